This is an optimization exercise on Yosys and OpenROAD, whose aim is small area, a short achievable clock period and few clock cycles, not a production implementation.
The RTL was checked by simulation tests, not by an equivalence proof against the original design.
Order is by start time. A run may have started before the one above it ended, and the first run may already hold edits.
Some runs may be left out. An edit can pass the tests and still lose a function that they never use.
Power and IR drop assume default switching activity.

`flow/constraint.sdc`:
```
create_clock -name core_clock -period 13.0 [get_ports {clock}]
set_input_delay 2.6000 -clock core_clock [delete_from_list [all_inputs] [get_ports {clock}]]
set_output_delay 2.6000 -clock core_clock [all_outputs]
set_load 0.01 [all_outputs]
```
`flow/design.v`:
```
`default_nettype none
package rau_pkg;
   typedef enum logic [1:0] {
      MODE_ADD = 2'd0,
      MODE_SUB = 2'd1,
      MODE_MUL = 2'd2,
      MODE_DIV = 2'd3
   } mode_type;
   typedef struct packed {
      mode_type           mode;
      logic signed [31:0] left_numerator;
      logic [30:0]        left_denominator;
      logic signed [31:0] right_numerator;
      logic [30:0]        right_denominator;
   } req_type;
   typedef struct packed {
      logic signed [63:0] whole_part;
      logic signed [31:0] frac_numerator;
      logic [62:0]        frac_denominator;
      logic               divide_by_zero;
   } rsp_type;
   typedef enum logic [1:0] {
      ALU_MUL = 2'd0,
      ALU_DIV = 2'd1,
      ALU_GCD = 2'd2
   } alu_op_type;
   typedef struct packed {
      alu_op_type  op;
      logic [63:0] a;
      logic [63:0] b;
      logic [63:0] q;
   } alu_req_type;
   typedef struct packed {
      logic [63:0] a;
      logic [63:0] b;
      logic [63:0] q;
      logic        k_inc;
      logic        gcd_done;
   } alu_res_type;
   localparam logic [5:0] DIV_LAST = 6'd63;
   localparam logic [30:0] FRAC_MAX = 31'h7FFF_FFFF;
endpackage
`default_nettype wire
`default_nettype none
module rau_alu (
   input  wire rau_pkg::alu_req_type alu_req,
   output rau_pkg::alu_res_type      alu_res
);
   logic [63:0] product;
   logic [63:0] shifted;
   logic [64:0] minuend;
   logic [64:0] diff;
   logic        borrow;
   always_comb begin
      product = alu_req.a[31:0] * alu_req.b[31:0];
      shifted = {alu_req.a[62:0], alu_req.q[63]};
      minuend = (alu_req.op == rau_pkg::ALU_DIV) ? {1'b0, shifted} : {1'b0, alu_req.a};
      diff    = minuend - {1'b0, alu_req.b};
      borrow  = diff[64];
   end
   always_comb begin
      alu_res.a        = alu_req.a;
      alu_res.b        = alu_req.b;
      alu_res.q        = alu_req.q;
      alu_res.k_inc    = 1'b0;
      alu_res.gcd_done = 1'b0;
      case (alu_req.op)
         rau_pkg::ALU_MUL: begin
            alu_res.a = product;
         end
         rau_pkg::ALU_DIV: begin
            alu_res.a = borrow ? shifted : diff[63:0];
            alu_res.q = {alu_req.q[62:0], ~borrow};
         end
         rau_pkg::ALU_GCD: begin
            if (alu_req.a == 64'd0 || alu_req.b == 64'd0) begin
               alu_res.gcd_done = 1'b1;
            end else if (!alu_req.a[0] && !alu_req.b[0]) begin
               alu_res.a     = alu_req.a >> 1;
               alu_res.b     = alu_req.b >> 1;
               alu_res.k_inc = 1'b1;
            end else if (!alu_req.a[0]) begin
               alu_res.a = alu_req.a >> 1;
            end else if (!alu_req.b[0]) begin
               alu_res.b = alu_req.b >> 1;
            end else if (borrow) begin
               alu_res.a = alu_req.b;
               alu_res.b = alu_req.a;
            end else begin
               alu_res.a = diff[63:0] >> 1;
            end
         end
         default: begin
            alu_res.a = alu_req.a;
         end
      endcase
   end
endmodule
`default_nettype wire
`default_nettype none
module rational_arithmetic_unit #(
   parameter int OPERAND_WIDTH = 32
) (
   input  wire                   clock,
   input  wire                   reset,
   input  wire                   req_valid,
   output logic                  req_ready,
   input  wire [127:0]           req_payload,
   output logic                  rsp_valid,
   input  wire                   rsp_ready,
   output logic [159:0]          rsp_payload
);
   rau_pkg::req_type req_p;
   assign req_p = req_payload;
   localparam logic [30:0] DMASK = 31'((64'd1 << (OPERAND_WIDTH - 1)) - 64'd1);
   typedef enum logic [11:0] {
      S_IDLE = 12'b0000_0000_0001,
      S_GCD1 = 12'b0000_0000_0010,
      S_DIV1 = 12'b0000_0000_0100,
      S_DIV2 = 12'b0000_0000_1000,
      S_MUL  = 12'b0000_0001_0000,
      S_SUM  = 12'b0000_0010_0000,
      S_LOAD = 12'b0000_0100_0000,
      S_QUO  = 12'b0000_1000_0000,
      S_GCD2 = 12'b0001_0000_0000,
      S_DIV3 = 12'b0010_0000_0000,
      S_DIV4 = 12'b0100_0000_0000,
      S_OUT  = 12'b1000_0000_0000
   } state_type;
   state_type          state_ff, state_in;
   rau_pkg::mode_type  mode_ff, mode_in;
   logic [31:0]        n1mag_ff, n1mag_in, n2mag_ff, n2mag_in;
   logic               n1neg_ff, n1neg_in, n2neg_ff, n2neg_in;
   logic [30:0]        d1_ff, d1_in, d2_ff, d2_in;
   logic [30:0]        x1_ff, x1_in, x2_ff, x2_in;
   logic [63:0]        a_ff, a_in, b_ff, b_in, q_ff, q_in;
   logic [5:0]         k_ff, k_in, cnt_ff, cnt_in;
   logic [1:0]         mstep_ff, mstep_in;
   logic [63:0]        g_ff, g_in, p0_ff, p0_in, p1_ff, p1_in, den_ff, den_in;
   logic signed [63:0] num_ff, num_in;
   logic               numneg_ff, numneg_in;
   logic [63:0]        qmag_ff, qmag_in, rmag_ff, rmag_in;
   logic [63:0]        rred_ff, rred_in, dred_ff, dred_in;
   logic               err_ff, err_in;
   rau_pkg::rsp_type   rsp_ff, rsp_in;
   logic               rsp_valid_ff, rsp_valid_in;
   rau_pkg::alu_req_type alu_req;
   rau_pkg::alu_res_type alu_res;
   logic signed [32:0] n1_ext, n2_ext, n1_abs, n2_abs;
   logic [30:0]        d1_m, d2_m;
   logic               req_err, req_addsub, cur_addsub, mul_last, div_last, rsp_load;
   logic [63:0]        gcd_val, t1, t2;
   logic signed [63:0] sum_val;
   logic [30:0]        frac_mag;
   rau_pkg::rsp_type   out_val;
   rau_alu u_alu (
      .alu_req (alu_req),
      .alu_res (alu_res)
   );
   always_comb begin
      n1_ext = {{(33 - OPERAND_WIDTH){req_p.left_numerator[OPERAND_WIDTH - 1]}},
                req_p.left_numerator[OPERAND_WIDTH - 1:0]};
      n2_ext = {{(33 - OPERAND_WIDTH){req_p.right_numerator[OPERAND_WIDTH - 1]}},
                req_p.right_numerator[OPERAND_WIDTH - 1:0]};
      n1_abs = n1_ext[32] ? -n1_ext : n1_ext;
      n2_abs = n2_ext[32] ? -n2_ext : n2_ext;
      d1_m   = req_p.left_denominator & DMASK;
      d2_m   = req_p.right_denominator & DMASK;
      req_err = (d1_m == 31'd0) || (d2_m == 31'd0) ||
                (req_p.mode == rau_pkg::MODE_DIV && n2_ext == 33'sd0);
      req_addsub = (req_p.mode == rau_pkg::MODE_ADD) ||
                   (req_p.mode == rau_pkg::MODE_SUB);
   end
   always_comb begin
      cur_addsub = (mode_ff == rau_pkg::MODE_ADD) || (mode_ff == rau_pkg::MODE_SUB);
      mul_last   = cur_addsub ? (mstep_ff == 2'd2) : (mstep_ff == 2'd1);
      div_last   = (cnt_ff == rau_pkg::DIV_LAST);
      gcd_val    = (a_ff | b_ff) << k_ff;
      alu_req.op = rau_pkg::ALU_MUL;
      alu_req.a  = a_ff;
      alu_req.b  = b_ff;
      alu_req.q  = q_ff;
      case (state_ff)
         S_GCD1, S_GCD2: begin
            alu_req.op = rau_pkg::ALU_GCD;
         end
         S_DIV1, S_DIV2, S_QUO, S_DIV3, S_DIV4: begin
            alu_req.op = rau_pkg::ALU_DIV;
         end
         S_MUL: begin
            alu_req.op = rau_pkg::ALU_MUL;
            if (cur_addsub) begin
               case (mstep_ff)
                  2'd0: begin
                     alu_req.a = {32'd0, n1mag_ff};
                     alu_req.b = {33'd0, x2_ff};
                  end
                  2'd1: begin
                     alu_req.a = {32'd0, n2mag_ff};
                     alu_req.b = {33'd0, x1_ff};
                  end
                  default: begin
                     alu_req.a = {33'd0, x1_ff};
                     alu_req.b = {33'd0, d2_ff};
                  end
               endcase
            end else if (mstep_ff == 2'd0) begin
               alu_req.a = {32'd0, n1mag_ff};
               alu_req.b = (mode_ff == rau_pkg::MODE_MUL) ? {32'd0, n2mag_ff}
                                                           : {33'd0, d2_ff};
            end else begin
               alu_req.a = {33'd0, d1_ff};
               alu_req.b = (mode_ff == rau_pkg::MODE_MUL) ? {33'd0, d2_ff}
                                                           : {32'd0, n2mag_ff};
            end
         end
         default: begin
            alu_req.op = rau_pkg::ALU_MUL;
         end
      endcase
   end
   always_comb begin
      t1 = n1neg_ff ? -p0_ff : p0_ff;
      t2 = (n2neg_ff ^ (mode_ff == rau_pkg::MODE_SUB)) ? -p1_ff : p1_ff;
      if (cur_addsub) begin
         sum_val = $signed(t1 + t2);
      end else begin
         sum_val = (n1neg_ff ^ n2neg_ff) ? $signed(-p0_ff) : $signed(p0_ff);
      end
   end
   always_comb begin
      frac_mag = (rred_ff > {33'd0, rau_pkg::FRAC_MAX}) ? rau_pkg::FRAC_MAX : rred_ff[30:0];
      if (err_ff) begin
         out_val.whole_part       = 64'sd0;
         out_val.frac_numerator   = 32'sd0;
         out_val.frac_denominator = 63'd0;
         out_val.divide_by_zero   = 1'b1;
      end else begin
         out_val.whole_part       = numneg_ff ? $signed(-qmag_ff) : $signed(qmag_ff);
         out_val.frac_numerator   = numneg_ff ? $signed(-{1'b0, frac_mag})
                                              : $signed({1'b0, frac_mag});
         out_val.frac_denominator = dred_ff[62:0];
         out_val.divide_by_zero   = 1'b0;
      end
   end
   always_comb begin
      state_in  = state_ff;
      mode_in   = mode_ff;
      n1mag_in  = n1mag_ff;
      n2mag_in  = n2mag_ff;
      n1neg_in  = n1neg_ff;
      n2neg_in  = n2neg_ff;
      d1_in     = d1_ff;
      d2_in     = d2_ff;
      x1_in     = x1_ff;
      x2_in     = x2_ff;
      a_in      = a_ff;
      b_in      = b_ff;
      q_in      = q_ff;
      k_in      = k_ff;
      cnt_in    = cnt_ff;
      mstep_in  = mstep_ff;
      g_in      = g_ff;
      p0_in     = p0_ff;
      p1_in     = p1_ff;
      den_in    = den_ff;
      num_in    = num_ff;
      numneg_in = numneg_ff;
      qmag_in   = qmag_ff;
      rmag_in   = rmag_ff;
      rred_in   = rred_ff;
      dred_in   = dred_ff;
      err_in    = err_ff;
      rsp_load  = 1'b0;
      case (state_ff)
         S_IDLE: begin
            if (req_valid) begin
               mode_in  = req_p.mode;
               n1mag_in = n1_abs[31:0];
               n2mag_in = n2_abs[31:0];
               n1neg_in = n1_ext[32];
               n2neg_in = n2_ext[32];
               d1_in    = d1_m;
               d2_in    = d2_m;
               err_in   = req_err;
               a_in     = {33'd0, d1_m};
               b_in     = {33'd0, d2_m};
               k_in     = 6'd0;
               mstep_in = 2'd0;
               if (req_err) begin
                  state_in = S_OUT;
               end else if (req_addsub) begin
                  state_in = S_GCD1;
               end else begin
                  state_in = S_MUL;
               end
            end
         end
         S_GCD1, S_GCD2: begin
            a_in = alu_res.a;
            b_in = alu_res.b;
            k_in = k_ff + 6'(alu_res.k_inc);
            if (alu_res.gcd_done) begin
               g_in   = gcd_val;
               b_in   = gcd_val;
               a_in   = 64'd0;
               cnt_in = 6'd0;
               if (state_ff == S_GCD1) begin
                  q_in     = {33'd0, d1_ff};
                  state_in = S_DIV1;
               end else begin
                  q_in     = rmag_ff;
                  state_in = S_DIV3;
               end
            end
         end
         S_DIV1: begin
            a_in   = alu_res.a;
            q_in   = alu_res.q;
            cnt_in = cnt_ff + 6'd1;
            if (div_last) begin
               x1_in    = alu_res.q[30:0];
               q_in     = {33'd0, d2_ff};
               a_in     = 64'd0;
               b_in     = g_ff;
               cnt_in   = 6'd0;
               state_in = S_DIV2;
            end
         end
         S_DIV2: begin
            a_in   = alu_res.a;
            q_in   = alu_res.q;
            cnt_in = cnt_ff + 6'd1;
            if (div_last) begin
               x2_in    = alu_res.q[30:0];
               mstep_in = 2'd0;
               state_in = S_MUL;
            end
         end
         S_MUL: begin
            mstep_in = mstep_ff + 2'd1;
            if (mstep_ff == 2'd0) begin
               p0_in = alu_res.a;
            end else if (mstep_ff == 2'd1 && cur_addsub) begin
               p1_in = alu_res.a;
            end else begin
               den_in = alu_res.a;
            end
            if (mul_last) begin
               state_in = S_SUM;
            end
         end
         S_SUM: begin
            num_in   = sum_val;
            state_in = S_LOAD;
         end
         S_LOAD: begin
            numneg_in = num_ff[63];
            q_in      = num_ff[63] ? 64'(-num_ff) : 64'(num_ff);
            a_in      = 64'd0;
            b_in      = den_ff;
            cnt_in    = 6'd0;
            state_in  = S_QUO;
         end
         S_QUO: begin
            a_in   = alu_res.a;
            q_in   = alu_res.q;
            cnt_in = cnt_ff + 6'd1;
            if (div_last) begin
               qmag_in  = alu_res.q;
               rmag_in  = alu_res.a;
               a_in     = alu_res.a;
               b_in     = den_ff;
               k_in     = 6'd0;
               state_in = S_GCD2;
            end
         end
         S_DIV3: begin
            a_in   = alu_res.a;
            q_in   = alu_res.q;
            cnt_in = cnt_ff + 6'd1;
            if (div_last) begin
               rred_in  = alu_res.q;
               q_in     = den_ff;
               a_in     = 64'd0;
               b_in     = g_ff;
               cnt_in   = 6'd0;
               state_in = S_DIV4;
            end
         end
         S_DIV4: begin
            a_in   = alu_res.a;
            q_in   = alu_res.q;
            cnt_in = cnt_ff + 6'd1;
            if (div_last) begin
               dred_in  = alu_res.q;
               state_in = S_OUT;
            end
         end
         S_OUT: begin
            if (!rsp_valid_ff || rsp_ready) begin
               rsp_load = 1'b1;
               state_in = S_IDLE;
            end
         end
         default: begin
            state_in = S_IDLE;
         end
      endcase
      rsp_valid_in = rsp_load | (rsp_valid_ff & ~rsp_ready);
      rsp_in       = rsp_load ? out_val : rsp_ff;
   end
   always_ff @(posedge clock) begin
      if (reset) begin
         state_ff     <= S_IDLE;
         rsp_valid_ff <= 1'b0;
      end else begin
         state_ff     <= state_in;
         rsp_valid_ff <= rsp_valid_in;
      end
   end
   always_ff @(posedge clock) begin
      mode_ff   <= mode_in;
      n1mag_ff  <= n1mag_in;
      n2mag_ff  <= n2mag_in;
      n1neg_ff  <= n1neg_in;
      n2neg_ff  <= n2neg_in;
      d1_ff     <= d1_in;
      d2_ff     <= d2_in;
      x1_ff     <= x1_in;
      x2_ff     <= x2_in;
      a_ff      <= a_in;
      b_ff      <= b_in;
      q_ff      <= q_in;
      k_ff      <= k_in;
      cnt_ff    <= cnt_in;
      mstep_ff  <= mstep_in;
      g_ff      <= g_in;
      p0_ff     <= p0_in;
      p1_ff     <= p1_in;
      den_ff    <= den_in;
      num_ff    <= num_in;
      numneg_ff <= numneg_in;
      qmag_ff   <= qmag_in;
      rmag_ff   <= rmag_in;
      rred_ff   <= rred_in;
      dred_ff   <= dred_in;
      err_ff    <= err_in;
      rsp_ff    <= rsp_in;
   end
   assign req_ready   = (state_ff == S_IDLE);
   assign rsp_valid   = rsp_valid_ff;
   assign rsp_payload = rsp_ff;
endmodule
`default_nettype wire
```
`flow/config.mk`:
```
export PLATFORM = sky130hd
export DESIGN_NAME = rational_arithmetic_unit
export DESIGN_NICKNAME = rational_arithmetic_unit
export VERILOG_FILES = /design/flow/design.v
export SDC_FILE = /design/flow/constraint.sdc
export NUM_CORES = 4
export LEC_CHECK = 0
export CAP_MARGIN = 20
export CORE_MARGIN = 2
export CORE_UTILIZATION = 40
export SLEW_MARGIN = 20
```
`flow/run.sh`:
```
#!/bin/bash
# synth_recipe.tcl (not shown) runs the flow's synth.tcl, then flattens the netlist and writes it again
# the make line also repeats each setting of config.mk as NAME=value (left out here)
make -C /OpenROAD-flow-scripts/flow DESIGN_CONFIG=/design/flow/config.mk WORK_HOME=/design/flow/orfs CLKGATE_MAP_FILE= SYNTH_SCRIPT=/design/flow/synth_recipe.tcl finish
```
==> run_results.csv, run 1 <==
group,metric,value,unit
final_layout,largest_register_ff_count,160,
logic_synthesis,synth_common_cells,"nand2_1, nor2_1, edfxtp_1",
logic_synthesis,synth_most_common_cell,"nand2_1",
logic_synthesis,synth-seq-cells,1148,
critical_path,cp.required,13.43,ns
clock_network,clock-sinks,1148,
critical_path,crit_buf_inv,7,
grt,grt_antenna_before_repair,52,
timing,period_minus_slack,12.70,ns
logic_synthesis,yosysSeqAreaShare,33.4,%
grt,grt_overflow,0,
drt,num_vias,89926,
drt,drt-initial-drc-count,11543,
placement,place_hpwl,372,mm
timing,tns,0,ns
grt,grt_pass1_wl,667,mm
final_layout,fin_nets,12469,
grt,grt_pass1_vias,88931,
drt,drcViolationCount,0,
floorplan,die_y,511,um
grt,grt_start_max_net_pins,161,
clock_network,cts_tree,"built",
timing,drv_slew,0,
floorplan,initial_core_util,40.1,%
drt,wirelength,474,mm
critical_path,critical_path_arrival,13.13,ns
drt,viasPerCell,6.19,
min_path,hold_path.class,"reg -> reg",
placement,routabilityCongestion,1.06,
critical_path,cp_slowest_stage_delay,0.94,ns
critical_path,crit_path_frequent_cell,"fa_1",
floorplan,die_w,511,um
logic_synthesis,synth_cells,11015,
floorplan,rows,186,
drt,antenna_left,0,
clock_network,cts_hold_buf,0,
critical_path,crit_path_end_kind,"register",
logic_synthesis,synth_area_leader_cell,"edfxtp_1",
clock_network,clk_pin_slew,0.07,ns
timing,slew_headroom,14.1,%
logic_synthesis,synth.avg_cell_area,9.34,um^2
timing,max_freq,78.8,MHz
placement,portBuffers,293,
timing,tightest_slew,1.28,ns
clock_network,clockRootBuffer,"clkbuf_16",
floorplan,top_level_ports,294,
clock_network,cts_max_level,3,
drt,drtPass1Iterations,8,
logic_synthesis,yosysTopAreaCellShare,33.1,%
logic_synthesis,synth_top_cells_by_area,"edfxtp_1, fa_1, nand2_1",
floorplan,fp.coreArea,256000,um^2
logic_synthesis,synth_ff_type,"edfxtp_1",
logic_synthesis,synthArstFlopShare,0,%
final_layout,regMostFlops,"rsp_ff",
run,max-cap-violations,0,
floorplan,die_area,261000,um^2
timing,setup_viol,0,
clock_network,cts.path.max_buffers,3,
clock_network,cts_made_buffers,110,
status,outcome,"no timing/DRC/antenna violations",
logic_synthesis,synth.distinct_cells,91,
critical_path,slowest_stage,"clkinv_1",
critical_path,crit_family,"adder cells",
final_layout,syn_to_final_growth,11.1,%
timing,finalHoldViolCount,0,
timing,post-route-period-util,97.7,%
timing,worst_clock_skew,0.0340,ns
critical_path,cp_max_fo,18,
timing,grt_setup_unrepaired,"false",
final_layout,drive_gt1_share,6.49,%
logic_synthesis,syn_nets,12449,
clock_network,clock_latency,0.78,ns
logic_synthesis,synth_warnings,2,
critical_path,worstSetupPathType,"reg -> reg",
critical_path,cp-start-kind,"register",
drt,wl_per_cell,32.7,um
grt,grt_usage,35.5,%
logic_synthesis,syn_area,103000,um^2
logic_synthesis,synth_edf_count,1135,
==> final cells by class <==
type,count,area (um^2)
Antenna cell,10,25.0
Fill cell,24627,142000
Clock buffer,128,2840
Multi-Input combinational cell,8173,62700
Sequential cell,1148,34300
Timing Repair Buffer,627,5600
Clock inverter,74,805
Inverter,975,3660
Tap cell,3384,4230
==> per-layer routing <==
| metal | routed length [um] | GRT usage (%) | vias to the layer above |
|---|---|---|---|
| met5 | 106 | 0 | - |
| met4 | 33200 | 20.8 | 16 |
| met3 | 46900 | 7.44 | 1290 |
| met2 | 212000 | 55.9 | 5416 |
| met1 | 182000 | 45.2 | 44956 |
| li1 | - | - | 38248 |
==> worst min-delay path, cell delays in order, from the launching register on <==
cell      delay (ns)
edfxtp_1        0.32
a21oi_1         0.05
o21ai_0         0.05
==> cell usage in the layout (no fill, tap or decap), drive strengths merged, types with 61 or more instances in the layout <==
cell type,netlist,final
clkbuf,612,128
buf,107,334
a21oi,622,622
a31oi,91,91
nand4,81,81
or4,65,65
a22o,103,103
nor2b,109,109
a22oi,85,85
xnor2,332,332
clkdlybuf4s50,0,293
o31ai,125,125
nor3,165,165
or3,118,118
mux2i,197,197
ha,404,404
fa,898,898
xor2,240,240
o22ai,61,61
nor2,1183,1183
a21o,103,103
o21ai,638,638
a211oi,104,104
nand2,1443,1443
edfxtp,1135,1135
nor4,77,77
inv,959,970
nand3,149,149
==> per-stage QoR <==
| step | area (um^2) | hold slack (ns) | setup slack, ns | std cells | utilization, % |
|---|---|---|---|---|---|
| after global routing | 114000 | 0.555 | 0.0233 | 14510 | 44.6 |
| after global placement | 110000 | 0.514 | 0.530 | 14306 | 43.1 |
| after floorplan | 103000 | 0.424 | 2.53 | 11015 | - |
| after detailed placement | 111000 | 0.521 | 0.423 | 14306 | 43.1 |
| after CTS | 114000 | 0.534 | 0.364 | 14508 | 44.5 |
| final | 114000 | 0.532 | 0.304 | 14519 | 44.6 |
==> path summary, 6_finish.rpt <==
| kind | cells past startpoint | slack [ns] | startpoint | end |
|---|---|---|---|---|
| setup / recovery | 32 | 0.30 | mstep_ff[0]$_SDFFCE_PP0P_ | p0_ff[55]$_DFFE_PP_ |
| hold / removal | 2 | 0.53 | rmag_ff[36]$_DFFE_PP_ | q_ff[36]$_DFFE_PP_ |
| setup reg to reg | 32 | 0.30 | mstep_ff[0]$_SDFFCE_PP0P_ | p0_ff[55]$_DFFE_PP_ |
| hold reg to reg | 2 | 0.53 | rmag_ff[36]$_DFFE_PP_ | q_ff[36]$_DFFE_PP_ |
==> cells by family (layout without fill, tap and decap cells) <==
kind of cell             Yosys count  in the layout  share of synthesized area [%]
XOR/XNOR                         572            572                           4.87
multiplexers                     239            239                           2.41
adder cells (fa/ha/maj)         1302           1302                           22.4
AO/OA/AOI/OAI                   2421           2421                           15.1
AND/OR/NAND/NOR                 3639           3639                           15.6
flip-flops                      1148           1148                           33.4
buffers and inverters           1694           1804                           6.20
other                              0             10                              0
==> timing repair <==
item / 4_1_cts / 5_1_grt
setup buffers: 0 / 0
setup endpoints to repair: 0 / 4
gates resized for setup: 0 / 1
Testbench counts, summed over its fixed seeds: cycles 404,371.
Power of run 1 is left out: the tool's default activity adds up to more than one toggle a clock period on the data nets, which glitch-free logic cannot reach.
==> run 2: changes to the inputs <==
==> flow/design.v (replaced) <==
`default_nettype none
package rau_pkg;
   typedef enum logic [1:0] {
      MODE_ADD = 2'd0,
      MODE_SUB = 2'd1,
      MODE_MUL = 2'd2,
      MODE_DIV = 2'd3
   } mode_type;
   typedef struct packed {
      mode_type           mode;
      logic signed [31:0] left_numerator;
      logic [30:0]        left_denominator;
      logic signed [31:0] right_numerator;
      logic [30:0]        right_denominator;
   } req_type;
   typedef struct packed {
      logic signed [63:0] whole_part;
      logic signed [31:0] frac_numerator;
      logic [62:0]        frac_denominator;
      logic               divide_by_zero;
   } rsp_type;
endpackage
`default_nettype wire
`default_nettype none
module rau_alu (
   input  wire [63:0] a,
   input  wire [63:0] b,
   input  wire        inv,
   input  wire        cin,
   output logic [63:0] y
);
   assign y = a + (b ^ {64{inv}}) + {63'd0, cin};
endmodule
`default_nettype wire
`default_nettype none
module rational_arithmetic_unit (
   input  wire                   clock,
   input  wire                   reset,
   input  wire                   req_valid,
   output logic                  req_ready,
   input  wire [127:0]           req_payload,
   output logic                  rsp_valid,
   input  wire                   rsp_ready,
   output logic [159:0]          rsp_payload
);
   rau_pkg::req_type req_p;
   assign req_p = req_payload;
   typedef enum logic [7:0] {
      S_IDLE  = 8'b0000_0001,
      S_MUL   = 8'b0000_0010,
      S_FIX   = 8'b0000_0100,
      S_GCD   = 8'b0000_1000,
      S_ALIGN = 8'b0001_0000,
      S_DIV   = 8'b0010_0000,
      S_FIN   = 8'b0100_0000,
      S_OUT   = 8'b1000_0000
   } state_type;
   state_type   state_ff, state_in;
   logic [63:0] u_ff, u_in, v_ff, v_in;
   logic [63:0] m11_ff, m11_in, m12_ff, m12_in, m21_ff, m21_in, m22_ff, m22_in;
   logic [5:0]  cnt_ff, cnt_in;
   logic        addsub_ff, addsub_in, sub_ff, sub_in, mul_ff, mul_in;
   logic        neg3_ff, neg3_in, neg_ff, neg_in, dbz_ff, dbz_in;
   logic [31:0] bx, by;
   logic        bx_ones, bx_last, by_last, b3;
   logic [63:0] t1, t2, t3, n_sum, d_sum;
   logic        c1, c2, c3;
   logic [63:0] uv_diff, vu_diff, m1_sum, m2_sum;
   logic        u_ge_v, u_eq_v;
   logic [1:0]  sh_u, sh_v, sh_d;
   logic        sat;
   logic [31:0] fnum;
   assign bx = m22_ff[63:32];
   assign by = m22_ff[31:0];
   always_comb begin
      bx_ones = mul_ff && (bx == 32'hFFFF_FFFF);
      t1 = (bx_ones || bx[0]) ? ((bx_ones || neg3_ff) ? ~m11_ff : m11_ff) : 64'd0;
      c1 = bx_ones || (bx[0] && neg3_ff);
      t2 = (addsub_ff && by[0]) ? (sub_ff ? ~m21_ff : m21_ff) : 64'd0;
      c2 = addsub_ff && by[0] && sub_ff;
      b3 = addsub_ff ? bx[0] : by[0];
      t3 = b3 ? (neg3_ff ? ~m12_ff : m12_ff) : 64'd0;
      c3 = b3 && neg3_ff;
      n_sum = u_ff + t1 + t2 + {63'd0, c1} + {63'd0, c2};
      d_sum = v_ff + t3 + {63'd0, c3};
      bx_last = bx_ones || (bx[31:1] == 31'd0);
      by_last = (by[31:1] == 31'd0);
   end
   rau_alu u_sub_uv (.a(u_ff), .b(v_ff), .inv(1'b1), .cin(1'b1), .y(uv_diff));
   rau_alu u_sub_vu (.a(v_ff), .b(u_ff), .inv(1'b1), .cin(1'b1), .y(vu_diff));
   rau_alu u_add_m1 (.a(m11_ff), .b(m12_ff), .inv(1'b0), .cin(state_ff == S_FIN), .y(m1_sum));
   rau_alu u_add_m2 (.a(m21_ff), .b(m22_ff), .inv(1'b0), .cin(1'b0), .y(m2_sum));
   always_comb begin
      u_ge_v = (u_ff >= v_ff);
      u_eq_v = (u_ff == v_ff);
      sh_u = u_ff[1] ? 2'd1 : 2'd2;
      sh_v = v_ff[1] ? 2'd1 : 2'd2;
      sh_d = (u_ff[1] ^ v_ff[1]) ? 2'd1 : 2'd2;
      sat  = (u_ff[62:31] != 32'd0);
      if (neg_ff) fnum = sat ? 32'h8000_0001 : vu_diff[31:0];
      else        fnum = sat ? 32'h7FFF_FFFF : u_ff[31:0];
   end
   always_comb begin
      state_in  = state_ff;
      u_in      = u_ff;
      v_in      = v_ff;
      m11_in    = m11_ff;
      m12_in    = m12_ff;
      m21_in    = m21_ff;
      m22_in    = m22_ff;
      cnt_in    = cnt_ff;
      addsub_in = addsub_ff;
      sub_in    = sub_ff;
      mul_in    = mul_ff;
      neg3_in   = neg3_ff;
      neg_in    = neg_ff;
      dbz_in    = dbz_ff;
      case (state_ff)
         S_IDLE: begin
            if (req_valid) begin
               addsub_in = !req_p.mode[1];
               sub_in    = (req_p.mode == rau_pkg::MODE_SUB);
               mul_in    = (req_p.mode == rau_pkg::MODE_MUL);
               neg3_in   = (req_p.mode == rau_pkg::MODE_DIV) && req_p.right_numerator[31];
               dbz_in    = (req_p.left_denominator == 31'd0) ||
                           (req_p.right_denominator == 31'd0) ||
                           (req_p.mode == rau_pkg::MODE_DIV && req_p.right_numerator == 32'd0);
               u_in   = 64'd0;
               v_in   = 64'd0;
               m11_in = 64'(signed'(req_p.left_numerator));
               m21_in = 64'(signed'(req_p.right_numerator));
               case (req_p.mode)
                  rau_pkg::MODE_MUL: m12_in = {33'd0, req_p.right_denominator};
                  rau_pkg::MODE_DIV: m12_in = 64'(signed'(req_p.right_numerator));
                  default:           m12_in = {33'd0, req_p.left_denominator};
               endcase
               m22_in = {(req_p.mode == rau_pkg::MODE_MUL) ? req_p.right_numerator
                                                            : {1'b0, req_p.right_denominator},
                         1'b0, req_p.left_denominator};
               state_in = S_MUL;
            end
         end
         S_MUL: begin
            u_in   = n_sum;
            v_in   = d_sum;
            m11_in = m11_ff << 1;
            m12_in = m12_ff << 1;
            m21_in = m21_ff << 1;
            m22_in = {bx_ones ? 32'd0 : (mul_ff ? {bx[31], bx[31:1]} : {1'b0, bx[31:1]}),
                      1'b0, by[31:1]};
            if (bx_last && by_last) begin
               state_in = S_FIX;
            end
         end
         S_FIX: begin
            neg_in = u_ff[63];
            u_in   = u_ff[63] ? (64'd0 - u_ff) : u_ff;
            m11_in = 64'd1;
            m12_in = 64'd0;
            m21_in = 64'd0;
            m22_in = 64'd1;
            cnt_in = 6'd0;
            if (dbz_ff) begin
               state_in = S_FIN;
            end else if (u_ff == 64'd0) begin
               m11_in   = 64'd0;
               state_in = S_GCD;
               u_in     = 64'd1;
               v_in     = 64'd1;
            end else begin
               state_in = S_GCD;
            end
         end
         S_GCD: begin
            if (!u_ff[0] && !v_ff[0]) begin
               if (!u_ff[1] && !v_ff[1]) begin
                  u_in = u_ff >> 2;
                  v_in = v_ff >> 2;
               end else begin
                  u_in = u_ff >> 1;
                  v_in = v_ff >> 1;
               end
            end else if (!u_ff[0]) begin
               u_in   = u_ff >> sh_u;
               m11_in = m11_ff << sh_u;
               m21_in = m21_ff << sh_u;
            end else if (!v_ff[0]) begin
               v_in   = v_ff >> sh_v;
               m12_in = m12_ff << sh_v;
               m22_in = m22_ff << sh_v;
            end else if (u_eq_v) begin
               u_in     = m1_sum;
               v_in     = m2_sum;
               m22_in   = m2_sum;
               m11_in   = '1;
               m12_in   = 64'd0;
               cnt_in   = 6'd0;
               state_in = S_ALIGN;
            end else if (u_ge_v) begin
               u_in   = uv_diff >> sh_d;
               m12_in = m1_sum;
               m11_in = m11_ff << sh_d;
               m22_in = m2_sum;
               m21_in = m21_ff << sh_d;
            end else begin
               v_in   = vu_diff >> sh_d;
               m11_in = m1_sum;
               m12_in = m12_ff << sh_d;
               m21_in = m2_sum;
               m22_in = m22_ff << sh_d;
            end
         end
         S_ALIGN: begin
            if (u_ge_v) begin
               v_in   = v_ff << 1;
               cnt_in = cnt_ff + 6'd1;
            end else if (cnt_ff == 6'd0) begin
               v_in     = 64'd0;
               state_in = S_FIN;
            end else begin
               v_in     = v_ff >> 1;
               state_in = S_DIV;
            end
         end
         S_DIV: begin
            if (u_ge_v) begin
               u_in = uv_diff;
            end
            m11_in = {m11_ff[62:0], !u_ge_v};
            cnt_in = cnt_ff - 6'd1;
            if (cnt_ff == 6'd1) begin
               v_in     = 64'd0;
               state_in = S_FIN;
            end else begin
               v_in = v_ff >> 1;
            end
         end
         S_FIN: begin
            if (dbz_ff) begin
               m11_in = 64'd0;
               m21_in = 64'd0;
               m22_in = 64'd0;
            end else begin
               m11_in = neg_ff ? m1_sum : ~m11_ff;
               m21_in = {32'd0, fnum};
            end
            state_in = S_OUT;
         end
         S_OUT: begin
            if (rsp_ready) begin
               state_in = S_IDLE;
            end
         end
         default: begin
            state_in = S_IDLE;
         end
      endcase
   end
   always_ff @(posedge clock) begin
      if (reset) begin
         state_ff <= S_IDLE;
      end else begin
         state_ff <= state_in;
      end
   end
   always_ff @(posedge clock) begin
      u_ff      <= u_in;
      v_ff      <= v_in;
      m11_ff    <= m11_in;
      m12_ff    <= m12_in;
      m21_ff    <= m21_in;
      m22_ff    <= m22_in;
      cnt_ff    <= cnt_in;
      addsub_ff <= addsub_in;
      sub_ff    <= sub_in;
      mul_ff    <= mul_in;
      neg3_ff   <= neg3_in;
      neg_ff    <= neg_in;
      dbz_ff    <= dbz_in;
   end
   assign req_ready   = (state_ff == S_IDLE);
   assign rsp_valid   = (state_ff == S_OUT);
   assign rsp_payload = {m11_ff, m21_ff[31:0], m22_ff[62:0], dbz_ff};
endmodule
`default_nettype wire
==> run_results.csv, run 2 <==
group,metric,value,unit
status,outcome,"no timing/DRC/antenna violations",
clock_network,cts_hold_buf,0,
grt,grt_pass1_vias,69228,
timing,grt_setup_unrepaired,"false",
logic_synthesis,yosysSeqAreaShare,18.4,%
logic_synthesis,synth_ff_type,"edfxtp_1",
final_layout,fillers,16786,
floorplan,fp.coreArea,163000,um^2
critical_path,worstSetupPathType,"reg -> reg",
pwr,internal_power,5.92,mW
critical_path,crit_path_frequent_cell,"buf_4",
placement,place_hpwl,298,mm
grt,grt_pass1_wl,540,mm
clock_network,clockRootBuffer,"clkbuf_16",
critical_path,slowest_stage,"edfxtp_1",
critical_path,crit_path_end_kind,"register",
logic_synthesis,synthArstFlopShare,0,%
pwr,power.switching,8.56,mW
clock_network,cts_setup_buffers,0,
logic_synthesis,synth_edf_count,396,
final_layout,layout_common_cells,"a21oi_1, o21ai_0, nand2_1",
drt,wl_per_cell,36.5,um
pwr,clkPwrFrac,11.6,%
clock_network,cts_tree,"built",
critical_path,cp.required,13.57,ns
pwr,ir_drop,0.000143,V
clock_network,cts-resized-gates,0,
min_path,whs_path_depth,1,
critical_path,cp_slowest_stage_delay,1.11,ns
min_path,hold_path.class,"reg -> reg",
min_path,min_to,"cnt_ff[5]$_DFFE_PP_",
logic_synthesis,synth.avg_cell_area,7.56,um^2
grt,grt_usage,44.4,%
critical_path,crit_family,"compound AO/OA/AOI/OAI gates",
critical_path,cp-startpoint,"v_ff[1]$_DFFE_PP_",
logic_synthesis,synth.distinct_cells,85,
clock_network,clock_latency,0.74,ns
timing,finalHoldViolCount,0,
critical_path,crit_buf_inv,6,
logic_synthesis,syn_area,65500,um^2
floorplan,initial_core_util,40.3,%
timing,tns,0,ns
timing,worst_clock_skew,0.0370,ns
timing,max_freq,134,MHz
critical_path,cp-start-kind,"register",
timing,post-route-period-util,57.5,%
critical_path,cp_cell_sequence,"inv_1 -> fa_1 -> a21o_1 -> a311o_1 -> a31oi_1 -> buf_4 -> o221ai_1 -> o21ai_0 -> o211ai_1 -> buf_4 -> buf_12 -> buf_4 -> nor2_2 -> buf_4 -> nand2_1 -> o21ai_0 -> a22oi_1 -> o21ai_0",
pwr,finalPower,14.5,mW
floorplan,die_y,409,um
logic_synthesis,syn_nets,9246,
pwr,power.density,203,nW/um^2
floorplan,die_area,167000,um^2
logic_synthesis,synth_area_leader_cell,"edfxtp_1",
timing,period_minus_slack,7.48,ns
critical_path,r2r_cells,18,
timing,setup_viol,0,
logic_synthesis,synth_most_common_cell,"a21oi_1",
critical_path,cp_max_fo,141,
clock_network,cts.path.max_buffers,3,
clock_network,clk_pin_slew,0.06,ns
grt,grt_antenna_before_repair,30,
min_path,min_from,"cnt_ff[5]$_DFFE_PP_",
pwr,p_comb_share,71.0,%
critical_path,r2r_end,"m12_ff[1]$_DFFE_PP_",
final_layout,multi_input_area,49700,um^2
final_layout,drive_gt1_share,6.04,%
final_layout,final_common_cell,"a21oi_1",
clock_network,cts_made_buffers,59,
drt,drt-initial-drc-count,12745,
run,max-cap-violations,0,
drt,viasPerCell,7.09,
logic_synthesis,yosysTopAreaCellShare,18.2,%
clock_network,cts_max_level,2,
final_layout,syn_to_final_growth,9.16,%
logic_synthesis,synth_top_cells_by_area,"edfxtp_1, mux2i_1, ha_1",
timing,slew_headroom,10.9,%
grt,grt_start_max_net_pins,142,
final_layout,register_area,12100,um^2
floorplan,rows,148,
critical_path,worstReg2RegStart,"v_ff[1]$_DFFE_PP_",
logic_synthesis,synth_common_cells,"a21oi_1, o21ai_0, nand2_1",
clock_network,clock-sinks,404,
logic_synthesis,synth-seq-cells,404,
drt,num_vias,75547,
final_layout,fin_nets,9002,
logic_synthesis,synth_cells,8658,
drt,drtPass1Iterations,10,
pwr,leakagePower,27.2,nW
logic_synthesis,synth_warnings,1,
pwr,seqPwrFrac,17.3,%
drt,antenna_left,0,
drt,wirelength,389,mm
floorplan,die_w,409,um
placement,routabilityCongestion,1.06,
timing,tightest_slew,1.33,ns
timing,drv_slew,0,
floorplan,top_level_ports,294,
placement,portBuffers,293,
pwr,switching_share,59.1,%
critical_path,critical_path_arrival,8.06,ns
grt,grt_overflow,0,
drt,drcViolationCount,0,
critical_path,reg2reg_slack,5.52,ns
timing,hold_ws,0.624,ns
run 2: changes by cell type in the layout (fill, tap and decap cells not counted), moves of 301 or more:
cell	change
a21oi_1	+301
edfxtp_1	-739
o21ai_0	+316
fa_1	-826
mux2i_1	+321
nor2_1	-475
nand2_1	-739
inv_1	-719
run 2: final cells by class:
type	count	share of cell area, %
Clock buffer	70	2.18
Inverter	238	1.25
Antenna cell	19	0.0665
Multi-Input combinational cell	7248	69.5
Sequential cell	404	16.9
Clock inverter	36	0.361
Tap cell	2175	3.81
Timing Repair Buffer	463	5.98
run 2: worst max path at each step:
stage / slack (ns) / depth (start not counted) / endpoint
6_report: 5.52 / 18 / m12_ff[1]$_DFFE_PP_
5_1_grt: 5.64 / 22 / u_ff[61]$_DFFE_PP_
4_1_cts: 6.01 / 22 / u_ff[61]$_DFFE_PP_
3_5_place_dp: 6.03 / 22 / u_ff[61]$_DFFE_PP_
3_3_place_gp: 6.05 / 22 / u_ff[61]$_DFFE_PP_
2_1_floorplan: 3.54 / 18 / v_ff[10]$_DFFE_PP_
run 2: through the flow:
stage	cells	area [um^2]	worst slack [ns]	util, %
global route	10634	71400	5.64	43.9
CTS	10634	71400	6.01	43.9
detailed placement	10528	69600	6.03	42.8
finish	10653	71500	5.52	44.0
global placement	10528	69500	6.05	42.8
floorplan	8658	65500	3.54	-
run 2: layer usage:
metal / global-route usage [%] / vias to the layer above / share of wire, %
met1: 59.8 / 36744 / 40
met5: 0.460 / - / 0.10
met3: 16.2 / 1006 / 14
li1: - / 32069 / -
met2: 61.2 / 5696 / 39
met4: 23.2 / 32 / 6.3
run 2: logic make-up after synthesis:
logic type      count (synthesis)  share of synthesized area (%)
xor+xnor                      611                           8.17
simple gates                 2272                           15.9
buf+inv                      1006                           6.21
mux                           654                           10.3
compound gates               3255                           31.5
fa+ha+maj                     456                           9.54
flops                         404                           18.4
run 2: worst reg2reg max path: cells and delay by family, from the launching register on:
| family | cells | cell delay [ns] |
|---|---|---|
| flops | 1 | 1.11 |
| simple gates | 2 | 0.81 |
| fa+ha+maj | 1 | 0.60 |
| buf+inv | 6 | 2.47 |
| compound gates | 9 | 2.31 |
run 2: power by group through the flow:
stage                     registers [mW]  clock network, mW  logic, mW
final                               2.51               1.68       10.3
after global routing                2.51               1.71       10.7
after CTS                           2.45               1.67       9.78
after detailed placement            2.47                  0       9.72
after global placement              2.46                  0       9.73
after floorplan                     2.15                  0       6.24
Testbench counts for the RTL of run 2, summed over its fixed seeds: cycles 69,930.
==> run 3: changes to the inputs <==
==> flow/design.v (replaced) <==
`default_nettype none
package rau_pkg;
   typedef enum logic [1:0] {
      MODE_ADD = 2'd0,
      MODE_SUB = 2'd1,
      MODE_MUL = 2'd2,
      MODE_DIV = 2'd3
   } mode_type;
   typedef struct packed {
      mode_type           mode;
      logic signed [31:0] left_numerator;
      logic [30:0]        left_denominator;
      logic signed [31:0] right_numerator;
      logic [30:0]        right_denominator;
   } req_type;
   typedef struct packed {
      logic signed [63:0] whole_part;
      logic signed [31:0] frac_numerator;
      logic [62:0]        frac_denominator;
      logic               divide_by_zero;
   } rsp_type;
endpackage
`default_nettype wire
`default_nettype none
module rau_alu #(
   parameter int W = 64   
) (
   input  wire [W-1:0]  a,
   input  wire [W-1:0]  b,
   input  wire          cin,
   output logic [W-1:0] y,
   output logic         cout
);
   localparam int L = 6;   
   logic [W-1:0] p0;
   logic [W-1:0] g [0:L];
   logic [W-1:0] p [0:L];
   always_comb begin
      p0   = a ^ b;
      g[0] = a & b;
      p[0] = p0;
      g[0][0] = (a[0] & b[0]) | (p0[0] & cin);
      for (int l = 0; l < L; l++) begin
         for (int i = 0; i < W; i++) begin
            if (i >= (1 << l)) begin
               g[l + 1][i] = g[l][i] | (p[l][i] & g[l][i - (1 << l)]);
               p[l + 1][i] = p[l][i] & p[l][i - (1 << l)];
            end else begin
               g[l + 1][i] = g[l][i];
               p[l + 1][i] = p[l][i];
            end
         end
      end
      y    = p0 ^ {g[L][W-2:0], cin};
      cout = g[L][W-1];
   end
endmodule
`default_nettype wire
`default_nettype none
module rational_arithmetic_unit (
   input  wire                   clock,
   input  wire                   reset,
   input  wire                   req_valid,
   output logic                  req_ready,
   input  wire [127:0]           req_payload,
   output logic                  rsp_valid,
   input  wire                   rsp_ready,
   output logic [159:0]          rsp_payload
);
   rau_pkg::req_type req_p;
   assign req_p = req_payload;
   localparam int IDLE  = 0;
   localparam int MUL   = 1;
   localparam int FIX   = 2;
   localparam int GCD   = 3;
   localparam int ALIGN = 4;
   localparam int DIV   = 5;
   localparam int FIN   = 6;
   localparam int OUT   = 7;
   logic [7:0]  st_ff, st_in;
   logic        pend_ff, take;
   logic [63:0] u_ff, u_in, v_ff, v_in;
   logic [63:0] m11_ff, m11_in, m12_ff, m12_in, m21_ff, m21_in, m22_ff, m22_in;
   logic [5:0]  cnt_ff, cnt_in;
   logic        addsub_ff, sub_ff, mul_ff, neg3_ff, ones_ff, neg_ff, dbz_ff;
   logic        addsub_in, sub_in, mul_in, neg3_in, ones_in, neg_in, dbz_in;
   logic        r_mul, r_div, r_dbz;
   logic [63:0] r_m12, r_m22;
   always_comb begin
      r_mul = (req_p.mode == rau_pkg::MODE_MUL);
      r_div = (req_p.mode == rau_pkg::MODE_DIV);
      r_dbz = (req_p.left_denominator == 31'd0) || (req_p.right_denominator == 31'd0) ||
              (r_div && req_p.right_numerator == 32'd0);
      if (r_mul)      r_m12 = {33'd0, req_p.right_denominator};
      else if (r_div) r_m12 = 64'(signed'(req_p.right_numerator));
      else            r_m12 = {33'd0, req_p.left_denominator};
      r_m22 = {r_mul ? req_p.right_numerator : {1'b0, req_p.right_denominator},
               1'b0, req_p.left_denominator};
   end
   logic [31:0] bx, by;
   logic        bx_last, by_last, b3;
   logic [63:0] n_a, t1, t2, t3, csa_s, csa_c, n_sum, d_sum;
   logic        c1, c2, c3;
   assign bx = m22_ff[63:32];
   assign by = m22_ff[31:0];
   always_comb begin
      t1 = (ones_ff || bx[0]) ? ((ones_ff || neg3_ff) ? ~m11_ff : m11_ff) : 64'd0;
      c1 = ones_ff || (bx[0] && neg3_ff);
      t2 = (addsub_ff && by[0]) ? (sub_ff ? ~m21_ff : m21_ff) : 64'd0;
      c2 = addsub_ff && by[0] && sub_ff;
      n_a = u_ff;
      if (st_ff[FIX]) begin
         n_a = 64'd0;
         t1  = ~u_ff;
         c1  = 1'b1;
         t2  = 64'd0;
         c2  = 1'b0;
      end
      csa_s = n_a ^ t1 ^ t2;
      csa_c = {(n_a[62:0] & t1[62:0]) | (n_a[62:0] & t2[62:0]) | (t1[62:0] & t2[62:0]), c2};
      b3 = addsub_ff ? bx[0] : by[0];
      t3 = b3 ? (neg3_ff ? ~m12_ff : m12_ff) : 64'd0;
      c3 = b3 && neg3_ff;
      bx_last = ones_ff || (bx[31:1] == 31'd0);
      by_last = (by[31:1] == 31'd0);
   end
   logic [63:0] uv_diff, vu_diff, m1_sum, m2_sum;
   logic        u_ge_v, nc0, nc1, nc2, nc3, nc4;
   rau_alu u_add_n  (.a(csa_s),  .b(csa_c),  .cin(c1),         .y(n_sum),   .cout(nc0));
   rau_alu u_add_d  (.a(v_ff),   .b(t3),     .cin(c3),         .y(d_sum),   .cout(nc1));
   rau_alu u_sub_uv (.a(u_ff),   .b(~v_ff),  .cin(1'b1),       .y(uv_diff), .cout(u_ge_v));
   rau_alu u_sub_vu (.a(v_ff),   .b(~u_ff),  .cin(1'b1),       .y(vu_diff), .cout(nc2));
   rau_alu u_add_m1 (.a(m11_ff), .b(m12_ff), .cin(st_ff[FIN]), .y(m1_sum),  .cout(nc3));
   rau_alu u_add_m2 (.a(m21_ff), .b(m22_ff), .cin(1'b0),       .y(m2_sum),  .cout(nc4));
   logic       u_eq_v, u_zero;
   logic [3:0] dlow;
   logic [1:0] su, sv, sb, sd;
   function automatic logic [1:0] tz3(input logic [2:0] x);
      if (x[0])      tz3 = 2'd1;
      else if (x[1]) tz3 = 2'd2;
      else           tz3 = 2'd3;
   endfunction
   always_comb begin
      u_eq_v = (u_ff == v_ff);
      u_zero = (u_ff == 64'd0);
      dlow   = u_ff[3:0] - v_ff[3:0];
      su     = tz3(u_ff[3:1]);
      sv     = tz3(v_ff[3:1]);
      sb     = tz3(u_ff[3:1] | v_ff[3:1]);
      sd     = tz3(dlow[3:1]);
   end
   logic        sat;
   logic [31:0] fnum;
   always_comb begin
      sat = (u_ff[62:31] != 32'd0);
      if (neg_ff) fnum = sat ? 32'h8000_0001 : vu_diff[31:0];
      else        fnum = sat ? 32'h7FFF_FFFF : u_ff[31:0];
   end
   typedef enum logic [1:0] {SRC_HOLD, SRC_A, SRC_B, SRC_C} src_type;
   src_type    u_src, v_src, m11_src, m12_src, m21_src, m22_src;
   logic [1:0] u_sh, v_sh, m11_sh, m12_sh, m21_sh, m22_sh;
   logic       m11_fill;
   always_comb begin
      st_in     = st_ff;
      cnt_in    = cnt_ff;
      addsub_in = addsub_ff;
      sub_in    = sub_ff;
      mul_in    = mul_ff;
      neg3_in   = neg3_ff;
      ones_in   = ones_ff;
      neg_in    = neg_ff;
      dbz_in    = dbz_ff;
      u_src   = SRC_HOLD;  u_sh   = 2'd0;
      v_src   = SRC_HOLD;  v_sh   = 2'd0;
      m11_src = SRC_HOLD;  m11_sh = 2'd0;
      m12_src = SRC_HOLD;  m12_sh = 2'd0;
      m21_src = SRC_HOLD;  m21_sh = 2'd0;
      m22_src = SRC_HOLD;  m22_sh = 2'd0;
      m11_fill = 1'b0;
      u_in   = 64'd0;
      v_in   = 64'd0;
      m11_in = 64'd0;
      m12_in = 64'd0;
      m21_in = 64'd0;
      m22_in = 64'd0;
      if (take) begin
         begin
            addsub_in = !req_p.mode[1];
            sub_in    = (req_p.mode == rau_pkg::MODE_SUB);
            mul_in    = r_mul;
            neg3_in   = r_div && req_p.right_numerator[31];
            ones_in   = r_mul && (req_p.right_numerator == 32'hFFFF_FFFF);
            neg_in    = 1'b0;
            dbz_in    = r_dbz;
            st_in     = r_dbz ? 8'd1 << FIN : 8'd1 << MUL;
         end
      end
      if (st_ff[MUL]) begin
         ones_in = mul_ff && !ones_ff && (bx[31:1] == 31'h7FFF_FFFF);
         if (bx_last && by_last) begin
            st_in = n_sum[63] ? 8'd1 << FIX : 8'd1 << GCD;
         end
      end
      if (st_ff[FIX]) begin
         neg_in = 1'b1;
         st_in  = 8'd1 << GCD;
      end
      if (st_ff[GCD]) begin
         if (u_zero || (u_ff[0] && v_ff[0] && u_eq_v)) begin
            cnt_in = 6'd0;
            st_in  = 8'd1 << ALIGN;
         end
      end
      if (st_ff[ALIGN]) begin
         if (u_ge_v) begin
            cnt_in = cnt_ff + 6'd1;
         end else if (cnt_ff == 6'd0) begin
            st_in = 8'd1 << FIN;
         end else begin
            st_in = 8'd1 << DIV;
         end
      end
      if (st_ff[DIV]) begin
         cnt_in = cnt_ff - 6'd1;
         if (cnt_ff == 6'd1) begin
            st_in = 8'd1 << FIN;
         end
      end
      if (st_ff[FIN]) begin
         st_in = 8'd1 << OUT;
      end
      if (st_ff[OUT]) begin
         if (rsp_ready) begin
            st_in = take ? (r_dbz ? 8'd1 << FIN : 8'd1 << MUL) : 8'd1 << IDLE;
         end
      end
      if (st_ff[MUL] || (st_ff[FIX])) begin
         u_src = SRC_A;
      end else if (st_ff[GCD]) begin
         if (u_zero) begin
            u_src = SRC_HOLD;
         end else if (!u_ff[0] && !v_ff[0]) begin
            u_sh = sb;
         end else if (!u_ff[0]) begin
            u_sh = su;
         end else if (!v_ff[0]) begin
            u_sh = 2'd0;
         end else if (u_eq_v) begin
            u_src = SRC_C;
         end else if (u_ge_v) begin
            u_src = SRC_B;
            u_sh  = sd;
         end
      end else if (st_ff[DIV] && u_ge_v) begin
         u_src = SRC_B;
      end
      if (st_ff[MUL]) begin
         v_src = SRC_A;
      end else if (st_ff[GCD]) begin
         if (u_zero) begin
            v_src = SRC_HOLD;
         end else if (!u_ff[0] && !v_ff[0]) begin
            v_sh = sb;
         end else if (!u_ff[0]) begin
            v_sh = 2'd0;
         end else if (!v_ff[0]) begin
            v_sh = sv;
         end else if (u_eq_v) begin
            v_src = SRC_C;
         end else if (!u_ge_v) begin
            v_src = SRC_B;
            v_sh  = sd;
         end
      end else if (st_ff[DIV] || (st_ff[ALIGN] && !u_ge_v && cnt_ff != 6'd0)) begin
         v_sh = 2'd1;
      end
      if (st_ff[MUL]) begin
         m11_sh = 2'd1;
         m12_sh = 2'd1;
         m21_sh = 2'd1;
      end else if (st_ff[GCD] && !u_zero) begin
         if (!u_ff[0] && !v_ff[0]) begin
         end else if (!u_ff[0]) begin
            m11_sh = su;
            m21_sh = su;
         end else if (!v_ff[0]) begin
            m12_sh = sv;
            m22_sh = sv;
         end else if (u_eq_v) begin
            m22_src = SRC_A;
         end else if (u_ge_v) begin
            m12_src = SRC_A;
            m11_sh  = sd;
            m22_src = SRC_A;
            m21_sh  = sd;
         end else begin
            m11_src = SRC_A;
            m12_sh  = sd;
            m21_src = SRC_A;
            m22_sh  = sd;
         end
      end else if (st_ff[DIV]) begin
         m11_sh   = 2'd1;
         m11_fill = !u_ge_v;
      end
      u_in   = shr3(pick(u_src, u_ff, n_sum, uv_diff, m1_sum), u_sh);
      v_in   = shr3(pick(v_src, v_ff, d_sum, vu_diff, m2_sum), v_sh);
      m11_in = shl3(pick(m11_src, m11_ff, m1_sum, m1_sum, m1_sum), m11_sh, m11_fill);
      m12_in = shl3(pick(m12_src, m12_ff, m1_sum, m1_sum, m1_sum), m12_sh, 1'b0);
      m21_in = shl3(pick(m21_src, m21_ff, m2_sum, m2_sum, m2_sum), m21_sh, 1'b0);
      m22_in = shl3(pick(m22_src, m22_ff, m2_sum, m2_sum, m2_sum), m22_sh, 1'b0);
      if (take) begin
         u_in   = 64'd0;
         v_in   = 64'd0;
         m11_in = 64'(signed'(req_p.left_numerator));
         m21_in = 64'(signed'(req_p.right_numerator));
         m12_in = r_m12;
         m22_in = r_m22;
      end
      if (st_ff[MUL]) begin
         m22_in = {ones_ff ? 32'd0 : (mul_ff ? {bx[31], bx[31:1]} : {1'b0, bx[31:1]}),
                   1'b0, by[31:1]};
         if (bx_last && by_last) begin
            m11_in = 64'd1;
            m12_in = 64'd0;
            m21_in = 64'd0;
            m22_in = 64'd1;
         end
      end
      if (st_ff[GCD]) begin
         if (u_zero) begin
            v_in   = 64'd1;
            m22_in = 64'd1;
            m11_in = '1;
            m12_in = 64'd0;
         end else if (u_ff[0] && v_ff[0] && u_eq_v) begin
            m11_in = '1;
            m12_in = 64'd0;
         end
      end
      if (st_ff[ALIGN]) begin
         if (u_ge_v) begin
            v_in = {v_ff[62:0], 1'b0};
         end else if (cnt_ff == 6'd0) begin
            v_in = 64'd0;
         end
      end
      if (st_ff[DIV] && cnt_ff == 6'd1) begin
         v_in = 64'd0;
      end
      if (st_ff[FIN]) begin
         if (dbz_ff) begin
            m11_in = 64'd0;
            m21_in = 64'd0;
            m22_in = 64'd0;
         end else begin
            m11_in = neg_ff ? m1_sum : ~m11_ff;
            m21_in = {32'd0, fnum};
         end
      end
   end
   function automatic logic [63:0] pick(input src_type s, input logic [63:0] h,
                                        input logic [63:0] a, input logic [63:0] b,
                                        input logic [63:0] c);
      case (s)
         SRC_A:   pick = a;
         SRC_B:   pick = b;
         SRC_C:   pick = c;
         default: pick = h;
      endcase
   endfunction
   function automatic logic [63:0] shr3(input logic [63:0] x, input logic [1:0] s);
      case (s)
         2'd1:    shr3 = {1'b0, x[63:1]};
         2'd2:    shr3 = {2'b0, x[63:2]};
         2'd3:    shr3 = {3'b0, x[63:3]};
         default: shr3 = x;
      endcase
   endfunction
   function automatic logic [63:0] shl3(input logic [63:0] x, input logic [1:0] s,
                                        input logic fill);
      case (s)
         2'd1:    shl3 = {x[62:0], fill};
         2'd2:    shl3 = {x[61:0], 2'b0};
         2'd3:    shl3 = {x[60:0], 3'b0};
         default: shl3 = x;
      endcase
   endfunction
   assign take = req_valid && (st_ff[IDLE] || (st_ff[OUT] && rsp_ready));
   always_ff @(posedge clock) begin
      if (reset) begin
         st_ff   <= 8'd1 << IDLE;
         pend_ff <= 1'b0;
      end else begin
         st_ff   <= st_in;
         pend_ff <= take;
      end
   end
   always_ff @(posedge clock) begin
      u_ff      <= u_in;
      v_ff      <= v_in;
      m11_ff    <= m11_in;
      m12_ff    <= m12_in;
      m21_ff    <= m21_in;
      m22_ff    <= m22_in;
      cnt_ff    <= cnt_in;
      addsub_ff <= addsub_in;
      sub_ff    <= sub_in;
      mul_ff    <= mul_in;
      neg3_ff   <= neg3_in;
      ones_ff   <= ones_in;
      neg_ff    <= neg_in;
      dbz_ff    <= dbz_in;
   end
   assign req_ready   = pend_ff;
   assign rsp_valid   = st_ff[OUT];
   assign rsp_payload = {m11_ff, m21_ff[31:0], m22_ff[62:0], dbz_ff};
endmodule
`default_nettype wire
==> run_results.csv, run 3 <==
group,metric,value,unit
min_path,hold_path.class,"reg -> reg",
timing,period_minus_slack,8.14,ns
floorplan,die_area,157000,um^2
logic_synthesis,synth_edf_count,6,
floorplan,die_y,397,um
clock_network,cts_max_level,2,
timing,tightest_slew,1.38,ns
floorplan,rows,144,
pwr,seqPwrFrac,14.4,%
logic_synthesis,syn_area,61700,um^2
run,max-cap-violations,0,
drt,drtPass1Iterations,10,
logic_synthesis,synth_common_cells,"nand2_1, a21oi_1, nor2_1",
final_layout,final_common_cell,"nand2_1",
timing,grt_setup_unrepaired,"false",
drt,drt-initial-drc-count,11350,
clock_network,cts_hold_buf,0,
critical_path,cp_cell_sequence,"nand2_1 -> nor2_1 -> nand2_1 -> fa_1 -> inv_1 -> fa_1 -> fa_1 -> a21o_1 -> a311oi_1 -> o21bai_1 -> o21ai_0 -> o211a_1 -> o31ai_2 -> a211oi_1 -> o21ai_0 -> xnor2_1 -> o21ai_0 -> mux2i_1 -> o221ai_1",
timing,post-route-period-util,62.6,%
logic_synthesis,yosysTopAreaCellShare,13.0,%
drt,antenna_left,0,
grt,grt_antenna_before_repair,26,
logic_synthesis,syn_nets,9454,
final_layout,syn_to_final_growth,10.2,%
logic_synthesis,synth_cells,8862,
logic_synthesis,synth_top_cells_by_area,"dfxtp_1, ha_1, a21oi_1",
pwr,ir_drop,0.000128,V
placement,routabilityCongestion,1.10,
timing,tns,0,ns
logic_synthesis,synthArstFlopShare,0,%
timing,finalHoldViolCount,0,
logic_synthesis,synth.avg_cell_area,6.96,um^2
pwr,internal_power,5.62,mW
timing,hold_ws,0.564,ns
pwr,switching_share,60.6,%
logic_synthesis,yosysSeqAreaShare,13.3,%
clock_network,cts_tree,"built",
critical_path,crit_path_end_kind,"register",
pwr,leakagePower,26.5,nW
clock_network,cts_setup_buffers,0,
critical_path,slowest_stage,"a211oi_1",
floorplan,die_w,397,um
pwr,power.density,210,nW/um^2
drt,num_vias,76793,
timing,max_freq,123,MHz
drt,wirelength,407,mm
critical_path,cp-start-kind,"register",
grt,grt_overflow,0,
critical_path,cp_slowest_stage_delay,1.05,ns
timing,drv_slew,0,
clock_network,cts-resized-gates,0,
logic_synthesis,synth_ff_type,"dfxtp_1",
pwr,power.switching,8.66,mW
status,outcome,"no timing/DRC/antenna violations",
placement,place_hpwl,330,mm
timing,worst_clock_skew,0.0376,ns
clock_network,clock-sinks,406,
grt,grt_usage,49.4,%
critical_path,cp.required,13.58,ns
timing,setup_viol,0,
critical_path,cp_max_fo,6,
clock_network,clockRootBuffer,"clkbuf_16",
final_layout,layout_common_cells,"nand2_1, a21oi_1, nor2_1",
floorplan,initial_core_util,40.2,%
logic_synthesis,synth-seq-cells,406,
logic_synthesis,synth_most_common_cell,"nand2_1",
drt,viasPerCell,7.13,
clock_network,clock_latency,0.74,ns
grt,grt_start_max_net_pins,124,
logic_synthesis,synth_area_leader_cell,"dfxtp_1",
clock_network,clk_pin_slew,0.07,ns
final_layout,postLayoutCoreUtil,44.2,%
grt,grt_pass1_vias,71141,
final_layout,fin_nets,9252,
logic_synthesis,synth_warnings,4,
pwr,clkPwrFrac,13.1,%
drt,wl_per_cell,37.8,um
drt,drcViolationCount,0,
clock_network,cts_made_buffers,60,
clock_network,cts.path.max_buffers,3,
critical_path,critical_path_arrival,8.73,ns
critical_path,worstSetupPathType,"reg -> reg",
floorplan,fp.coreArea,154000,um^2
final_layout,fillers,16048,
logic_synthesis,synth.distinct_cells,118,
placement,portBuffers,293,
timing,slew_headroom,7.19,%
floorplan,top_level_ports,294,
grt,grt_pass1_wl,559,mm
pwr,p_comb_share,72.5,%
final_layout,drive_gt1_share,6.70,%
## run 3: cell types whose count changed after synthesis, moves of 139 or more
| cell | previous run | this run |
|---|---|---|
| nand2_1 | 709 | 1075 |
| o21ai_0 | 905 | 586 |
| xnor2_1 | 472 | 333 |
| edfxtp_1 | 396 | 6 |
| mux2i_1 | 502 | 323 |
| dfxtp_1 | 8 | 400 |
| clkbuf_1 | 598 | 441 |
## run 3: critical path: cells and delay by family (launching register included)
kind | cells | cell delay, ns
xor+xnor | 1 | 0.21
simple gates | 3 | 1.16
flops | 1 | 0.57
mux | 1 | 0.13
compound gates | 10 | 4.38
fa+ha+maj | 3 | 1.49
buf+inv | 1 | 0.05
## run 3: power groups by stage
stage               registers (mW)  clock network (mW)  logic (mW)
floorplan                     1.77                   0        5.82
global placement              2.04                   0        9.86
detailed placement            2.04                   0        9.77
CTS                           2.02                1.85        9.83
global route                  2.04                1.89        10.7
finish                        2.06                1.86        10.4
## run 3: cell families (layout without fill, tap and decap cells)
logic type                 Yosys count  count (layout)  synth area share [%]
AOI/OAI and AO/OA                 3291            3291                  35.0
muxes                              417             417                  7.04
adders and majority gates          460             460                  10.2
buffers and inverters              996             844                  7.01
other                                0              19                     0
DFF                                406             406                  13.3
xor gates and xnor gates           525             525                  7.45
and+or+nand+nor                   2767            2767                  20.0
## run 3: final timing paths
path | slack [ns] | from | to | depth (start not counted)
worst min-delay path | 0.56 | cnt_ff[0]$_DFF_P_ | cnt_ff[0]$_DFF_P_ | 2
worst min register to register | 0.56 | cnt_ff[0]$_DFF_P_ | cnt_ff[0]$_DFF_P_ | 2
worst max-delay path | 4.86 | m22_ff[0]$_DFF_P_ | u_ff[56]$_SDFF_PP0_ | 19
worst max register to register | 4.86 | m22_ff[0]$_DFF_P_ | u_ff[56]$_SDFF_PP0_ | 19
## run 3: final cells by class
cell class | instances | area, um^2 | share of cell area, %
clock buffers | 81 | 1780 | 2.62
inverters | 253 | 953 | 1.40
repair buffers | 479 | 4420 | 6.50
well taps | 2044 | 2560 | 3.76
flip-flops and latches | 406 | 8200 | 12.1
clock inverters | 31 | 348 | 0.512
diodes | 19 | 47.5 | 0.0699
multi-input cells | 7460 | 49700 | 73.1
## run 3: layer usage
metal  track usage [%]  part of all wire, %  vias up
met5             0.585                0.057        -
met4              43.7                   11       16
met3              15.7                   12     1627
met2              73.0                   41     6073
met1              57.0                   36    36579
li1                  -                    -    32498
## run 3: through the flow
step                area (um^2)  std cells  setup WS [ns]  power, mW
floorplan                 61700       8862           7.62       7.59
global placement          65600      10634           5.33       11.9
detailed placement        65700      10638           5.43       11.8
CTS                       67800      10750           5.39       13.7
global route              67900      10757           5.06       14.6
finish                    68000      10773           4.86       14.3
Testbench counts for the RTL of run 3, summed over its fixed seeds: cycles 62,642.
==> run 4: changes to the inputs <==
--- a/flow/design.v
+++ b/flow/design.v
@@ -82,13 +82,16 @@
    logic [63:0] u_ff, u_in, v_ff, v_in;
    logic [63:0] m11_ff, m11_in, m12_ff, m12_in, m21_ff, m21_in, m22_ff, m22_in;
    logic [5:0]  cnt_ff, cnt_in;
-   logic        addsub_ff, sub_ff, mul_ff, neg3_ff, ones_ff, neg_ff, dbz_ff;
-   logic        addsub_in, sub_in, mul_in, neg3_in, ones_in, neg_in, dbz_in;
-   logic        r_mul, r_div, r_dbz;
+   logic        addsub_ff, sub_ff, mul_ff, neg3_ff, ones_ff, neg_ff, dbz_ff, inv1_ff;
+   logic        addsub_in, sub_in, mul_in, neg3_in, ones_in, neg_in, dbz_in, inv1_in;
+   logic        r_mul, r_div, r_dbz, r_sub, r_neg3, r_inv1;
    logic [63:0] r_m12, r_m22;
    always_comb begin
       r_mul = (req_p.mode == rau_pkg::MODE_MUL);
       r_div = (req_p.mode == rau_pkg::MODE_DIV);
+      r_sub = (req_p.mode == rau_pkg::MODE_SUB);
+      r_neg3 = r_div && req_p.right_numerator[31];
+      r_inv1 = r_neg3 || (r_mul && (req_p.right_numerator == 32'hFFFF_FFFF));
       r_dbz = (req_p.left_denominator == 31'd0) || (req_p.right_denominator == 31'd0) ||
               (r_div && req_p.right_numerator == 32'd0);
       if (r_mul)      r_m12 = {33'd0, req_p.right_denominator};
@@ -98,38 +101,61 @@
                1'b0, req_p.left_denominator};
    end
    logic [31:0] bx, by;
-   logic        bx_last, by_last, b3;
-   logic [63:0] n_a, t1, t2, t3, csa_s, csa_c, n_sum, d_sum;
-   logic        c1, c2, c3;
+   logic        bx_last, by_last, g1a, g1b, g2a, g2b, g3a, g3b;
+   logic [63:0] n_a, t1a, t1b, t2a, t2b, t3a, t3b, n_sum, d_sum;
+   logic [63:0] s1, k1, s2, k2, s3, k3, s4, k4;
+   logic        c1;
    assign bx = m22_ff[63:32];
    assign by = m22_ff[31:0];
+   function automatic logic [63:0] csa_c(input logic [63:0] x, input logic [63:0] y,
+                                         input logic [63:0] z, input logic cin);
+      csa_c = {(x[62:0] & y[62:0]) | (x[62:0] & z[62:0]) | (y[62:0] & z[62:0]), cin};
+   endfunction
    always_comb begin
-      t1 = (ones_ff || bx[0]) ? ((ones_ff || neg3_ff) ? ~m11_ff : m11_ff) : 64'd0;
-      c1 = ones_ff || (bx[0] && neg3_ff);
-      t2 = (addsub_ff && by[0]) ? (sub_ff ? ~m21_ff : m21_ff) : 64'd0;
-      c2 = addsub_ff && by[0] && sub_ff;
+      g1a = ones_ff || bx[0];
+      g1b = !ones_ff && bx[1];
+      t1a = g1a ? m11_ff : 64'd0;
+      t1b = g1b ? {m11_ff[62:0], inv1_ff} : 64'd0;
+      g2a = addsub_ff && by[0];
+      g2b = addsub_ff && by[1];
+      t2a = g2a ? m21_ff : 64'd0;
+      t2b = g2b ? {m21_ff[62:0], sub_ff} : 64'd0;
       n_a = u_ff;
       if (st_ff[FIX]) begin
          n_a = 64'd0;
-         t1  = ~u_ff;
-         c1  = 1'b1;
-         t2  = 64'd0;
-         c2  = 1'b0;
-      end
-      csa_s = n_a ^ t1 ^ t2;
-      csa_c = {(n_a[62:0] & t1[62:0]) | (n_a[62:0] & t2[62:0]) | (t1[62:0] & t2[62:0]), c2};
-      b3 = addsub_ff ? bx[0] : by[0];
-      t3 = b3 ? (neg3_ff ? ~m12_ff : m12_ff) : 64'd0;
-      c3 = b3 && neg3_ff;
-      bx_last = ones_ff || (bx[31:1] == 31'd0);
-      by_last = (by[31:1] == 31'd0);
+         t1a = ~u_ff;
+         g1a = 1'b1;
+         t1b = 64'd0;
+         g1b = 1'b0;
+         t2a = 64'd0;
+         g2a = 1'b0;
+         t2b = 64'd0;
+         g2b = 1'b0;
+      end
+      s1 = n_a ^ t1a ^ t1b;
+      k1 = csa_c(n_a, t1a, t1b, g1b && inv1_ff);
+      s2 = s1 ^ k1 ^ t2a;
+      k2 = csa_c(s1, k1, t2a, g2a && sub_ff);
+      s3 = s2 ^ k2 ^ t2b;
+      k3 = csa_c(s2, k2, t2b, g2b && sub_ff);
+      c1 = g1a && (inv1_ff || st_ff[FIX]);
+      g3a = addsub_ff ? bx[0] : by[0];
+      g3b = addsub_ff ? bx[1] : by[1];
+      t3a = g3a ? m12_ff : 64'd0;
+      t3b = g3b ? {m12_ff[62:0], neg3_ff} : 64'd0;
+      s4 = v_ff ^ t3a ^ t3b;
+      k4 = csa_c(v_ff, t3a, t3b, g3b && neg3_ff);
+      bx_last = ones_ff || (bx[31:2] == 30'd0);
+      by_last = (by[31:2] == 30'd0);
    end
    logic [63:0] uv_diff, vu_diff, m1_sum, m2_sum;
    logic        u_ge_v, nc0, nc1, nc2, nc3, nc4;
-   rau_alu u_add_n  (.a(csa_s),  .b(csa_c),  .cin(c1),         .y(n_sum),   .cout(nc0));
-   rau_alu u_add_d  (.a(v_ff),   .b(t3),     .cin(c3),         .y(d_sum),   .cout(nc1));
+   rau_alu u_add_n  (.a(s3), .b(k3), .cin(c1), .y(n_sum), .cout(nc0));
+   rau_alu u_add_d  (.a(st_ff[MUL] ? s4 : v_ff), .b(st_ff[MUL] ? k4 : ~u_ff),
+                     .cin(st_ff[MUL] ? (g3a && neg3_ff) : 1'b1), .y(d_sum), .cout(nc1));
    rau_alu u_sub_uv (.a(u_ff),   .b(~v_ff),  .cin(1'b1),       .y(uv_diff), .cout(u_ge_v));
-   rau_alu u_sub_vu (.a(v_ff),   .b(~u_ff),  .cin(1'b1),       .y(vu_diff), .cout(nc2));
+   assign vu_diff = d_sum;
+   assign nc2     = 1'b0;
    rau_alu u_add_m1 (.a(m11_ff), .b(m12_ff), .cin(st_ff[FIN]), .y(m1_sum),  .cout(nc3));
    rau_alu u_add_m2 (.a(m21_ff), .b(m22_ff), .cin(1'b0),       .y(m2_sum),  .cout(nc4));
    logic       u_eq_v, u_zero;
@@ -168,6 +194,7 @@
       mul_in    = mul_ff;
       neg3_in   = neg3_ff;
       ones_in   = ones_ff;
+      inv1_in   = inv1_ff;
       neg_in    = neg_ff;
       dbz_in    = dbz_ff;
       u_src   = SRC_HOLD;  u_sh   = 2'd0;
@@ -186,17 +213,19 @@
       if (take) begin
          begin
             addsub_in = !req_p.mode[1];
-            sub_in    = (req_p.mode == rau_pkg::MODE_SUB);
+            sub_in    = r_sub;
             mul_in    = r_mul;
-            neg3_in   = r_div && req_p.right_numerator[31];
+            neg3_in   = r_neg3;
             ones_in   = r_mul && (req_p.right_numerator == 32'hFFFF_FFFF);
+            inv1_in   = r_inv1;
             neg_in    = 1'b0;
             dbz_in    = r_dbz;
             st_in     = r_dbz ? 8'd1 << FIN : 8'd1 << MUL;
          end
       end
       if (st_ff[MUL]) begin
-         ones_in = mul_ff && !ones_ff && (bx[31:1] == 31'h7FFF_FFFF);
+         ones_in = mul_ff && !ones_ff && (bx[31:2] == 30'h3FFF_FFFF);
+         inv1_in = inv1_ff || ones_in;
          if (bx_last && by_last) begin
             st_in = n_sum[63] ? 8'd1 << FIX : 8'd1 << GCD;
          end
@@ -275,9 +304,9 @@
          v_sh = 2'd1;
       end
       if (st_ff[MUL]) begin
-         m11_sh = 2'd1;
-         m12_sh = 2'd1;
-         m21_sh = 2'd1;
+         m11_sh = 2'd2;
+         m12_sh = 2'd2;
+         m21_sh = 2'd2;
       end else if (st_ff[GCD] && !u_zero) begin
          if (!u_ff[0] && !v_ff[0]) begin
          end else if (!u_ff[0]) begin
@@ -312,14 +341,17 @@
       if (take) begin
          u_in   = 64'd0;
          v_in   = 64'd0;
-         m11_in = 64'(signed'(req_p.left_numerator));
-         m21_in = 64'(signed'(req_p.right_numerator));
-         m12_in = r_m12;
+         m11_in = 64'(signed'(req_p.left_numerator)) ^ {64{r_inv1}};
+         m21_in = 64'(signed'(req_p.right_numerator)) ^ {64{r_sub}};
+         m12_in = r_m12 ^ {64{r_neg3}};
          m22_in = r_m22;
       end
       if (st_ff[MUL]) begin
-         m22_in = {ones_ff ? 32'd0 : (mul_ff ? {bx[31], bx[31:1]} : {1'b0, bx[31:1]}),
-                   1'b0, by[31:1]};
+         m11_in = (ones_in && !inv1_ff) ? {~m11_ff[61:0], 2'b11} : {m11_ff[61:0], {2{inv1_ff}}};
+         m12_in = {m12_ff[61:0], {2{neg3_ff}}};
+         m21_in = {m21_ff[61:0], {2{sub_ff}}};
+         m22_in = {ones_ff ? 32'd0 : (mul_ff ? {{2{bx[31]}}, bx[31:2]} : {2'b0, bx[31:2]}),
+                   2'b0, by[31:2]};
          if (bx_last && by_last) begin
             m11_in = 64'd1;
             m12_in = 64'd0;
@@ -408,6 +440,7 @@
       sub_ff    <= sub_in;
       mul_ff    <= mul_in;
       neg3_ff   <= neg3_in;
+      inv1_ff   <= inv1_in;
       ones_ff   <= ones_in;
       neg_ff    <= neg_in;
       dbz_ff    <= dbz_in;
==> run_results.csv, run 4 <==
group,metric,value,unit
drt,drcViolationCount,0,
run,max-cap-violations,0,
final_layout,drive_gt1_share,7.31,%
logic_synthesis,synth_top_cells_by_area,"dfxtp_1, fa_1, nand2_1",
critical_path,r2r_cells,22,
logic_synthesis,synthArstFlopShare,0,%
clock_network,cts-resized-gates,0,
timing,grt_setup_unrepaired,"false",
floorplan,fp.coreArea,169000,um^2
logic_synthesis,synth.avg_cell_area,7.09,um^2
floorplan,top_level_ports,294,
critical_path,critical_path_arrival,8.38,ns
pwr,switching_share,63.4,%
min_path,min_from,"v_ff[14]$_SDFF_PP0_",
grt,grt_usage,50.8,%
pwr,power.switching,11.8,mW
drt,num_vias,85121,
drt,antenna_left,0,
clock_network,clk_pin_slew,0.07,ns
drt,viasPerCell,7.20,
logic_synthesis,synth_edf_count,7,
grt,grt_start_max_net_pins,136,
logic_synthesis,synthMuxAreaShare,5.74,%
clock_network,cts_setup_buffers,0,
clock_network,clock_latency,0.79,ns
logic_synthesis,yosysSeqAreaShare,12.1,%
final_layout,final_common_cell,"nand2_1",
logic_synthesis,synth-xor-area-share,4.90,%
grt,grt_antenna_before_repair,107,
clock_network,cts_max_level,2,
critical_path,crit_path_end_kind,"register",
logic_synthesis,syn_nets,10340,
floorplan,die_y,417,um
logic_synthesis,synth_warnings,4,
timing,drv_slew,0,
drt,wl_per_cell,38.7,um
floorplan,die_area,174000,um^2
grt,grt_overflow,0,
pwr,ir_drop,0.000181,V
logic_synthesis,yosysTopAreaCellShare,11.7,%
logic_synthesis,synth_cells,9621,
grt,grt_pass1_vias,77346,
logic_synthesis,synth_simple_gate_area_share,22.4,%
grt,grt_pass1_wl,627,mm
logic_synthesis,synth.distinct_cells,145,
clock_network,cts_tree,"built",
pwr,leakagePower,29.3,nW
pwr,seqPwrFrac,15.3,%
timing,post-route-period-util,60.0,%
final_layout,layout_common_cells,"nand2_1, a21oi_1, o21ai_0",
floorplan,initial_core_util,40.3,%
final_layout,postLayoutCoreUtil,44.2,%
placement,place_hpwl,357,mm
critical_path,cp-start-kind,"register",
pwr,power.density,249,nW/um^2
floorplan,die_w,417,um
critical_path,cp_max_fo,65,
min_path,whs_path_depth,2,
timing,slew_headroom,8.98,%
timing,setup_viol,0,
critical_path,reg2reg_slack,5.19,ns
final_layout,syn_to_final_growth,9.84,%
min_path,hold_path.class,"reg -> reg",
timing,finalHoldViolCount,0,
timing,tightest_slew,1.35,ns
placement,routabilityCongestion,1.14,
pwr,internal_power,6.82,mW
logic_synthesis,synth_most_common_cell,"nand2_1",
logic_synthesis,synth_common_cells,"nand2_1, a21oi_1, o21ai_0",
min_path,min_to,"v_ff[15]$_SDFF_PP0_",
logic_synthesis,syn_area,68200,um^2
logic_synthesis,synth_compound_area_share,33.2,%
timing,worst_clock_skew,0.140,ns
logic_synthesis,synthAdderAreaFrac,13.6,%
logic_synthesis,synth_comb_area_leader,"compound AO/OA/AOI/OAI gates",
logic_synthesis,synth-seq-cells,407,
clock_network,clock-sinks,407,
critical_path,r2r_end,"u_ff[54]$_SDFF_PP0_",
clock_network,cts.path.max_buffers,3,
logic_synthesis,synth_ff_type,"dfxtp_1",
critical_path,worstReg2RegStart,"u_ff[0]$_SDFFE_PP0P_",
critical_path,cp.required,13.58,ns
clock_network,cts_hold_buf,0,
drt,drt-initial-drc-count,13572,
logic_synthesis,synth_area_leader_cell,"dfxtp_1",
drt,drtPass1Iterations,11,
clock_network,cts_made_buffers,58,
timing,tns,0,ns
pwr,clkPwrFrac,9.5,%
timing,period_minus_slack,7.81,ns
drt,wirelength,457,mm
floorplan,rows,151,
clock_network,clockRootBuffer,"clkbuf_16",
pwr,finalPower,18.6,mW
final_layout,fin_nets,10168,
placement,portBuffers,293,
timing,max_freq,128,MHz
critical_path,worstSetupPathType,"reg -> reg",
status,outcome,"no timing/DRC/antenna violations",
pwr,p_comb_share,75.2,%
run 4: power groups by stage:
stage,logic (mW),registers [mW],clock network [mW]
floorplan,7.90,1.97,0
global placement,13.1,2.70,0
detailed placement,13.1,2.69,0
CTS,13.2,2.67,1.75
global route,14.5,2.75,1.79
finish,14.0,2.85,1.78
run 4: cell families after synthesis:
| family | Yosys count |
|---|---|
| xor gates and xnor gates | 377 |
| adders and majority gates | 587 |
| and+or+nand+nor | 3255 |
| AOI/OAI and AO/OA | 3386 |
| buffers and inverters | 1229 |
| DFF | 407 |
| muxes | 380 |
run 4: final cells by class:
type                            instances  area, um^2
Antenna cell                          112         280
Clock buffer                           71        1590
Clock inverter                         34         377
Fill cell                           17539       94400
Inverter                              437        1640
Multi-Input combinational cell       7985       55000
Sequential cell                       407        8240
Tap cell                             2218        2780
Timing Repair Buffer                  560        4950
run 4: metal layers:
metal / part of all wire (%) / routed length, um / GRT usage, %
met2: 39 / 177000 / 69.4
met3: 15 / 67900 / 24.0
met1: 35 / 160000 / 58.2
met5: 0.054 / 246 / 0.194
met4: 11 / 51700 / 45.7
run 4: how the worst max path moves through the flow:
stage                    startpoint                  end  slack (ns)  depth (start not counted)
6_report       u_ff[0]$_SDFFE_PP0P_  u_ff[54]$_SDFF_PP0_        5.19                         22
3_5_place_dp   u_ff[0]$_SDFFE_PP0P_  u_ff[54]$_SDFF_PP0_        5.69                         22
4_1_cts        u_ff[0]$_SDFFE_PP0P_  u_ff[54]$_SDFF_PP0_        5.51                         22
3_3_place_gp   u_ff[0]$_SDFFE_PP0P_  u_ff[54]$_SDFF_PP0_        5.68                         22
2_1_floorplan       ones_ff$_DFF_P_  u_ff[52]$_SDFF_PP0_        6.98                         23
5_1_grt        u_ff[0]$_SDFFE_PP0P_  u_ff[54]$_SDFF_PP0_        5.18                         22
run 4: per-stage QoR:
stage | std cells | cell area [um^2] | hold WS (ns) | worst slack (ns)
6_report | 11824 | 74900 | 0.520 | 5.19
2_1_floorplan | 9621 | 68200 | 0.471 | 6.98
4_1_cts | 11710 | 74500 | 0.513 | 5.51
5_1_grt | 11733 | 74700 | 0.553 | 5.18
3_3_place_gp | 11604 | 72500 | 0.503 | 5.68
3_5_place_dp | 11605 | 72500 | 0.501 | 5.69
run 4: worst max-delay path, stage by stage, from the launching register on:
cell      delay [ns]
dfxtp_1         0.78
inv_1           0.34
ha_1            0.31
inv_1           0.07
fa_1            0.24
nand2b_1        0.12
a211oi_2        0.38
o21ai_2         0.21
o221ai_2        0.34
o211a_1         0.66
nor2_1          0.26
o21ai_0         0.24
nand3_1         0.16
inv_1           0.13
ha_2            0.16
buf_4           0.71
inv_1           0.40
buf_4           0.38
nor4_2          0.91
o41a_1          0.28
nand2_1         0.08
o211a_1         0.17
nor3_1          0.14
Testbench counts for the RTL of run 4, summed over its fixed seeds: cycles 50,511.
==> run 5: changes to the inputs <==
--- a/flow/design.v
+++ b/flow/design.v
@@ -78,7 +78,7 @@
    localparam int FIN   = 6;
    localparam int OUT   = 7;
    logic [7:0]  st_ff, st_in;
-   logic        pend_ff, take;
+   logic        pend_ff, take, sat_ff, sat_in;
    logic [63:0] u_ff, u_in, v_ff, v_in;
    logic [63:0] m11_ff, m11_in, m12_ff, m12_in, m21_ff, m21_in, m22_ff, m22_in;
    logic [5:0]  cnt_ff, cnt_in;
@@ -121,24 +121,13 @@
       t2a = g2a ? m21_ff : 64'd0;
       t2b = g2b ? {m21_ff[62:0], sub_ff} : 64'd0;
       n_a = u_ff;
-      if (st_ff[FIX]) begin
-         n_a = 64'd0;
-         t1a = ~u_ff;
-         g1a = 1'b1;
-         t1b = 64'd0;
-         g1b = 1'b0;
-         t2a = 64'd0;
-         g2a = 1'b0;
-         t2b = 64'd0;
-         g2b = 1'b0;
-      end
       s1 = n_a ^ t1a ^ t1b;
       k1 = csa_c(n_a, t1a, t1b, g1b && inv1_ff);
       s2 = s1 ^ k1 ^ t2a;
       k2 = csa_c(s1, k1, t2a, g2a && sub_ff);
       s3 = s2 ^ k2 ^ t2b;
       k3 = csa_c(s2, k2, t2b, g2b && sub_ff);
-      c1 = g1a && (inv1_ff || st_ff[FIX]);
+      c1 = g1a && inv1_ff;
       g3a = addsub_ff ? bx[0] : by[0];
       g3b = addsub_ff ? bx[1] : by[1];
       t3a = g3a ? m12_ff : 64'd0;
@@ -148,17 +137,19 @@
       bx_last = ones_ff || (bx[31:2] == 30'd0);
       by_last = (by[31:2] == 30'd0);
    end
-   logic [63:0] uv_diff, vu_diff, m1_sum, m2_sum;
+   logic [63:0] uv_diff, vu_diff, m1_sum, m2_sum, neg_u;
    logic        u_ge_v, nc0, nc1, nc2, nc3, nc4;
    rau_alu u_add_n  (.a(s3), .b(k3), .cin(c1), .y(n_sum), .cout(nc0));
    rau_alu u_add_d  (.a(st_ff[MUL] ? s4 : v_ff), .b(st_ff[MUL] ? k4 : ~u_ff),
                      .cin(st_ff[MUL] ? (g3a && neg3_ff) : 1'b1), .y(d_sum), .cout(nc1));
    rau_alu u_sub_uv (.a(u_ff),   .b(~v_ff),  .cin(1'b1),       .y(uv_diff), .cout(u_ge_v));
    assign vu_diff = d_sum;
+   logic nc5;
+   rau_alu u_neg_u (.a(~u_ff), .b(64'd0), .cin(1'b1), .y(neg_u), .cout(nc5));
    assign nc2     = 1'b0;
-   rau_alu u_add_m1 (.a(m11_ff), .b(m12_ff), .cin(st_ff[FIN]), .y(m1_sum),  .cout(nc3));
+   rau_alu u_add_m1 (.a(m11_ff), .b(m12_ff), .cin(1'b0),       .y(m1_sum),  .cout(nc3));
    rau_alu u_add_m2 (.a(m21_ff), .b(m22_ff), .cin(1'b0),       .y(m2_sum),  .cout(nc4));
-   logic       u_eq_v, u_zero;
+   logic       u_eq_v, u_zero, odd_sel;
    logic [3:0] dlow;
    logic [1:0] su, sv, sb, sd;
    function automatic logic [1:0] tz3(input logic [2:0] x);
@@ -169,6 +160,7 @@
    always_comb begin
       u_eq_v = (u_ff == v_ff);
       u_zero = (u_ff == 64'd0);
+      odd_sel = st_ff[GCD] && !u_zero && u_ff[0] && v_ff[0] && !u_eq_v;
       dlow   = u_ff[3:0] - v_ff[3:0];
       su     = tz3(u_ff[3:1]);
       sv     = tz3(v_ff[3:1]);
@@ -178,8 +170,8 @@
    logic        sat;
    logic [31:0] fnum;
    always_comb begin
-      sat = (u_ff[62:31] != 32'd0);
-      if (neg_ff) fnum = sat ? 32'h8000_0001 : vu_diff[31:0];
+      sat = sat_ff;
+      if (neg_ff) fnum = sat ? 32'h8000_0001 : neg_u[31:0];
       else        fnum = sat ? 32'h7FFF_FFFF : u_ff[31:0];
    end
    typedef enum logic [1:0] {SRC_HOLD, SRC_A, SRC_B, SRC_C} src_type;
@@ -197,6 +189,7 @@
       inv1_in   = inv1_ff;
       neg_in    = neg_ff;
       dbz_in    = dbz_ff;
+      sat_in    = ((st_ff[DIV] && u_ge_v) ? uv_diff[62:31] : u_ff[62:31]) != 32'd0;
       u_src   = SRC_HOLD;  u_sh   = 2'd0;
       v_src   = SRC_HOLD;  v_sh   = 2'd0;
       m11_src = SRC_HOLD;  m11_sh = 2'd0;
@@ -227,11 +220,11 @@
          ones_in = mul_ff && !ones_ff && (bx[31:2] == 30'h3FFF_FFFF);
          inv1_in = inv1_ff || ones_in;
          if (bx_last && by_last) begin
-            st_in = n_sum[63] ? 8'd1 << FIX : 8'd1 << GCD;
+            st_in = 8'd1 << FIX;
          end
       end
       if (st_ff[FIX]) begin
-         neg_in = 1'b1;
+         neg_in = u_ff[63];
          st_in  = 8'd1 << GCD;
       end
       if (st_ff[GCD]) begin
@@ -244,7 +237,7 @@
          if (u_ge_v) begin
             cnt_in = cnt_ff + 6'd1;
          end else if (cnt_ff == 6'd0) begin
-            st_in = 8'd1 << FIN;
+            st_in = 8'd1 << OUT;
          end else begin
             st_in = 8'd1 << DIV;
          end
@@ -252,7 +245,7 @@
       if (st_ff[DIV]) begin
          cnt_in = cnt_ff - 6'd1;
          if (cnt_ff == 6'd1) begin
-            st_in = 8'd1 << FIN;
+            st_in = 8'd1 << OUT;
          end
       end
       if (st_ff[FIN]) begin
@@ -263,8 +256,10 @@
             st_in = take ? (r_dbz ? 8'd1 << FIN : 8'd1 << MUL) : 8'd1 << IDLE;
          end
       end
-      if (st_ff[MUL] || (st_ff[FIX])) begin
+      if (st_ff[MUL]) begin
          u_src = SRC_A;
+      end else if (st_ff[FIX] && u_ff[63]) begin
+         u_src = SRC_C;
       end else if (st_ff[GCD]) begin
          if (u_zero) begin
             u_src = SRC_HOLD;
@@ -276,12 +271,7 @@
             u_sh = 2'd0;
          end else if (u_eq_v) begin
             u_src = SRC_C;
-         end else if (u_ge_v) begin
-            u_src = SRC_B;
-            u_sh  = sd;
          end
-      end else if (st_ff[DIV] && u_ge_v) begin
-         u_src = SRC_B;
       end
       if (st_ff[MUL]) begin
          v_src = SRC_A;
@@ -296,11 +286,8 @@
             v_sh = sv;
          end else if (u_eq_v) begin
             v_src = SRC_C;
-         end else if (!u_ge_v) begin
-            v_src = SRC_B;
-            v_sh  = sd;
          end
-      end else if (st_ff[DIV] || (st_ff[ALIGN] && !u_ge_v && cnt_ff != 6'd0)) begin
+      end else if (st_ff[DIV] || (st_ff[ALIGN] && cnt_ff != 6'd0)) begin
          v_sh = 2'd1;
       end
       if (st_ff[MUL]) begin
@@ -332,7 +319,7 @@
          m11_sh   = 2'd1;
          m11_fill = !u_ge_v;
       end
-      u_in   = shr3(pick(u_src, u_ff, n_sum, uv_diff, m1_sum), u_sh);
+      u_in   = shr3(pick(u_src, u_ff, n_sum, uv_diff, st_ff[FIX] ? neg_u : m1_sum), u_sh);
       v_in   = shr3(pick(v_src, v_ff, d_sum, vu_diff, m2_sum), v_sh);
       m11_in = shl3(pick(m11_src, m11_ff, m1_sum, m1_sum, m1_sum), m11_sh, m11_fill);
       m12_in = shl3(pick(m12_src, m12_ff, m1_sum, m1_sum, m1_sum), m12_sh, 1'b0);
@@ -370,26 +357,28 @@
             m12_in = 64'd0;
          end
       end
-      if (st_ff[ALIGN]) begin
-         if (u_ge_v) begin
-            v_in = {v_ff[62:0], 1'b0};
-         end else if (cnt_ff == 6'd0) begin
-            v_in = 64'd0;
-         end
+      if (st_ff[ALIGN] && cnt_ff == 6'd0) begin
+         v_in = 64'd0;
       end
       if (st_ff[DIV] && cnt_ff == 6'd1) begin
          v_in = 64'd0;
       end
-      if (st_ff[FIN]) begin
-         if (dbz_ff) begin
-            m11_in = 64'd0;
-            m21_in = 64'd0;
-            m22_in = 64'd0;
+      if (odd_sel) begin
+         if (u_ge_v) begin
+            u_in = shr3(uv_diff, sd);
          end else begin
-            m11_in = neg_ff ? m1_sum : ~m11_ff;
-            m21_in = {32'd0, fnum};
+            v_in = shr3(vu_diff, sd);
          end
       end
+      if (st_ff[DIV]) begin
+         m12_in = {m12_ff[62:0] | {63{u_ge_v}}, 1'b0};
+      end
+      if (st_ff[DIV] && u_ge_v) begin
+         u_in = uv_diff;
+      end
+      if (st_ff[ALIGN] && u_ge_v) begin
+         v_in = {v_ff[62:0], 1'b0};
+      end
    end
    function automatic logic [63:0] pick(input src_type s, input logic [63:0] h,
                                         input logic [63:0] a, input logic [63:0] b,
@@ -443,10 +432,19 @@
       inv1_ff   <= inv1_in;
       ones_ff   <= ones_in;
       neg_ff    <= neg_in;
+      sat_ff    <= sat_in;
       dbz_ff    <= dbz_in;
    end
    assign req_ready   = pend_ff;
    assign rsp_valid   = st_ff[OUT];
-   assign rsp_payload = {m11_ff, m21_ff[31:0], m22_ff[62:0], dbz_ff};
+   logic [63:0] neg_q;
+   assign neg_q = ~m11_ff ^ m12_ff;
+   always_comb begin
+      if (dbz_ff) begin
+         rsp_payload = {159'd0, 1'b1};
+      end else begin
+         rsp_payload = {neg_ff ? neg_q : ~m11_ff, fnum, m22_ff[62:0], 1'b0};
+      end
+   end
 endmodule
 `default_nettype wire
==> run_results.csv, run 5 <==
group,metric,value,unit
status,outcome,"no timing/DRC/antenna violations",
clock_network,cts_tree,"built",
drt,num_vias,87900,
final_layout,register_area,8260,um^2
floorplan,top_level_ports,294,
timing,setup_viol,0,
timing,worst_clock_skew,0.0706,ns
logic_synthesis,yosysSeqAreaShare,12.0,%
logic_synthesis,yosysTopAreaCellShare,11.6,%
floorplan,rows,152,
critical_path,cp.required,10.40,ns
drt,wl_per_cell,37.1,um
timing,drv_slew,0,
clock_network,cts_hold_buf,0,
timing,slew_headroom,10.4,%
logic_synthesis,synth.avg_cell_area,6.85,um^2
critical_path,cp_max_fo,13,
critical_path,r2r_end,"u_ff[32]$_DFF_P_",
placement,place_hpwl,353,mm
final_layout,multi_input_area,56900,um^2
clock_network,clock_latency,0.74,ns
clock_network,cts_setup_buffers,0,
logic_synthesis,synth.distinct_cells,105,
placement,portBuffers,293,
clock_network,clock-sinks,408,
clock_network,clk_pin_slew,0.07,ns
grt,grt_antenna_before_repair,59,
grt,grt_overflow,0,
logic_synthesis,synth_common_cells,"nand2_1, a21oi_1, o21ai_0",
clock_network,cts_made_buffers,56,
clock_network,cts-resized-gates,0,
logic_synthesis,synth_cells,10034,
min_path,hold_path.class,"reg -> reg",
timing,max_freq,128,MHz
critical_path,r2r_cells,21,
final_layout,fillers,17793,
grt,grt_pass1_vias,79616,
drt,antenna_left,0,
final_layout,fin_area,75800,um^2
drt,viasPerCell,7.23,
clock_network,clockRootBuffer,"clkbuf_16",
final_layout,layout_common_cells,"nand2_1, a21oi_1, o21ai_0",
logic_synthesis,syn_area,68800,um^2
logic_synthesis,synth_top_cells_by_area,"dfxtp_1, a21oi_1, fa_1",
logic_synthesis,synth_edf_count,8,
timing,finalHoldViolCount,0,
logic_synthesis,synth_area_leader_cell,"dfxtp_1",
drt,wirelength,451,mm
logic_synthesis,synthArstFlopShare,0,%
timing,tightest_slew,1.33,ns
floorplan,die_w,419,um
clock_network,cts.path.max_buffers,3,
final_layout,syn_to_final_growth,10.3,%
critical_path,cp-startpoint,"u_ff[0]$_DFF_P_",
grt,grt_usage,49.0,%
critical_path,reg2reg_slack,5.45,ns
drt,drt-initial-drc-count,15092,
final_layout,final_common_cell,"nand2_1",
placement,routabilityCongestion,1.19,
critical_path,crit_path_end_kind,"output port",
floorplan,initial_core_util,40.2,%
final_layout,fin_nets,10559,
final_layout,drive_gt1_share,5.99,%
grt,grt_pass1_wl,616,mm
floorplan,die_area,175000,um^2
logic_synthesis,synth_ff_type,"dfxtp_1",
critical_path,critical_path_arrival,5.22,ns
placement,place_area,73800,um^2
timing,period_minus_slack,7.82,ns
clock_network,cts_max_level,2,
logic_synthesis,syn_nets,10750,
logic_synthesis,synth-seq-cells,408,
floorplan,fp.coreArea,171000,um^2
grt,grt_start_max_net_pins,145,
critical_path,worstSetupPathType,"reg -> out",
logic_synthesis,synth_warnings,4,
run,max-cap-violations,0,
floorplan,die_y,419,um
timing,post-route-period-util,60.2,%
timing,grt_setup_unrepaired,"false",
critical_path,cp-start-kind,"register",
critical_path,worstReg2RegStart,"ones_ff$_DFF_P_",
timing,tns,0,ns
drt,drcViolationCount,0,
drt,drtPass1Iterations,12,
critical_path,crit_end,"rsp_payload[94]",
logic_synthesis,synth_most_common_cell,"nand2_1",
[run 5: critical path, stage by stage (launching register included)]
cell and delay, ns:
dfxtp_1 0.52, inv_1 0.30, ha_1 0.32, nor3b_1 0.22
buf_4 0.21, nand4_1 0.46, or3_1 0.85, or3_1 0.59
o21ai_0 0.21, a221oi_1 0.12, nor2_1 0.11, clkdlybuf4s50_1 0.55
[run 5: worst min-delay path by stage]
| stage | from | slack [ns] | cells after the start | endpoint |
|---|---|---|---|---|
| floorplan | v_ff[56]$_DFF_P_ | 0.45 | 2 | v_ff[57]$_DFF_P_ |
| global placement | v_ff[56]$_DFF_P_ | 0.48 | 2 | v_ff[57]$_DFF_P_ |
| detailed placement | v_ff[56]$_DFF_P_ | 0.50 | 2 | v_ff[57]$_DFF_P_ |
| CTS | v_ff[56]$_DFF_P_ | 0.52 | 2 | v_ff[57]$_DFF_P_ |
| global route | v_ff[56]$_DFF_P_ | 0.55 | 2 | v_ff[57]$_DFF_P_ |
| finish | v_ff[38]$_DFF_P_ | 0.52 | 1 | v_ff[39]$_DFF_P_ |
[run 5: area by class of cell]
cell class,count,area share (%)
Antenna cell,42,0.139
Inverter,237,1.18
Multi-Input combinational cell,8564,75.0
Sequential cell,408,10.9
Clock buffer,81,2.17
Clock inverter,25,0.271
Timing Repair Buffer,576,6.69
Tap cell,2233,3.68
[run 5: metal layers]
layer / track usage [%] / share of wire, % / up-vias
met5: 3.06 / 0.21 / -
met4: 40.3 / 10 / 38
met3: 22.8 / 15 / 1810
met2: 66.4 / 38 / 7506
met1: 58.0 / 36 / 41844
li1: - / - / 36702
[run 5: logic make-up after synthesis]
kind of cell / Yosys count / synth area share, %
adders and majority gates: 584 / 13.4
muxes: 283 / 4.24
xor gates and xnor gates: 495 / 6.30
buffers and inverters: 1062 / 6.03
and+or+nand+nor: 3459 / 23.3
DFF: 408 / 12.0
AOI/OAI and AO/OA: 3743 / 34.7
[run 5: metrics by stage]
stage	utilization (%)	setup slack (ns)	std cells	hold slack, ns
6_report	44.3	5.18	12166	0.519
5_1_grt	44.2	5.11	12125	0.549
2_1_floorplan	-	6.69	10034	0.447
3_5_place_dp	43.1	5.61	12017	0.502
4_1_cts	44.2	5.40	12123	0.517
3_3_place_gp	43.1	5.54	12017	0.484
Testbench counts for the RTL of run 5, summed over its fixed seeds: cycles 49,902.
Power of run 5 is not shown: the default activity estimate is doubtful for this run.

-- port drivers added, routing unchanged --
In the flow no input, the clock included, has a driving cell. The finished layouts below were timed again as built, in two steps. Step 1 assumes that a clkbuf_16 drives the clock port and a buf_2 every other input. Step 2, shift: input delay + t, output delay - t, t = (earliest + latest rising clock arrival at the registers) / 2. This alone moves slack from input paths to output paths. a / b / c = ideal / step 1 / step 2; a / b = the first two.
| run | shift t [ns] | setup WS [ns] | hold slack, ns | worst setup path after step 2 | worst register clock-pin slew, ns |
|---|---|---|---|---|---|
| run 1 | 0.845 | 0.304 / 0.304 / 0.304 | 0.532 / 0.532 / 0.532 | register to register | 0.07 / 0.07 |
| run 2 | 0.811 | 5.520 / 5.519 / 5.519 | 0.624 / 0.624 / 0.624 | register to register | 0.07 / 0.07 |
| run 3 | 0.807 | 4.857 / 4.857 / 4.857 | 0.564 / 0.564 / 0.564 | register to register | 0.08 / 0.08 |
| run 4 | 0.808 | 5.194 / 5.194 / 5.194 | 0.520 / 0.520 / 0.520 | register to register | 0.08 / 0.08 |
| run 5 | 0.788 | 5.177 / 5.096 / 5.448 | 0.519 / 0.519 / 0.519 | register to register | 0.09 / 0.09 |
After both steps setup and hold are still met in every run listed. The setup slack of run 2, which loses most, moves by -0.001 ns with the drivers and by -0.001 ns with both steps.
